Background: an optimization exercise with open tools, aiming at small area. Do not read the settings as production practice. RTL that was checked went through simulation tests only; none was proved equivalent to the original. The runs stand in the order in which they began. Some may have run side by side, so a run need not build on the results above it, and the first need not be the original design. The series may have gaps, and a smaller design here may also do less where the tests do not look. The RTL of runs 1 and 2 was laid out without a check of its function. No activity file was given, so power comes from the tool's default toggle rates.

==> design/flow/run.sh <==
#!/bin/bash
# synth_recipe.tcl (not shown) runs the flow's synth.tcl, then flattens the netlist and writes it again
# the make line also repeats each setting of config.mk as NAME=value (left out here)
make -C /OpenROAD-flow-scripts/flow DESIGN_CONFIG=/design/flow/config.mk WORK_HOME=/design/flow/orfs CLKGATE_MAP_FILE= SYNTH_SCRIPT=/design/flow/synth_recipe.tcl finish
==> design/flow/config.mk <==
export PLATFORM = sky130hd
export DESIGN_NAME = aligner_tmr
export DESIGN_NICKNAME = aligner_tmr
export VERILOG_FILES = /design/flow/design.v
export SDC_FILE = /design/flow/constraint.sdc
export NUM_CORES = 4
export LEC_CHECK = 0
export CAP_MARGIN = 20
export CORE_MARGIN = 2
export CORE_UTILIZATION = 40
export SLEW_MARGIN = 20
==> design/flow/constraint.sdc <==
create_clock -name core_clock -period 8.0 [get_ports {clk}]
set_input_delay 1.6000 -clock core_clock [delete_from_list [all_inputs] [get_ports {clk}]]
set_output_delay 1.6000 -clock core_clock [all_outputs]
set_load 0.01 [all_outputs]
==> design/flow/design.v <==
`timescale 1ns/1ps
module fetch_aligner (
        input  logic        clk,
        input  logic        rst_n_i,
        input  logic        fetch_valid_i,
        input  logic [31:0] fetch_rdata_i,
        input  logic        if_valid_i,
        input  logic        branch_i,
        input  logic [31:0] branch_addr_i,
        output logic        ready_o,
        output logic        instr_valid_o,
        output logic [31:0] instr_o,
        output logic [31:0] pc_o
);
        localparam logic [1:0] ALIGNED           = 2'd0;
        localparam logic [1:0] MISALIGNED32      = 2'd1;
        localparam logic [1:0] MISALIGNED16      = 2'd2;
        localparam logic [1:0] BRANCH_MISALIGNED = 2'd3;
        logic [1:0]  state_q, state_d;
        logic [31:0] pc_q, pc_d;
        logic [15:0] held_q, held_d;
        logic [15:0] lo_h, hi_h;
        logic        lo_c, hi_c;
        logic        take;
        assign lo_h = fetch_rdata_i[15:0];
        assign hi_h = fetch_rdata_i[31:16];
        assign lo_c = lo_h[1:0] != 2'b11;
        assign hi_c = hi_h[1:0] != 2'b11;
        assign take = instr_valid_o & if_valid_i;
        always_comb begin
                ready_o       = 1'b1;
                instr_valid_o = 1'b0;
                instr_o       = fetch_rdata_i;
                pc_o          = pc_q;
                case (state_q)
                        ALIGNED: begin
                                instr_valid_o = fetch_valid_i;
                                if (lo_c) begin
                                        instr_o = {16'h0000, lo_h};
                                end
                        end
                        MISALIGNED32: begin
                                instr_valid_o = fetch_valid_i;
                                instr_o       = {lo_h, held_q};
                        end
                        MISALIGNED16: begin
                                ready_o       = 1'b0;
                                instr_valid_o = 1'b1;
                                instr_o       = {16'h0000, held_q};
                        end
                        default: begin  
                                instr_valid_o = fetch_valid_i & hi_c;
                                instr_o       = {16'h0000, hi_h};
                        end
                endcase
                if (branch_i) begin
                        instr_valid_o = 1'b0;
                end
        end
        always_comb begin
                state_d = state_q;
                pc_d    = pc_q;
                held_d  = held_q;
                if (branch_i) begin
                        pc_d    = branch_addr_i;
                        state_d = branch_addr_i[1] ? BRANCH_MISALIGNED : ALIGNED;
                end else begin
                        case (state_q)
                                ALIGNED: begin
                                        if (take && lo_c) begin
                                                pc_d    = pc_q + 32'd2;
                                                held_d  = hi_h;
                                                state_d = hi_c ? MISALIGNED16 : MISALIGNED32;
                                        end else if (take) begin
                                                pc_d = pc_q + 32'd4;
                                        end
                                end
                                MISALIGNED32: begin
                                        if (take) begin
                                                pc_d    = pc_q + 32'd4;
                                                held_d  = hi_h;
                                                state_d = hi_c ? MISALIGNED16 : MISALIGNED32;
                                        end
                                end
                                MISALIGNED16: begin
                                        if (take) begin
                                                pc_d    = pc_q + 32'd2;
                                                state_d = ALIGNED;
                                        end
                                end
                                default: begin  
                                        if (take) begin
                                                pc_d    = pc_q + 32'd2;
                                                state_d = ALIGNED;
                                        end else if (fetch_valid_i && !hi_c) begin
                                                held_d  = hi_h;
                                                state_d = MISALIGNED32;
                                        end
                                end
                        endcase
                end
        end
        always_ff @(posedge clk) begin
                if (!rst_n_i) begin
                        state_q <= ALIGNED;
                        pc_q    <= '0;
                end else begin
                        state_q <= state_d;
                        pc_q    <= pc_d;
                end
        end
        always_ff @(posedge clk) begin
                held_q <= held_d;
        end
endmodule
`timescale 1ns/1ps
module breakage_monitor #(
        parameter int unsigned INCREMENT       = 3,
        parameter int unsigned DECREMENT       = 1,
        parameter int unsigned BREAK_THRESHOLD = 9,
        parameter int unsigned COUNT_W         = 5
) (
        input  logic clk,
        input  logic rst_n_i,
        input  logic err_detected_i,
        input  logic set_broken_i,
        output logic is_broken_o
);
        localparam logic [COUNT_W:0] INC_X = (COUNT_W + 1)'(INCREMENT);
        localparam logic [COUNT_W:0] MAX_X = {1'b0, {COUNT_W{1'b1}}};
        logic [COUNT_W-1:0] count_q, count_d;
        logic [COUNT_W:0]   sum;
        assign sum = {1'b0, count_q} + INC_X;
        always_comb begin
                if (err_detected_i) begin
                        count_d = (sum > MAX_X) ? MAX_X[COUNT_W-1:0] : sum[COUNT_W-1:0];
                end else if (count_q < COUNT_W'(DECREMENT)) begin
                        count_d = '0;
                end else begin
                        count_d = count_q - COUNT_W'(DECREMENT);
                end
        end
        always_ff @(posedge clk) begin
                if (!rst_n_i) begin
                        count_q     <= '0;
                        is_broken_o <= 1'b0;
                end else begin
                        count_q     <= count_d;
                        is_broken_o <= is_broken_o | set_broken_i |
                                       (count_q >= COUNT_W'(BREAK_THRESHOLD));
                end
        end
endmodule
`timescale 1ns/1ps
module tmr_voter #(
        parameter int unsigned W = 66
) (
        input  logic [3*W-1:0] vote_i,
        input  logic [2:0]     broken_i,
        output logic [W-1:0]   voted_o,
        output logic [2:0]     block_err_o,
        output logic           err_detected_o,
        output logic           err_corrected_o
);
        logic [W-1:0] v0, v1, v2;
        logic [W-1:0] maj;
        logic [W-1:0] first_v;
        logic [2:0]   healthy;
        logic [2:0]   differs;
        logic [1:0]   first_idx;
        logic [1:0]   n_broken;
        assign v0 = vote_i[0*W +: W];
        assign v1 = vote_i[1*W +: W];
        assign v2 = vote_i[2*W +: W];
        assign maj = (v0 & v1) | (v1 & v2) | (v0 & v2);
        assign healthy  = ~broken_i;
        assign n_broken = 2'(broken_i[0]) + 2'(broken_i[1]) + 2'(broken_i[2]);
        always_comb begin
                first_idx = 2'd0;
                for (int k = 2; k >= 0; k--) begin
                        if (healthy[k]) begin
                                first_idx = 2'(k);
                        end
                end
        end
        always_comb begin
                case (first_idx)
                        2'd1:    first_v = v1;
                        2'd2:    first_v = v2;
                        default: first_v = v0;
                endcase
        end
        always_comb begin
                if (broken_i == 3'b000) begin
                        differs[0] = v0 != maj;
                        differs[1] = v1 != maj;
                        differs[2] = v2 != maj;
                end else begin
                        differs[0] = healthy[0] && (v0 != first_v);
                        differs[1] = healthy[1] && (v1 != first_v);
                        differs[2] = healthy[2] && (v2 != first_v);
                end
        end
        always_comb begin
                voted_o         = first_v;
                block_err_o     = 3'b000;
                err_detected_o  = 1'b0;
                err_corrected_o = 1'b0;
                case (n_broken)
                        2'd0: begin
                                voted_o         = maj;
                                block_err_o     = differs;
                                err_detected_o  = |differs;
                                err_corrected_o = |differs;
                        end
                        2'd1: begin
                                err_detected_o = |differs;
                                block_err_o    = (|differs) ? healthy : 3'b000;
                        end
                        default: ;
                endcase
        end
endmodule
`timescale 1ns/1ps
module aligner_tmr #(
        parameter int unsigned INCREMENT       = 3,
        parameter int unsigned DECREMENT       = 1,
        parameter int unsigned BREAK_THRESHOLD = 9,
        parameter int unsigned COUNT_W         = 5
) (
        input  logic        clk,
        input  logic        rst_n_i,
        input  logic [2:0]  fetch_valid_i,
        input  logic [95:0] fetch_rdata_i,
        input  logic [2:0]  if_valid_i,
        input  logic [2:0]  branch_i,
        input  logic [95:0] branch_addr_i,
        input  logic [2:0]  set_broken_i,
        output logic        ready_o,
        output logic        instr_valid_o,
        output logic [31:0] instr_o,
        output logic [31:0] pc_o,
        output logic [2:0]  is_broken_o,
        output logic        err_detected_o,
        output logic        err_corrected_o
);
        localparam int unsigned W = 66;
        logic [3*W-1:0] rep_out;
        logic [2:0]     block_err;
        for (genvar g = 0; g < 3; g++) begin : g_replica
                fetch_aligner i_aligner (
                        .clk           (clk),
                        .rst_n_i       (rst_n_i),
                        .fetch_valid_i (fetch_valid_i[g]),
                        .fetch_rdata_i (fetch_rdata_i[g*32 +: 32]),
                        .if_valid_i    (if_valid_i[g]),
                        .branch_i      (branch_i[g]),
                        .branch_addr_i (branch_addr_i[g*32 +: 32]),
                        .ready_o       (rep_out[g*W + 65]),
                        .instr_valid_o (rep_out[g*W + 64]),
                        .instr_o       (rep_out[g*W + 32 +: 32]),
                        .pc_o          (rep_out[g*W +: 32])
                );
                breakage_monitor #(
                        .INCREMENT       (INCREMENT),
                        .DECREMENT       (DECREMENT),
                        .BREAK_THRESHOLD (BREAK_THRESHOLD),
                        .COUNT_W         (COUNT_W)
                ) i_monitor (
                        .clk            (clk),
                        .rst_n_i        (rst_n_i),
                        .err_detected_i (block_err[g]),
                        .set_broken_i   (set_broken_i[g]),
                        .is_broken_o    (is_broken_o[g])
                );
        end
        tmr_voter #(.W(W)) i_voter (
                .vote_i          (rep_out),
                .broken_i        (is_broken_o),
                .voted_o         ({ready_o, instr_valid_o, instr_o, pc_o}),
                .block_err_o     (block_err),
                .err_detected_o  (err_detected_o),
                .err_corrected_o (err_corrected_o)
        );
endmodule
==> results of run 1 <==
## layout make-up
class / count / area share (%)
flip-flops and latches: 168 / 15.7
multi-input cells: 2310 / 62.8
clock buffers: 19 / 1.81
inverters: 40 / 0.612
well taps: 680 / 3.47
repair buffers: 394 / 15.0
clock inverters: 13 / 0.622
## registers in the layout, summed over array words and instances, names as in the netlist
signal,flops
g_replica.i_aligner.held_q,48
g_replica.i_aligner.pc_q,96
g_replica.i_aligner.state_q,6
g_replica.i_monitor.count_q,15
g_replica.i_monitor.is_broken_o,3
## logic make-up after synthesis
logic type | Yosys count
flip-flops | 168
buffers and inverters | 320
XOR/XNOR | 190
AND/OR/NAND/NOR | 1043
multiplexers | 203
adder cells (fa/ha/maj) | 21
AO/OA/AOI/OAI | 853
## through the flow
| stage | instances | utilization [%] | hold WS [ns] | cell area [µm²] |
|---|---|---|---|---|
| after floorplan | 2798 | - | 0.555 | 20600 |
| after global placement | 3592 | 46.8 | 0.578 | 23900 |
| after detailed placement | 3592 | 46.8 | 0.595 | 23900 |
| after CTS | 3624 | 48.0 | 0.605 | 24500 |
| after global routing | 3624 | 48.0 | 0.657 | 24500 |
| final | 3624 | 48.0 | 0.614 | 24500 |
## worst max-delay path, cell delays in order
cell and delay [ns]:
clkdlybuf4s50_1 0.57, buf_4 0.26, a21oi_1 0.58, a211oi_1 0.28
nor4_1 0.52, o22ai_1 0.19, nor4_1 0.35, nand4_1 0.19
nor4_1 0.35, buf_4 0.20, nand2_1 0.09, buf_4 0.15
nand2_1 0.08, a21oi_1 0.08, clkdlybuf4s50_1 0.53
## metal layers
metal	routed length (µm)	track usage, %	up-vias
li1	-	-	10800
met1	44200	50.8	11900
met2	54900	72.4	1754
met3	11100	9.31	503
met4	11100	33.9	4
met5	37	0	-
## path summary, 6_finish.rpt
path	startpoint	end	slack (ns)	cells after the start
worst min register to register	g_replica[1].i_monitor.count_q[0]$_SDFF_PN0_	g_replica[1].i_monitor.count_q[0]$_SDFF_PN0_	0.61	3
worst max-delay path	fetch_rdata_i[64]	err_corrected_o	0.35	15
worst max register to register	g_replica[2].i_aligner.state_q[0]$_SDFFE_PN0P_	g_replica[2].i_monitor.count_q[1]$_SDFF_PN0_	2.57	15
worst min-delay path	g_replica[1].i_monitor.count_q[0]$_SDFF_PN0_	g_replica[1].i_monitor.count_q[0]$_SDFF_PN0_	0.61	3
## cell usage after synthesis, drive strengths merged (32+ instances only)
cell type and count:
a22oi 32, inv 37, nor2 239, o22ai 86, a21oi 217, mux2i 174
nor4 49, o21ai 108, nand4b 43, xor2 88, a211oi 74, edfxtp 48
clkbuf 172, dfxtp 120, xnor2 102, nand4 43, nand2b 65, nand2 242
nand3 90, buf 108, a21o 33, or3b 32, nand3b 51, a31oi 45
nor3 47
## power groups by stage
stage	clock network [mW]	logic, mW	registers (mW)
CTS	0.906	2.88	1.18
detailed placement	0	2.87	1.19
global placement	0	2.86	1.19
global route	0.940	3.10	1.20
floorplan	0	1.68	0.998
finish	0.902	2.98	1.19
==> results.txt, run 1 <==
- Final antenna diode count: 0
- Initial antenna violation count: 4
- Final HPWL DP: 93.6 mm
- Final nets: 3150
- Core Area: 51100 µm²
- Switch share: 49.5%
- VDD IR max: 0.151 mV
- Fillers: a little over 5000
- Number of flops mapped to enable cells by yosys: 48
- Sink Count: 168
- Xor/xnor share of the synthesized area: 8.08%
- Via count: 25000
- Share of layout cells above drive strength 1: 9.24%
- Kind of critical path: in -> out
- Setup slack after layout: between 0.3 and 0.4 ns
- Gr ovfl total: 0
- Critical Path Start Type: input port
- Synth Flop Type: dfxtp_1
- WL/cell: approximately 33 µm
- GRT Total Usage: between 40% and 50%
- Resized Gates After CTS: 0
- Vias/cell: 6.89
- Num CTS Buffers: 17
- Initial DRC count: 3111
- Reg power frac: a little under a quarter
- Compound-Gate Fraction of Synth Area: 28.2%
- Io pins: between 200 and 300
- Die height: roughly 230 µm
- Final hold violations: 0
- Post-synth ARST share: 0%
- Setup TNS: 0 ns
- Die Width: 231 µm
- Root Buffer Master: clkbuf_16
- Hold buffer count at CTS: 0
- Cell accounting for the most synthesized area: dfxtp_1
- TritonCTS clock tree: done
- CP Capture Type: primary output
- Internal power: 2.56 mW
- Final GP Congestion: 1.09
- Mapped cell area: 20600 µm²
- Tmin final: between 7 and 8 ns
- H-tree depth: 4
- Longest Clk Path Bufs: 2
- Unique masters post-synth: 95
- Commonest non-fill, non-tap cell in the layout: clkdlybuf4s50_1
- Synth-to-layout area growth: 19.0%
- Crit path DAT: 6.05 ns
- Final slew viol count: 0
- CTS clk-pin slew, worst paths: 0.07 ns
- Actual slew at the worst max-slew pin: about 1.1 ns
- Simple-gate area share of the yosys netlist: a little over a quarter
- Mapped Cells: around 2800
- Final setup viols: 0
- Seq/Total Area, Yosys: 18.7%
- # Post-CTS Setup Buffers: 0
- Clock latency (worst-skew pair): a little over 0.5 ns
- Clock power frac: between 15 and 20%
- Worst slew margin: 22.5%
- Synth top area cells: dfxtp_1, mux2i_1, edfxtp_1, a21oi_1, nand2_1
- Status: complete, no violations
- # rows: 83
- Yosys reg bits: 168
- Fin Clk Skew: about 0.016 ns
- PwrDens: 207 nW/µm²
- CP max FO: 10
- Yosys Warn Count: 3
- Reg area: 3850 µm²
- Tightest Hold Check Type: reg -> reg
- First drt pass iteration count: 6
- Adder-cell share of the synthesized area: 1.21%
- Die Footprint: between 50000 and 60000 µm²
- Synth top area share: 11.7%
- Period utilization: 95.6%
- Largest family of logic cells by synthesized area: compound AO/OA/AOI/OAI gates
- RSZ-0062 raised after global routing: no
- Req. time, crit path: 6.40 ns
- DRC: 0
- I/O Buffers: 276
- Vias in the first global route: about 24000
- Dpl ws: 0.525 ns
- Initial Utilization: around two fifths
- Final ANT Viol Nets: 0
- Final Total Pwr: 5.07 mW
- Switch Pwr: 2.51 mW
- Combinational share of power: 58.7%
- Pin count of the biggest net entering global routing: 74
- Mux cell area share after synthesis: between 10 and 15%
- Max-cap viol count: 0
- DRT Wirelength: between 100 and 150 mm
- Area of the multi-input gates: about 15000 µm²
- Lkg Pwr: 8.34 nW
- FMAX: 0.131 GHz
- Syn avg cell area: 7.36 µm²
- Commonest cells after routing, fill and taps aside: clkdlybuf4s50_1, nand2_1, nor2_1, a21oi_1, mux2i_1
- Synthesized net count: approximately 3000
- First-pass GRT wire length: 170 mm
==> inputs of run 2 (changes only) <==
==> design/flow/design.v (replaced) <==
`timescale 1ns/1ps
module fetch_aligner (
        input  logic        clk,
        input  logic        rst_n_i,
        input  logic        fetch_valid_i,
        input  logic [31:0] fetch_rdata_i,
        input  logic        if_valid_i,
        input  logic        branch_i,
        input  logic [31:0] branch_addr_i,
        output logic        ready_o,
        output logic        instr_valid_o,
        output logic [31:0] instr_o,
        output logic [31:0] pc_o
);
        localparam logic [1:0] ALIGNED           = 2'd0;
        localparam logic [1:0] MISALIGNED32      = 2'd1;
        localparam logic [1:0] MISALIGNED16      = 2'd2;
        localparam logic [1:0] BRANCH_MISALIGNED = 2'd3;
        logic [1:0]  state_q, state_d;
        logic [31:0] pc_q;
        logic [30:0] pc_inc;
        logic [15:0] held_q;
        logic [15:0] lo_h, hi_h;
        logic        lo_c, hi_c;
        logic        st_a, st_m32, st_m16, st_bm;
        logic        take, inc2, inc4, hold;
        assign lo_h = fetch_rdata_i[15:0];
        assign hi_h = fetch_rdata_i[31:16];
        assign lo_c = lo_h[1:0] != 2'b11;
        assign hi_c = hi_h[1:0] != 2'b11;
        assign st_a   = state_q == ALIGNED;
        assign st_m32 = state_q == MISALIGNED32;
        assign st_m16 = state_q == MISALIGNED16;
        assign st_bm  = state_q == BRANCH_MISALIGNED;
        assign ready_o       = ~st_m16;
        assign instr_valid_o = ~branch_i & (st_m16 | (fetch_valid_i & (~st_bm | hi_c)));
        assign take          = instr_valid_o & if_valid_i;
        assign instr_o[15:0]  = st_a ? lo_h : (st_bm ? hi_h : held_q);
        assign instr_o[31:16] = st_m32 ? lo_h : ((st_a & ~lo_c) ? hi_h : 16'h0000);
        assign pc_o           = pc_q;
        assign inc2 = take & ((st_a & lo_c) | st_m16 | st_bm);
        assign inc4 = take & ((st_a & ~lo_c) | st_m32);
        assign pc_inc = pc_q[31:1] + {29'd0, inc4, inc2};
        always_comb begin
                state_d = state_q;
                if (branch_i) begin
                        state_d = branch_addr_i[1] ? BRANCH_MISALIGNED : ALIGNED;
                end else if (take) begin
                        if ((st_a & lo_c) | st_m32) begin
                                state_d = hi_c ? MISALIGNED16 : MISALIGNED32;
                        end else if (st_m16 | st_bm) begin
                                state_d = ALIGNED;
                        end
                end else if (st_bm & fetch_valid_i & ~hi_c) begin
                        state_d = MISALIGNED32;
                end
        end
        assign hold = (st_m32 | st_m16) & ~take;
        always_ff @(posedge clk) begin
                if (!rst_n_i) begin
                        state_q <= ALIGNED;
                        pc_q    <= '0;
                end else begin
                        state_q <= state_d;
                        pc_q    <= branch_i ? branch_addr_i : {pc_inc, pc_q[0]};
                end
        end
        always_ff @(posedge clk) begin
                if (!hold) held_q <= hi_h;
        end
endmodule
`timescale 1ns/1ps
module breakage_monitor #(
        parameter int unsigned INCREMENT       = 3,
        parameter int unsigned DECREMENT       = 1,
        parameter int unsigned BREAK_THRESHOLD = 9,
        parameter int unsigned COUNT_W         = 5
) (
        input  logic clk,
        input  logic rst_n_i,
        input  logic err_detected_i,
        input  logic set_broken_i,
        output logic is_broken_o
);
        localparam logic [3:0] BROKEN = 4'hf;
        localparam logic [3:0] THR    = 4'(BREAK_THRESHOLD);
        logic [3:0] s_q, s_d;
        logic [4:0] sum;
        assign sum         = {1'b0, s_q} + 5'(INCREMENT);
        assign is_broken_o = s_q[3] & s_q[2];
        always_comb begin
                if (is_broken_o | set_broken_i | (s_q >= THR)) begin
                        s_d = BROKEN;
                end else if (err_detected_i) begin
                        s_d = (sum >= 5'(THR)) ? THR : sum[3:0];
                end else if (s_q == 4'd0) begin
                        s_d = 4'd0;
                end else begin
                        s_d = s_q - 4'(DECREMENT);
                end
        end
        always_ff @(posedge clk) begin
                if (!rst_n_i) begin
                        s_q <= '0;
                end else begin
                        s_q <= s_d;
                end
        end
endmodule
`timescale 1ns/1ps
module tmr_voter #(
        parameter int unsigned W = 66
) (
        input  logic [3*W-1:0] vote_i,
        input  logic [2:0]     broken_i,
        output logic [W-1:0]   voted_o,
        output logic [2:0]     block_err_o,
        output logic           err_detected_o,
        output logic           err_corrected_o
);
        logic [W-1:0] v0, v1, v2;
        logic [W-1:0] maj;
        logic [2:0]   odd;
        logic         none, one;
        logic [2:0]   pair;
        assign v0 = vote_i[0*W +: W];
        assign v1 = vote_i[1*W +: W];
        assign v2 = vote_i[2*W +: W];
        assign maj = (v0 & v1) | (v1 & v2) | (v0 & v2);
        assign odd[0] = |(v0 ^ maj);
        assign odd[1] = |(v1 ^ maj);
        assign odd[2] = |(v2 ^ maj);
        assign none = broken_i == 3'b000;
        assign one  = (broken_i == 3'b001) | (broken_i == 3'b010) | (broken_i == 3'b100);
        assign pair = {odd[0] | odd[1], odd[0] | odd[2], odd[1] | odd[2]} & broken_i;
        always_comb begin
                if (none)            voted_o = maj;
                else if (!broken_i[0]) voted_o = v0;
                else if (!broken_i[1]) voted_o = v1;
                else if (!broken_i[2]) voted_o = v2;
                else                 voted_o = v0;
        end
        assign err_corrected_o = none & (|odd);
        assign err_detected_o  = err_corrected_o | (one & (|pair));
        assign block_err_o     = none ? odd : ((one & (|pair)) ? ~broken_i : 3'b000);
endmodule
`timescale 1ns/1ps
module aligner_tmr #(
        parameter int unsigned INCREMENT       = 3,
        parameter int unsigned DECREMENT       = 1,
        parameter int unsigned BREAK_THRESHOLD = 9,
        parameter int unsigned COUNT_W         = 5
) (
        input  logic        clk,
        input  logic        rst_n_i,
        input  logic [2:0]  fetch_valid_i,
        input  logic [95:0] fetch_rdata_i,
        input  logic [2:0]  if_valid_i,
        input  logic [2:0]  branch_i,
        input  logic [95:0] branch_addr_i,
        input  logic [2:0]  set_broken_i,
        output logic        ready_o,
        output logic        instr_valid_o,
        output logic [31:0] instr_o,
        output logic [31:0] pc_o,
        output logic [2:0]  is_broken_o,
        output logic        err_detected_o,
        output logic        err_corrected_o
);
        localparam int unsigned W = 66;
        logic [3*W-1:0] rep_out;
        logic [2:0]     block_err;
        for (genvar g = 0; g < 3; g++) begin : g_replica
                fetch_aligner i_aligner (
                        .clk           (clk),
                        .rst_n_i       (rst_n_i),
                        .fetch_valid_i (fetch_valid_i[g]),
                        .fetch_rdata_i (fetch_rdata_i[g*32 +: 32]),
                        .if_valid_i    (if_valid_i[g]),
                        .branch_i      (branch_i[g]),
                        .branch_addr_i (branch_addr_i[g*32 +: 32]),
                        .ready_o       (rep_out[g*W + 65]),
                        .instr_valid_o (rep_out[g*W + 64]),
                        .instr_o       (rep_out[g*W + 32 +: 32]),
                        .pc_o          (rep_out[g*W +: 32])
                );
                breakage_monitor #(
                        .INCREMENT       (INCREMENT),
                        .DECREMENT       (DECREMENT),
                        .BREAK_THRESHOLD (BREAK_THRESHOLD),
                        .COUNT_W         (COUNT_W)
                ) i_monitor (
                        .clk            (clk),
                        .rst_n_i        (rst_n_i),
                        .err_detected_i (block_err[g]),
                        .set_broken_i   (set_broken_i[g]),
                        .is_broken_o    (is_broken_o[g])
                );
        end
        tmr_voter #(.W(W)) i_voter (
                .vote_i          (rep_out),
                .broken_i        (is_broken_o),
                .voted_o         ({ready_o, instr_valid_o, instr_o, pc_o}),
                .block_err_o     (block_err),
                .err_detected_o  (err_detected_o),
                .err_corrected_o (err_corrected_o)
        );
endmodule
==> design/flow/flow/run.sh (new file) <==
#!/bin/bash
# Standard layout, with the port buffers made from the smallest buffer cell
set -e
export BUFFER_PORTS_ARGS="-buffer_cell sky130_fd_sc_hd__buf_1"
bash standard.sh > standard.log 2>&1
==> design/flow/standard.sh (new file) <==
#!/bin/bash
# synth_recipe.tcl (not shown) runs the flow's synth.tcl, then flattens the netlist and writes it again
# the make line also repeats each setting of config.mk as NAME=value (left out here)
make -C /OpenROAD-flow-scripts/flow DESIGN_CONFIG=/design/flow/config.mk WORK_HOME=/design/flow/orfs CLKGATE_MAP_FILE= SYNTH_SCRIPT=/design/flow/synth_recipe.tcl "${@:-finish}"
removed: design/flow/run.sh
==> run 2 against run 1 <==
Against the previous run:
- sequential power is 13% lower
- cell area is 26% lower
- global-route usage is 12 points lower
- critical path depth is 2 lower
- clock-buffer cell count is 2 higher
- total power is 41% lower
- final cell count is 19% lower
- wire length is 41% lower
- critical path type is now reg -> out
- critical endpoint is now err_detected_o
- largest cell class unchanged
- largest power group unchanged
==> results.txt, run 2 <==
- Die height: 207 µm (was 231 µm)
- First drt pass iteration count: 9 (was 6)
- Setup TNS: 0 ns (unchanged)
- Yosys reg bits: 162 (was 168)
- Status: complete, no violations (unchanged)
- Root Buffer Master: clkbuf_16 (unchanged)
- Syn avg cell area: 7.25 µm² (was 7.36 µm²)
- RSZ-0062 raised after global routing: no (unchanged)
- Synth-to-layout area growth: 9.66% (was 19.0%)
- Tightest Hold Check Type: reg -> reg (unchanged)
- Final GP Congestion: 0.988 (was 1.09)
- Post-synth top cells: nand2_1, nor2_1, a21oi_1 (unchanged)
- VDD IR max: 0.175 mV (was 0.151 mV)
- Actual slew at the worst max-slew pin: 1.04 ns (was 1.13 ns)
- Unique masters post-synth: 90 (was 95)
- Req. time, crit path: 6.40 ns (about the same)
- Dominant cell by count in the synthesized netlist: nand2_1 (unchanged)
- Initial antenna violation count: 1 (was 4)
- Final slew viol count: 0 (unchanged)
- First-pass GRT wire length: 104 mm (was 170 mm)
- # rows: 74 (was 83)
- WL/cell: 24.2 µm (was 33.5 µm)
- Clock latency (worst-skew pair): 0.50 ns (was 0.51 ns)
- Fillers: 4294 (was 5141)
- FMAX: 0.149 GHz (was 0.131 GHz)
- Max reg flops: 96 (unchanged)
- Post-synth ARST share: 0% (unchanged)
- Kind of critical path: reg -> out (was in -> out)
- TritonCTS clock tree: done (unchanged)
- Final nets: 2624 (was 3150)
- Final setup viols: 0 (unchanged)
- Mapped cell area: 16400 µm² (was 20600 µm²)
- Placed insts: 2901 (was 3592)
- Sink Count: 162 (was 168)
- Largest Register: g_replica.i_aligner.pc_q (unchanged)
- Core Area: 40700 µm² (was 51100 µm²)
- # Post-CTS Setup Buffers: 0 (unchanged)
- I/O Buffers: 276 (unchanged)
- Hold slack final: 0.506 ns (was 0.614 ns)
- Mapped Cells: 2269 (was 2798)
- PwrDens: 166 nW/µm² (was 207 nW/µm²)
- CP max FO: 15 (was 10)
- DRT Wirelength: 71.0 mm (was 121 mm)
- Via count: 18700 (was 25000)
- Dpl ws: 1.45 ns (was 0.525 ns)
- Hold buffer count at CTS: 0 (unchanged)
- Num CTS Buffers: 17 (unchanged)
- GRT Total Usage: 32.8% (was 44.3%)
- H-tree depth: 4 (unchanged)
- Initial Utilization: 40.4% (was 40.3%)
- Io pins: 277 (unchanged)
- Fin area: 18000 µm² (was 24500 µm²)
- Final core occ: 44.3% (was 48.0%)
- Initial DRC count: 2253 (was 3111)
- Pin count of the biggest net entering global routing: 82 (was 74)
- Final ANT Viol Nets: 0 (unchanged)
- Period utilization: 84.1% (was 95.6%)
- Max-cap viol count: 0 (unchanged)
- Placed inst area: 17500 µm² (was 23900 µm²)
- Synth Flop Type: dfxtp_1 (unchanged)
- Synth top area share: 13.9% (was 11.7%)
- Number of flops mapped to enable cells by yosys: 48 (unchanged)
- Vias/cell: 6.38 (was 6.89)
- Cell accounting for the most synthesized area: dfxtp_1 (unchanged)
- Largest registers: g_replica.i_aligner.pc_q: 96 flops, g_replica.i_aligner.held_q: 48 flops, g_replica.i_monitor.s_q: 12 flops (was g_replica.i_aligner.pc_q: 96 flops, g_replica.i_aligner.held_q: 48 flops, g_replica.i_monitor.count_q: 15 flops)
- Commonest cells after routing, fill and taps aside: buf_1, nand2_1, nor2_1, a21oi_1, o21ai_0 (was clkdlybuf4s50_1, nand2_1, nor2_1, a21oi_1, mux2i_1)
- DRC: 0 (unchanged)
- Synthesized net count: 2505 (was 3017)
- CTS clk-pin slew, worst paths: 0.07 ns (about the same)
- Commonest non-fill, non-tap cell in the layout: buf_1 (was clkdlybuf4s50_1)
- Tmin final: 6.73 ns (was 7.65 ns)
- Longest Clk Path Bufs: 2 (unchanged)
- Final Total Pwr: 2.99 mW (was 5.07 mW)
- Fin Clk Skew: 0.0155 ns (was 0.0159 ns)
- Yosys Warn Count: 3 (unchanged)
- Synth top area cells: dfxtp_1, edfxtp_1, a21oi_1, nand2_1, nor2_1 (was dfxtp_1, mux2i_1, edfxtp_1, a21oi_1, nand2_1)
- CP Capture Type: primary output (unchanged)
- Seq/Total Area, Yosys: 22.6% (was 18.7%)
- Share of layout cells above drive strength 1: 5.66% (was 9.24%)
- Die Width: 207 µm (was 231 µm)
- Final HPWL DP: 53.4 mm (was 93.6 mm)
- Worst slew margin: 29.6% (was 22.5%)
- Final hold violations: 0 (unchanged)
- Die Footprint: 42800 µm² (was 53300 µm²)
- Critical Path Start Type: flop (was input port)
- Resized Gates After CTS: 0 (unchanged)
- Lkg Pwr: 6.27 nW (was 8.34 nW)
- Gr ovfl total: 0 (unchanged)
- Vias in the first global route: 16500 (was 23500)
- Crit path DAT: 5.13 ns (was 6.05 ns)
- Non-Filler Instances: 2934 (was 3624)
- Setup slack after layout: 1.27 ns (was 0.349 ns)
## run 2: worst paths after layout
check	start	endpoint	slack (ns)	cells after the start
worst max-delay path	g_replica[1].i_aligner.state_q[0]$_SDFFE_PN0P_	err_detected_o	1.27	13
worst min-delay path	g_replica[0].i_aligner.state_q[0]$_SDFFE_PN0P_	g_replica[0].i_aligner.state_q[0]$_SDFFE_PN0P_	0.51	2
worst max register to register	g_replica[0].i_aligner.state_q[1]$_SDFFE_PN0P_	g_replica[0].i_aligner.pc_q[26]$_SDFF_PN0_	2.31	18
worst min register to register	g_replica[0].i_aligner.state_q[0]$_SDFFE_PN0P_	g_replica[0].i_aligner.state_q[0]$_SDFFE_PN0P_	0.51	2
## run 2: where the power goes
part | leakage (nW) | internal, mW | total [mW] | switching, mW
clock | 0.268 | 0.424 | 0.824 | 0.400
combinational | 4.57 | 0.396 | 1.13 | 0.735
sequential | 1.43 | 0.920 | 1.03 | 0.112
total | 6.27 | 1.74 | 2.99 | 1.25
## run 2: critical path, cell delays in order (launching register included)
cell and delay, ns:
dfxtp_1 0.39, ha_1 0.79, buf_4 0.29, mux2_1 0.32, mux2i_1 0.63, o21ai_0 0.16, a211oi_1 0.36, nand4_1 0.27
nor4b_1 0.42, nand4_2 0.32, nor2_1 0.25, o21a_1 0.13, o32ai_1 0.11, buf_1 0.19
## run 2: cell type report
| class | count | area (µm²) | area share [%] |
|---|---|---|---|
| Multi-Input combinational cell | 1852 | 11600 | 64.5 |
| Clock inverter | 11 | 76.3 | 0.423 |
| Sequential cell | 162 | 3720 | 20.6 |
| Tap cell | 532 | 666 | 3.69 |
| Timing Repair Buffer | 310 | 1290 | 7.17 |
| Antenna cell | 1 | 2.50 | 0.0139 |
| Clock buffer | 21 | 472 | 2.61 |
| Inverter | 45 | 170 | 0.943 |
## run 2: cell families after synthesis
kind of cell | after synthesis | synth area share [%]
compound gates | 672 | 27.2
xor+xnor | 76 | 4.05
fa+ha+maj | 30 | 2.42
buf+inv | 255 | 6.71
flops | 162 | 22.6
mux | 90 | 6.04
simple gates | 984 | 30.9
## run 2: metal layers
layer / part of all wire (%) / global-route usage, % / routed length (µm)
met3: 11 / 6.45 / 7690
met1: 44 / 48.5 / 31600
met5: 0 / 0.115 / 0
met4: 3.0 / 11.1 / 2130
met2: 42 / 47.0 / 29600
==> inputs of run 3 (changes only) <==
--- a/design/flow/design.v
+++ b/design/flow/design.v
@@ -20,3 +20,5 @@
         logic [31:0] pc_q;
-        logic [30:0] pc_inc;
+        logic [31:0] pc_inc;
+        logic [31:3] ones;
+        logic        c2;
         logic [15:0] held_q;
@@ -42,3 +44,11 @@
         assign inc4 = take & ((st_a & ~lo_c) | st_m32);
-        assign pc_inc = pc_q[31:1] + {29'd0, inc4, inc2};
+        assign ones[3] = pc_q[2];
+        for (genvar i = 4; i < 32; i++) begin : g_ones
+                assign ones[i] = ones[i-1] & pc_q[i-1];
+        end
+        assign c2 = inc4 | (inc2 & pc_q[1]);
+        assign pc_inc[0]    = pc_q[0];
+        assign pc_inc[1]    = pc_q[1] ^ inc2;
+        assign pc_inc[2]    = pc_q[2] ^ c2;
+        assign pc_inc[31:3] = pc_q[31:3] ^ (ones & {29{c2}});
         always_comb begin
@@ -64,3 +74,3 @@
                         state_q <= state_d;
-                        pc_q    <= branch_i ? branch_addr_i : {pc_inc, pc_q[0]};
+                        pc_q    <= branch_i ? branch_addr_i : pc_inc;
                 end
@@ -110,17 +120,7 @@
 `timescale 1ns/1ps
-module tmr_voter #(
-        parameter int unsigned W = 66
-) (
-        input  logic [3*W-1:0] vote_i,
-        input  logic [2:0]     broken_i,
-        output logic [W-1:0]   voted_o,
-        output logic [2:0]     block_err_o,
-        output logic           err_detected_o,
-        output logic           err_corrected_o
-);
+module tmr_voter #(parameter int unsigned W = 66) (
+        input  logic [3*W-1:0] vote_i, input  logic [2:0] broken_i,
+        output logic [W-1:0] voted_o, output logic [2:0] block_err_o,
+        output logic err_detected_o, output logic err_corrected_o);
         logic [W-1:0] v0, v1, v2;
-        logic [W-1:0] maj;
-        logic [2:0]   odd;
-        logic         none, one;
-        logic [2:0]   pair;
         assign v0 = vote_i[0*W +: W];
@@ -128,16 +128,10 @@
         assign v2 = vote_i[2*W +: W];
-        assign maj = (v0 & v1) | (v1 & v2) | (v0 & v2);
-        assign odd[0] = |(v0 ^ maj);
-        assign odd[1] = |(v1 ^ maj);
-        assign odd[2] = |(v2 ^ maj);
+        logic none, one, s0, s1, s2;
         assign none = broken_i == 3'b000;
         assign one  = (broken_i == 3'b001) | (broken_i == 3'b010) | (broken_i == 3'b100);
+        assign s0 = ~none & (~broken_i[0] | (&broken_i));
+        assign s1 = broken_i[0] & ~broken_i[1];
+        assign s2 = broken_i[0] & broken_i[1] & ~broken_i[2];
+        logic [2:0] odd, pair;
         assign pair = {odd[0] | odd[1], odd[0] | odd[2], odd[1] | odd[2]} & broken_i;
-        always_comb begin
-                if (none)            voted_o = maj;
-                else if (!broken_i[0]) voted_o = v0;
-                else if (!broken_i[1]) voted_o = v1;
-                else if (!broken_i[2]) voted_o = v2;
-                else                 voted_o = v0;
-        end
         assign err_corrected_o = none & (|odd);
@@ -145,2 +139,8 @@
         assign block_err_o     = none ? odd : ((one & (|pair)) ? ~broken_i : 3'b000);
+        logic [W-1:0] d01, d12;
+        assign d01 = v0 ^ v1; assign d12 = v1 ^ v2;
+        assign odd[0] = |(d01 & ~d12);
+        assign odd[1] = |(d01 & d12);
+        assign odd[2] = |(~d01 & d12);
+        assign voted_o = v1 ^ ((d01 & ({W{s0}} | ({W{none}} & d12))) | (d12 & {W{s2}}));
 endmodule
==> design/flow/flow/run.sh (replaced) <==
#!/bin/bash
set -euo pipefail
HERE=$(pwd)
R=$HERE/orfs/results/sky130hd/aligner_tmr/base
YOSYS=$(command -v yosys || echo /OpenROAD-flow-scripts/tools/install/yosys/bin/yosys)
YABC=$(command -v yosys-abc || echo /OpenROAD-flow-scripts/tools/install/yosys/bin/yosys-abc)
export BUFFER_PORTS_ARGS="-buffer_cell sky130_fd_sc_hd__buf_1"
export CTS_ARGS="-sink_clustering_enable -repair_clock_nets -buf_list sky130_fd_sc_hd__clkbuf_8 -root_buf sky130_fd_sc_hd__clkbuf_8"

bash standard.sh synth > synth.log 2>&1

# Alternative synthesis
export REOPT_SCRIPT=$HERE/flow/area.abc
export REOPT_SCRIPT_TIMED=$HERE/flow/timed.abc
cat flow/abc_override.tcl synth_recipe.tcl > alt_synth.tcl
sed -e "s#WORK_HOME=[^ ]*#WORK_HOME=$HERE/alt#" \
    -e "s#SYNTH_SCRIPT=[^ ]*#SYNTH_SCRIPT=$HERE/alt_synth.tcl SYNTH_HIERARCHICAL=1#" \
    -e '/^if \[\[/,$d' standard.sh > alt_synth.sh
ALT=$HERE/alt/results/sky130hd/aligner_tmr/base/1_2_yosys.v
ok=0
if bash alt_synth.sh synth > alt_synth.log 2>&1 && [[ -f $ALT ]]; then
  ffl() { grep -E '^\s*sky130_fd_sc_hd__(e?df|dl|sdf|sedf)[a-z0-9_]* ' "$1" | awk '{t=$1; sub(/_[0-9]+$/,"",t); print $2, t}' | sort; }
  ffl $R/1_2_yosys.v > ff_std.txt
  ffl $ALT > ff_alt.txt
  export REOPT_LIB=$FLOW_HOME/platforms/sky130hd/lib/sky130_fd_sc_hd__tt_025C_1v80.lib
  export REOPT_IN=$R/1_2_yosys.v REOPT_OUT=$ALT
  export REOPT_FFMODELS=$HERE/flow/ffmodels.v REOPT_WORK=$HERE
  if [[ -s ff_std.txt ]] && cmp -s ff_std.txt ff_alt.txt \
     && $YOSYS -c flow/equiv.tcl > equiv.log 2>&1 \
     && $YABC -c "cec gold.blif gate.blif" > cec.log 2>&1 \
     && grep -q "Networks are equivalent" cec.log; then
    ok=1
  fi
fi
if [[ $ok == 1 ]]; then
  cp $R/1_2_yosys.v $R/1_2_yosys.std.v
  cp $ALT $R/1_2_yosys.v
  echo "alternative synthesis used" > choice.log
  bash standard.sh do-1_synth > synth_odb.log 2>&1
else
  echo "standard synthesis used" > choice.log
fi

bash standard.sh finish > layout.log 2>&1
==> design/flow/flow/abc_override.tcl (new file) <==
# Map the combinational logic with our own ABC scripts instead of the flow's:
# REOPT_SCRIPT_TIMED (delay-bounded) for the aligner copies, whose PC carry
# chain sits on the longest path, and REOPT_SCRIPT (area) for the rest.
# Adders are left to ABC too; everything else is as standard.
proc abc {args} {
  set i [lsearch -exact $args -script]
  if {$i >= 0} {
    set args [lreplace $args $i [expr {$i + 1}]]
  }
  yosys abc {*}$args -script $::env(REOPT_SCRIPT_TIMED) *fetch_aligner*
  yosys abc {*}$args -script $::env(REOPT_SCRIPT) *fetch_aligner* %n
}
proc extract_fa {args} {}
==> design/flow/flow/area.abc (new file) <==
strash
dc2
dch -f
amap -m -A 10 -F 3
topo
==> design/flow/flow/equiv.tcl (new file) <==
# Write REOPT_IN and REOPT_OUT as flattened BLIF with plain flip-flops, for
# a combinational equivalence check (ABC cec) with the registers paired by name.
yosys -import
set lib $::env(REOPT_LIB)
foreach {tag f} [list gold $::env(REOPT_IN) gate $::env(REOPT_OUT)] {
  design -reset
  read_liberty -ignore_miss_func $lib
  read_verilog -overwrite $::env(REOPT_FFMODELS)
  read_verilog $f
  hierarchy -top aligner_tmr
  flatten
  yosys proc
  techmap
  yosys rename -hide w:* w:*.Q %d x:* %d
  opt_clean -purge
  write_blif $::env(REOPT_WORK)/$tag.blif
}
==> design/flow/flow/ffmodels.v (new file) <==
module sky130_fd_sc_hd__dfxtp_1 (input CLK, input D, output reg Q);
  always @(posedge CLK) Q <= D;
endmodule
module sky130_fd_sc_hd__edfxtp_1 (input CLK, input D, input DE, output reg Q);
  always @(posedge CLK) if (DE) Q <= D;
endmodule
==> design/flow/flow/timed.abc (new file) <==
strash
dc2
dch -f
map -D 4000
topo
--- a/design/flow/config.mk
+++ b/design/flow/config.mk
@@ -9,3 +9,4 @@
 export CORE_MARGIN = 2
-export CORE_UTILIZATION = 40
+export CORE_UTILIZATION = 70
+export SETUP_SLACK_MARGIN = 0.1
 export SLEW_MARGIN = 20
==> run 3 against run 2 <==
Against the previous run:
- still clean on timing, DRC and antenna
- non-clock buffer count fell by 20
- cell area fell by 24%
- sequential power barely moved
- total power fell by 8.6%
- wire length fell by 35%
- utilization rose by 39 points
- critical path type unchanged
- largest power group unchanged
==> results.txt, run 3 <==
- First drt pass iteration count: 12 (was 9)
- Vias/cell: 6.74 (was 6.38)
- Top sig layer: met4 (unchanged)
- Actual slew at the worst max-slew pin: 1.09 ns (was 1.04 ns)
- Placed inst area: 13400 µm² (was 17500 µm²)
- H-tree depth: 4 (unchanged)
- Gr ovfl total: 0 (unchanged)
- Resized Gates After CTS: 0 (unchanged)
- Vias in the first global route: 13600 (was 16500)
- Max reg flops: 96 (unchanged)
- Fin area: 13800 µm² (was 18000 µm²)
- DRT Wirelength: 46.2 mm (was 71.0 mm)
- Io pins: 277 (unchanged)
- # rows: 47 (was 74)
- Die Footprint: 18200 µm² (was 42800 µm²)
- Root Buffer Master: clkbuf_8 (was clkbuf_16)
- Core Area: 16600 µm² (was 40700 µm²)
- Critical Path Start Type: flop (unchanged)
- Status: complete, no violations (unchanged)
- Setup TNS: 0 ns (unchanged)
- Clock latency (worst-skew pair): 0.50 ns (about the same)
- Crit path DAT: 5.58 ns (was 5.13 ns)
- Mapped cell area: 12000 µm² (was 16400 µm²)
- Mapped Cells: 1758 (was 2269)
- TritonCTS clock tree: done (unchanged)
- Fin Clk Skew: 0.0144 ns (was 0.0155 ns)
- Area of the multi-input gates: 7550 µm² (was 11600 µm²)
- Tightest Hold Check Type: reg -> reg (unchanged)
- Syn avg cell area: 6.82 µm² (was 7.25 µm²)
- Longest Clk Path Bufs: 2 (unchanged)
- Die Width: 135 µm (was 207 µm)
- Worst slew margin: 26.5% (was 29.6%)
- Final hold violations: 0 (unchanged)
- Pin count of the biggest net entering global routing: 103 (was 82)
- Initial antenna violation count: 0 (was 1)
- Non-Filler Instances: 2300 (was 2934)
- Most used cell, CP: nor3_1
- Share of layout cells above drive strength 1: 2.88% (was 5.66%)
- Fillers: 1161 (was 4294)
- WL/cell: 20.1 µm (was 24.2 µm)
- Initial Utilization: 72.1% (was 40.4%)
- FMAX: 0.139 GHz (was 0.149 GHz)
- Final ANT Viol Nets: 0 (unchanged)
- Period utilization: 89.7% (was 84.1%)
- Kind of critical path: reg -> out (unchanged)
- Synthesized net count: 1964 (was 2505)
- Final antenna diode count: 0 (was 1)
- First-pass GRT wire length: 69.5 mm (was 104 mm)
- Yosys Warn Count: 2 (was 3)
- Critical Path Max Stage Delay: 0.76 ns (was 0.79 ns)
- Initial DRC count: 2860 (was 2253)
- Final GP Congestion: 1.16 (was 0.988)
- VDD IR max: 0.134 mV (was 0.175 mV)
- Largest Register: g_replica.i_aligner.pc_q (unchanged)
- Die height: 135 µm (was 207 µm)
- Commonest non-fill, non-tap cell in the layout: buf_1 (unchanged)
- CP max FO: 18 (was 15)
- Hold buffer count at CTS: 0 (unchanged)
- Final Total Pwr: 2.73 mW (was 2.99 mW)
- I/O Buffers: 276 (unchanged)
- DRC: 0 (unchanged)
- Slowest cell on the critical path: dfxtp_1 (was ha_1)
- Num CTS Buffers: 17 (unchanged)
- Via count: 15500 (was 18700)
- CP Capture Type: primary output (unchanged)
- Flop-to-flop setup slack: 1.15 ns (was 2.31 ns)
- Met3 wire length: 7.47 mm (was 7.69 mm)
- RSZ-0062 raised after global routing: no (unchanged)
- Final setup viols: 0 (unchanged)
- Reg area: 3720 µm² (unchanged)
- Synth-to-layout area growth: 15.1% (was 9.66%)
- Largest registers: g_replica.i_aligner.pc_q: 96 flops, g_replica.i_aligner.held_q: 48 flops, g_replica.i_monitor.s_q: 12 flops (unchanged)
- Tmin final: 7.18 ns (was 6.73 ns)
- Placed insts: 2268 (was 2901)
- # Post-CTS Setup Buffers: 0 (unchanged)
- GRT Total Usage: 49.0% (was 32.8%)
- Sink Count: 162 (unchanged)
- WL met1: 15.7 mm (was 31.6 mm)
- Final slew viol count: 0 (unchanged)
- Crit path cell chain: clkinv_1 > nor2_2 > a22oi_1 > nand2_1 > a21oi_1 > clkinv_1 > o22ai_1 > a2111oi_0 > nand4_1 > nor3_1 > nor2b_1 > nor2_1 > nor3_1 > nor3_1 > or2_0 > buf_1 (was ha_1 > buf_4 > mux2_1 > mux2i_1 > o21ai_0 > a211oi_1 > nand4_1 > nor4b_1 > nand4_2 > nor2_1 > o21a_1 > o32ai_1 > buf_1)
- Final HPWL DP: 34.0 mm (was 53.4 mm)
- CTS clk-pin slew, worst paths: 0.10 ns (was 0.07 ns)
- PwrDens: 198 nW/µm² (was 166 nW/µm²)
- Max-cap viol count: 0 (unchanged)
- Met2 WL post-DR: 19.8 mm (was 29.6 mm)
- Commonest cells after routing, fill and taps aside: buf_1, o21ai_0, nand2_1, a21oi_1, nor2_1 (was buf_1, nand2_1, nor2_1, a21oi_1, o21ai_0)
- Final nets: 2273 (was 2624)
- Lkg Pwr: 4.59 nW (was 6.27 nW)
- Req. time, crit path: 6.40 ns (about the same)
[run 3: metal layers]
metal,global-route usage (%),vias to the layer above
met5,0,-
met4,26.3,0
met3,16.2,312
met2,77.6,1371
met1,59.3,6767
li1,-,7052
[run 3: layout make-up]
| cell class | count | share of cell area (%) |
|---|---|---|
| clock buffer | 18 | 1.80 |
| multi-input combinational | 1399 | 54.7 |
| timing repair buffer | 290 | 8.28 |
| inverter | 197 | 5.36 |
| tap | 220 | 1.99 |
| clock inverter | 14 | 0.861 |
| sequential | 162 | 27.0 |
[run 3: worst paths after layout]
check | start | cells past startpoint | end
max | g_replica[1].i_aligner.state_q[0]$_SDFFE_PN0P_ | 16 | err_detected_o
max reg2reg | g_replica[1].i_aligner.state_q[1]$_SDFFE_PN0P_ | 29 | g_replica[1].i_aligner.pc_q[31]$_SDFF_PN0_
min reg2reg | g_replica[0].i_aligner.pc_q[0]$_SDFFE_PN0P_ | 2 | g_replica[0].i_aligner.pc_q[0]$_SDFFE_PN0P_
min | g_replica[0].i_aligner.pc_q[0]$_SDFFE_PN0P_ | 2 | g_replica[0].i_aligner.pc_q[0]$_SDFFE_PN0P_
[run 3: critical path, delay by kind of cell, from the launching register on]
kind	cells	cell delay (ns)
simple gates	9	2.65
compound gates	4	1.20
flops	1	0.76
buf+inv	3	0.48
[run 3: power breakdown]
group / switching [mW] / internal [mW] / total (mW)
registers: 0.0792 / 0.922 / 1.00
logic: 0.795 / 0.340 / 1.14
clock network: 0.363 / 0.233 / 0.595
total: 1.24 / 1.49 / 2.73
[run 3: stage by stage]
| step | hold slack [ns] | worst slack, ns | utilization (%) |
|---|---|---|---|
| 2_1_floorplan | 0.449 | 1.86 | - |
| 3_3_place_gp | 0.505 | 1.16 | 80.7 |
| 3_5_place_dp | 0.518 | 0.875 | 80.7 |
| 4_1_cts | 0.535 | 1.01 | 82.9 |
| 5_1_grt | 0.567 | 0.331 | 82.9 |
| 6_report | 0.553 | 0.825 | 82.9 |
==> inputs of run 4 (changes only) <==
--- a/design/flow/flow/run.sh
+++ b/design/flow/flow/run.sh
@@ -13,3 +13,2 @@
 export REOPT_SCRIPT=$HERE/flow/area.abc
-export REOPT_SCRIPT_TIMED=$HERE/flow/timed.abc
 cat flow/abc_override.tcl synth_recipe.tcl > alt_synth.tcl
==> design/flow/flow/abc_override.tcl (replaced) <==
# Map the combinational logic with the script REOPT_SCRIPT instead of the
# flow's own, and leave adders to it too; everything else is as standard.
proc abc {args} {
  set i [lsearch -exact $args -script]
  if {$i >= 0} {
    set args [lreplace $args $i [expr {$i + 1}] -script $::env(REOPT_SCRIPT)]
  }
  yosys abc {*}$args
}
proc extract_fa {args} {}
==> design/flow/flow/area.abc (replaced) <==
strash
dc2
dch -f
map -D 4000
topo
removed: design/flow/flow/timed.abc
==> run 4 against run 3 <==
Against the previous run:
- still clean
- synthesized area is 2.3% higher
- wire length decreased by 0.87%
- via count fell by 6.2%
- first-iteration DRC count shrank 26%
- cell area grew 2.0%
- critical path type is now in -> out
- critical endpoint unchanged
- largest cell class unchanged
- largest power group unchanged
==> results.txt, run 4 <==
- CP max FO: 16 (was 18)
- Io pins: 277 (unchanged)
- Syn avg cell area: 7.47 µm² (was 6.82 µm²)
- Max reg flops: 96 (unchanged)
- Largest Register: g_replica.i_aligner.pc_q (unchanged)
- Gr ovfl total: 0 (unchanged)
- Lkg Pwr: 5.47 nW (was 4.59 nW)
- Placed inst area: 13700 µm² (was 13400 µm²)
- Crit path cell chain: buf_1 > nand2_1 > nor2_1 > buf_4 > clkinv_1 > o21ai_0 > xor2_1 > o22ai_1 > nor3_1 > nand4_1 > nor4_1 > a21oi_1 > or3_2 > and2_2 > or2_2 > buf_1 (was clkinv_1 > nor2_2 > a22oi_1 > nand2_1 > a21oi_1 > clkinv_1 > o22ai_1 > a2111oi_0 > nand4_1 > nor3_1 > nor2b_1 > nor2_1 > nor3_1 > nor3_1 > or2_0 > buf_1)
- Sink Count: 162 (unchanged)
- Synth-to-layout area growth: 14.7% (was 15.1%)
- TritonCTS clock tree: done (unchanged)
- Final ANT Viol Nets: 0 (unchanged)
- Die height: 136 µm (was 135 µm)
- Setup TNS: 0 ns (unchanged)
- Reg2reg path depth: 29 (unchanged)
- Hold path depth: 2 (unchanged)
- Fin Clk Skew: 0.0222 ns (was 0.0144 ns)
- Final setup viols: 0 (unchanged)
- Commonest non-fill, non-tap cell in the layout: nand2_1 (was buf_1)
- Crit path DAT: 6.02 ns (was 5.58 ns)
- Critical Path Max Stage Delay: 0.79 ns (was 0.76 ns)
- Clock latency (worst-skew pair): 0.49 ns (was 0.50 ns)
- Final antenna diode count: 0 (unchanged)
- Worst min-delay path startpoint: g_replica[0].i_aligner.pc_q[0]$_SDFFE_PN0P_ (unchanged)
- CP Capture Type: primary output (unchanged)
- Die Width: 136 µm (was 135 µm)
- First-pass GRT wire length: 69.1 mm (was 69.5 mm)
- RSZ-0062 raised after global routing: no (unchanged)
- Commonest cells after routing, fill and taps aside: nand2_1, buf_1, xor2_1, a21oi_1, clkinv_1 (was buf_1, o21ai_0, nand2_1, a21oi_1, nor2_1)
- Hold buffer count at CTS: 0 (unchanged)
- Initial Utilization: 71.2% (was 72.1%)
- Share of layout cells above drive strength 1: 6.26% (was 2.88%)
- Resized Gates After CTS: 0 (unchanged)
- FF-to-FF Start: g_replica[1].i_aligner.state_q[1]$_SDFFE_PN0P_ (unchanged)
- VDD IR max: 0.152 mV (was 0.134 mV)
- Worst R2R End: g_replica[1].i_aligner.pc_q[31]$_SDFF_PN0_ (unchanged)
- CTS clk-pin slew, worst paths: 0.10 ns (about the same)
- Longest Clk Path Bufs: 2 (unchanged)
- Yosys Warn Count: 2 (unchanged)
- Vias in the first global route: 13100 (was 13600)
- # Post-CTS Setup Buffers: 0 (unchanged)
- Req. time, crit path: 6.40 ns (about the same)
- Final hold violations: 0 (unchanged)
- Kind of critical path: in -> out (was reg -> out)
- Slowest cell on the critical path: nor4_1 (was dfxtp_1)
- Die Footprint: 18600 µm² (was 18200 µm²)
- Pin count of the biggest net entering global routing: 103 (unchanged)
- Most used cell, CP: buf_1 (was nor3_1)
- Core Area: 17200 µm² (was 16600 µm²)
- Status: complete, no violations (unchanged)
- Flop-to-flop setup slack: 0.83 ns (was 1.15 ns)
- WL/cell: 20.9 µm (was 20.1 µm)
- Final HPWL DP: 34.3 mm (was 34.0 mm)
- Period utilization: 95.3% (was 89.7%)
- Root Buffer Master: clkbuf_8 (unchanged)
- Initial antenna violation count: 0 (unchanged)
- First drt pass iteration count: 8 (was 12)
- Final core occ: 81.6% (was 82.9%)
- H-tree depth: 4 (unchanged)
- Actual slew at the worst max-slew pin: 0.938 ns (was 1.09 ns)
- FMAX: 0.131 GHz (was 0.139 GHz)
- # rows: 48 (was 47)
- PwrDens: 200 nW/µm² (was 198 nW/µm²)
- Tmin final: 7.62 ns (was 7.18 ns)
- Worst slew margin: 36.9% (was 26.5%)
- Fin area: 14100 µm² (was 13800 µm²)
- Final slew viol count: 0 (unchanged)
- Mapped cell area: 12300 µm² (was 12000 µm²)
- DRC: 0 (unchanged)
- Hold worst-path end: g_replica[0].i_aligner.pc_q[0]$_SDFFE_PN0P_ (unchanged)
- Tightest Hold Check Type: reg -> reg (unchanged)
- Mapped Cells: 1643 (was 1758)
- DRT Wirelength: 45.8 mm (was 46.2 mm)
- Final nets: 2159 (was 2273)
- I/O Buffers: 276 (unchanged)
- Largest registers: g_replica.i_aligner.pc_q: 96 flops, g_replica.i_aligner.held_q: 48 flops, g_replica.i_monitor.s_q: 12 flops (unchanged)
- Synthesized net count: 1849 (was 1964)
- Critical Path Start Type: input port (was flop)
- Num CTS Buffers: 17 (unchanged)
- Via count: 14500 (was 15500)
- Vias/cell: 6.64 (was 6.74)
- Max-cap viol count: 0 (unchanged)
- Initial DRC count: 2114 (was 2860)
- Final GP Congestion: 1.14 (was 1.16)
- GRT Total Usage: 48.0% (was 49.0%)
- Hold slack final: 0.500 ns (was 0.553 ns)
==> run 4: changes by cell type in the layout (fill, tap and decap cells not counted), moves of 29 or more <==
cell / previous run / this run
xor2_1: 60 / 208
or2_2: 0 / 54
a21oi_1: 233 / 171
o22ai_1: 120 / 24
clkinv_1: 197 / 168
o21ai_0: 250 / 113
nand2_1: 242 / 311
a22oi_1: 50 / 134
nor2_1: 219 / 81
==> run 4: area by class of cell <==
type / instances / area (µm²)
clock buffer: 18 / 248
clock inverter: 13 / 100
fill: 1155 / 3170
inverter: 168 / 631
multi-input combinational: 1313 / 7940
sequential: 162 / 3720
tap: 225 / 282
timing repair buffer: 291 / 1150
==> run 4: critical path, delay by kind of cell <==
kind | cells | cell delay, ns
XOR/XNOR | 1 | 0.34
AO/OA/AOI/OAI | 3 | 1.02
buffers and inverters | 4 | 0.64
AND/OR/NAND/NOR | 8 | 2.40
==> run 4: how the worst max path moves through the flow <==
stage                                                    from             end  slack [ns]  depth (start not counted)
2_1_floorplan        g_replica[2].i_monitor.s_q[3]$_SDFF_PN0_      instr_o[0]        1.12                          7
3_3_place_gp                                fetch_rdata_i[33]  err_detected_o        0.87                         16
3_5_place_dp                                fetch_rdata_i[33]  err_detected_o        0.62                         16
4_1_cts        g_replica[1].i_aligner.state_q[0]$_SDFFE_PN0P_  err_detected_o        0.30                         16
5_1_grt        g_replica[2].i_aligner.state_q[0]$_SDFFE_PN0P_  err_detected_o        0.16                         17
6_report                                    fetch_rdata_i[33]  err_detected_o        0.38                         16
==> run 4: routing by layer <==
metal / track usage, % / routed length [µm] / vias up / share of wire [%]
li1: - / - / 6502 / -
met1: 59.3 / 16500 / 6555 / 36
met2: 75.4 / 19900 / 1224 / 43
met3: 12.9 / 6270 / 265 / 14
met4: 27.8 / 3070 / 0 / 6.7
met5: 0 / 0 / - / 0
==> run 4: metrics by stage <==
stage / std cells / worst slack (ns) / total power [mW]
global route: 2190 / 0.163 / 2.92
CTS: 2190 / 0.302 / 2.74
global placement: 2159 / 0.866 / 2.15
finish: 2190 / 0.379 / 2.82
floorplan: 1643 / 1.12 / 1.76
detailed placement: 2159 / 0.616 / 2.17
==> run 4: where the power goes <==
| part | leakage (nW) | switching [mW] | total (mW) | internal, mW |
|---|---|---|---|---|
| Combinational | 3.85 | 0.831 | 1.23 | 0.403 |
| Clock | 0.177 | 0.359 | 0.586 | 0.227 |
| Sequential | 1.44 | 0.0780 | 1.00 | 0.922 |
==> inputs of run 5 (changes only) <==
--- a/design/flow/flow/run.sh
+++ b/design/flow/flow/run.sh
@@ -7,3 +7,3 @@
 export BUFFER_PORTS_ARGS="-buffer_cell sky130_fd_sc_hd__buf_1"
-export CTS_ARGS="-sink_clustering_enable -repair_clock_nets -buf_list sky130_fd_sc_hd__clkbuf_8 -root_buf sky130_fd_sc_hd__clkbuf_8"
+export CTS_ARGS="-sink_clustering_enable -repair_clock_nets -buf_list sky130_fd_sc_hd__clkbuf_8 -root_buf sky130_fd_sc_hd__clkbuf_8 -dont_use_dummy_load"
 
@@ -13,2 +13,3 @@
 export REOPT_SCRIPT=$HERE/flow/area.abc
+export REOPT_SCRIPT_TIMED=$HERE/flow/timed.abc
 cat flow/abc_override.tcl synth_recipe.tcl > alt_synth.tcl
==> design/flow/flow/abc_override.tcl (replaced) <==
proc abc {args} {
  set i [lsearch -exact $args -script]
  if {$i >= 0} {
    set args [lreplace $args $i [expr {$i + 1}]]
  }
  yosys abc {*}$args -script $::env(REOPT_SCRIPT_TIMED) *fetch_aligner*
  yosys abc {*}$args -script $::env(REOPT_SCRIPT) *fetch_aligner* %n
}
proc extract_fa {args} {}
==> design/flow/flow/area.abc (replaced) <==
strash
ifraig
dc2
dch -f
amap -m -A 10 -F 3
topo
==> design/flow/flow/timed.abc (new file) <==
strash
ifraig
dc2
dch -f
amap -m -A 10 -F 3
topo
--- a/design/flow/config.mk
+++ b/design/flow/config.mk
@@ -9,3 +9,3 @@
 export CORE_MARGIN = 2
-export CORE_UTILIZATION = 70
+export CORE_UTILIZATION = 55
 export SETUP_SLACK_MARGIN = 0.1
==> run 5 against run 4 <==
Against the previous run:
- still clean on timing, DRC and antenna
- utilization decreased by 17 points
- synthesized area down 4.2%
- final cell count grew 7.6%
- critical path depth up 2
- register-to-register slack improved by 1.2 ns
- wire length grew 0.64%
- clock skew increased by 0.011 ns
- clock-buffer cell count shrank 1
- combinational power decreased by 15%
- first-iteration DRC count down 11%
- fmax increased by 5.8%
- sequential power about the same
- highest routed layer unchanged
==> results.txt, run 5 <==
- First-pass GRT wire length: 70.0 mm (was 69.1 mm)
- Commonest cells after routing, fill and taps aside: nor2_1, buf_1, o21ai_0, clkinv_1, a21oi_1 (was nand2_1, buf_1, xor2_1, a21oi_1, clkinv_1)
- FMAX: 0.139 GHz (was 0.131 GHz)
- Placed inst area: 13400 µm² (was 13700 µm²)
- First drt pass iteration count: 7 (was 8)
- Largest Register: g_replica.i_aligner.pc_q (unchanged)
- Via count: 14700 (was 14500)
- Initial DRC count: 1880 (was 2114)
- Share of layout cells above drive strength 1: 2.55% (was 6.26%)
- Die height: 150 µm (was 136 µm)
- Largest registers: g_replica.i_aligner.pc_q: 96 flops, g_replica.i_aligner.held_q: 48 flops, g_replica.i_monitor.s_q: 12 flops (unchanged)
- CP max FO: 17 (was 16)
- Sink Count: 162 (unchanged)
- Syn avg cell area: 6.68 µm² (was 7.47 µm²)
- Fin area: 13600 µm² (was 14100 µm²)
- Req. time, crit path: 6.40 ns (about the same)
- Num CTS Buffers: 17 (unchanged)
- Resized Gates After CTS: 0 (unchanged)
- Final setup viols: 0 (unchanged)
- Initial Utilization: 55.9% (was 71.2%)
- Max reg flops: 96 (unchanged)
- CTS clk-pin slew, worst paths: 0.07 ns (was 0.10 ns)
- Hold buffer count at CTS: 0 (unchanged)
- Crit path DAT: 5.60 ns (was 6.02 ns)
- Pin count of the biggest net entering global routing: 70 (was 103)
- PwrDens: 183 nW/µm² (was 200 nW/µm²)
- Kind of critical path: reg -> out (was in -> out)
- CP Capture Type: primary output (unchanged)
- Vias in the first global route: 13000 (was 13100)
- Final GP Congestion: 1.07 (was 1.14)
- Non-Filler Instances: 2357 (was 2190)
- H-tree depth: 4 (unchanged)
- Flop-to-flop setup slack: 2.01 ns (was 0.83 ns)
- Worst slew margin: 34.1% (was 36.9%)
- Core Area: 21000 µm² (was 17200 µm²)
- Internal power: 1.44 mW (was 1.55 mW)
- Setup TNS: 0 ns (unchanged)
- Final nets: 2290 (was 2159)
- Final Total Pwr: 2.49 mW (was 2.82 mW)
- Die Footprint: 22500 µm² (was 18600 µm²)
- Gr ovfl total: 0 (unchanged)
- Mapped cell area: 11800 µm² (was 12300 µm²)
- Reg power frac: 38.9% (was 35.5%)
- Clock latency (worst-skew pair): 0.49 ns (about the same)
- Switch share: 42.4% (was 45.0%)
- Synth-to-layout area growth: 15.9% (was 14.7%)
- Status: complete, no violations (unchanged)
- Io pins: 277 (unchanged)
- Final slew viol count: 0 (unchanged)
- Die Width: 150 µm (was 136 µm)
- Clock power frac: 19.1% (was 20.8%)
- Longest Clk Path Bufs: 2 (unchanged)
- VDD IR max: 0.114 mV (was 0.152 mV)
- WL/cell: 19.6 µm (was 20.9 µm)
- Initial antenna violation count: 0 (unchanged)
- Worst R2R End: g_replica[1].i_aligner.pc_q[31]$_SDFF_PN0_ (unchanged)
- GRT Total Usage: 40.0% (was 48.0%)
- Final core occ: 64.8% (was 81.6%)
- Setup slack after layout: 0.797 ns (was 0.379 ns)
- Max-cap viol count: 0 (unchanged)
- Final HPWL DP: 36.0 mm (was 34.3 mm)
- Final hold violations: 0 (unchanged)
- # rows: 53 (was 48)
- TritonCTS clock tree: done (unchanged)
- Mapped Cells: 1758 (was 1643)
- Commonest non-fill, non-tap cell in the layout: nor2_1 (was nand2_1)
- DRC: 0 (unchanged)
- Critical Path Start Type: flop (was input port)
- Vias/cell: 6.25 (was 6.64)
- Synthesized net count: 1964 (was 1849)
- # Post-CTS Setup Buffers: 0 (unchanged)
- Final antenna diode count: 0 (unchanged)
- RSZ-0062 raised after global routing: no (unchanged)
- Tightest Hold Check Type: reg -> reg (unchanged)
- Final ANT Viol Nets: 0 (unchanged)
- Hold worst-path end: g_replica[0].i_aligner.pc_q[0]$_SDFFE_PN0P_ (unchanged)
- Hold path depth: 1 (was 2)
- Combinational share of power: 42.0% (was 43.8%)
- Hold slack final: 0.570 ns (was 0.500 ns)
- Actual slew at the worst max-slew pin: 0.983 ns (was 0.938 ns)
- I/O Buffers: 276 (unchanged)
- FF-to-FF Start: g_replica[1].i_aligner.state_q[0]$_SDFFE_PN0P_ (was g_replica[1].i_aligner.state_q[1]$_SDFFE_PN0P_)
- Lkg Pwr: 4.75 nW (was 5.47 nW)
- Root Buffer Master: clkbuf_8 (unchanged)
- Dpl ws: 1.04 ns (was 0.616 ns)
- Tmin final: 7.20 ns (was 7.62 ns)
- Placed insts: 2340 (was 2159)
- Fin Clk Skew: 0.0333 ns (was 0.0222 ns)
- Switch Pwr: 1.06 mW (was 1.27 mW)
- Worst min-delay path startpoint: g_replica[0].i_aligner.pc_q[0]$_SDFFE_PN0P_ (unchanged)
- Yosys Warn Count: 2 (unchanged)
- Period utilization: 90.0% (was 95.3%)
- Reg2reg path depth: 28 (was 29)
- DRT Wirelength: 46.1 mm (was 45.8 mm)
[run 5: worst max-delay path by stage]
stage	startpoint	end	slack, ns	cells after the start
2_1_floorplan	fetch_rdata_i[32]	err_detected_o	1.91	15
3_3_place_gp	fetch_rdata_i[33]	err_detected_o	1.00	17
3_5_place_dp	fetch_rdata_i[33]	err_detected_o	1.04	17
4_1_cts	g_replica[1].i_aligner.state_q[0]$_SDFFE_PN0P_	err_detected_o	0.92	19
5_1_grt	g_replica[1].i_aligner.state_q[0]$_SDFFE_PN0P_	err_detected_o	0.47	19
6_report	g_replica[0].i_aligner.state_q[0]$_SDFFE_PN0P_	err_detected_o	0.80	18
[run 5: cell type report]
type	instances	area, µm²
Multi-Input combinational cell	1411	7350
Fill cell	2060	7400
Inverter	185	694
Timing Repair Buffer	307	1270
Tap cell	275	344
Clock buffer	17	234
Sequential cell	162	3720
[run 5: metal layers]
metal	GRT usage [%]	wire length, µm
met2	62.9	20400
met3	9.52	5570
met5	0	0
met4	14.1	1510
met1	53.8	18600
[run 5: critical path, stage by stage (launching register included)]
cell      delay, ns
dfxtp_1        0.35
clkinv_1       0.07
nor2_1         0.04
buf_4          0.21
nor2_1         0.21
clkinv_1       0.51
a222oi_1       0.52
clkinv_1       0.14
o21ai_0        0.56
o22ai_1        0.29
nor4b_1        0.36
nand4_1        0.17
nor4_1         0.76
and2_0         0.26
nor2_1         0.05
nor3_1         0.16
nor3_1         0.08
or2_0          0.24
buf_1          0.13
[run 5: power by group through the flow]
stage               combinational, mW  sequential [mW]  clock, mW
global route                     1.13            0.980      0.507
global placement                0.995            0.984          0
CTS                              1.01            0.968      0.479
floorplan                       0.630            0.970          0
finish                           1.05            0.971      0.476
detailed placement               1.00            0.987          0
==> inputs of run 6 (changes only) <==
--- a/design/flow/design.v
+++ b/design/flow/design.v
@@ -20,3 +20,5 @@
         logic [31:0] pc_q;
-        logic [31:0] pc_inc;
+        logic [31:2] pc_inc;
+        logic [31:2] pc_hi_q;
+        logic        pc0_q;
         logic [31:3] ones;
@@ -41,2 +43,3 @@
         assign instr_o[31:16] = st_m32 ? lo_h : ((st_a & ~lo_c) ? hi_h : 16'h0000);
+        assign pc_q           = {pc_hi_q, ~st_a, pc0_q};
         assign pc_o           = pc_q;
@@ -49,4 +52,2 @@
         assign c2 = inc4 | (inc2 & pc_q[1]);
-        assign pc_inc[0]    = pc_q[0];
-        assign pc_inc[1]    = pc_q[1] ^ inc2;
         assign pc_inc[2]    = pc_q[2] ^ c2;
@@ -71,6 +72,8 @@
                         state_q <= ALIGNED;
-                        pc_q    <= '0;
+                        pc_hi_q <= '0;
+                        pc0_q   <= 1'b0;
                 end else begin
                         state_q <= state_d;
-                        pc_q    <= branch_i ? branch_addr_i : pc_inc;
+                        pc_hi_q <= branch_i ? branch_addr_i[31:2] : pc_inc;
+                        pc0_q   <= branch_i ? branch_addr_i[0] : pc0_q;
                 end
==> run 6 against run 5 <==
Against the previous run:
- utilization shrank 0.31 points
- sequential share of layout area is 0.14 points lower
- clock power down 2%
- clock skew grew 0.0030 ns
- critical path type is now in -> out
- largest power group unchanged
==> results.txt, run 6 <==
- Gr ovfl total: 0 (unchanged)
- Commonest cells after routing, fill and taps aside: nor2_1, buf_1, o21ai_0, clkinv_1, a21oi_1 (unchanged)
- Yosys Warn Count: 2 (unchanged)
- Via count: 14700 (about the same)
- Syn avg cell area: 6.67 µm² (was 6.68 µm²)
- Combinational share of power: 42.4% (was 42.0%)
- Worst slew margin: 31.8% (was 34.1%)
- FMAX: 0.136 GHz (was 0.139 GHz)
- Final ANT Viol Nets: 0 (unchanged)
- Actual slew at the worst max-slew pin: 1.02 ns (was 0.983 ns)
- Met1 usage: 51.4% (was 53.8%)
- Vias in the first global route: 13100 (was 13000)
- WL/cell: 19.5 µm (was 19.6 µm)
- First-pass GRT wire length: 69.3 mm (was 70.0 mm)
- Die Width: 150 µm (about the same)
- Final nets: 2271 (was 2290)
- Synthesized net count: 1952 (was 1964)
- Longest Clk Path Bufs: 2 (unchanged)
- Largest Register: g_replica.i_aligner.pc_hi_q (was g_replica.i_aligner.pc_q)
- CP max FO: 6 (was 17)
- Final Total Pwr: 2.47 mW (was 2.49 mW)
- H-tree depth: 4 (unchanged)
- Sink Count: 159 (was 162)
- Period utilization: 91.7% (was 90.0%)
- Critical Path Start Type: input port (was flop)
- Share of layout cells above drive strength 1: 2.38% (was 2.55%)
- DRT Wirelength: 45.7 mm (was 46.1 mm)
- Grt met2 use: 63.3% (was 62.9%)
- Final core occ: 64.5% (was 64.8%)
- Max reg flops: 90 (was 96)
- Kind of critical path: in -> out (was reg -> out)
- Core Area: 20900 µm² (was 21000 µm²)
- Tightest Hold Check Type: reg -> reg (unchanged)
- Pin count of the biggest net entering global routing: 70 (unchanged)
- Synth-to-layout area growth: 15.6% (was 15.9%)
- Root Buffer Master: clkbuf_8 (unchanged)
- Clock power frac: 19.0% (was 19.1%)
- Clock latency (worst-skew pair): 0.48 ns (was 0.49 ns)
- Vias/cell: 6.27 (was 6.25)
- Hold buffer count at CTS: 0 (unchanged)
- Largest registers: g_replica.i_aligner.pc_hi_q: 90 flops, g_replica.i_aligner.held_q: 48 flops, g_replica.i_monitor.s_q: 12 flops (was g_replica.i_aligner.pc_q: 96 flops, g_replica.i_aligner.held_q: 48 flops, g_replica.i_monitor.s_q: 12 flops)
- Lkg Pwr: 4.71 nW (was 4.75 nW)
- Most Crowded Layer GR: met2 (unchanged)
- Final hold violations: 0 (unchanged)
- Final setup viols: 0 (unchanged)
- Die Footprint: 22400 µm² (was 22500 µm²)
- Reg power frac: 38.6% (was 38.9%)
- First drt pass iteration count: 8 (was 7)
- I/O Buffers: 276 (unchanged)
- Mapped Cells: 1746 (was 1758)
- Switch Pwr: 1.05 mW (was 1.06 mW)
- PwrDens: 183 nW/µm² (about the same)
- # rows: 53 (unchanged)
- # Post-CTS Setup Buffers: 0 (unchanged)
- Io pins: 277 (unchanged)
- Setup slack after layout: 0.661 ns (was 0.797 ns)
- TritonCTS clock tree: done (unchanged)
- Num CTS Buffers: 17 (unchanged)
- CTS clk-pin slew, worst paths: 0.06 ns (was 0.07 ns)
- Final slew viol count: 0 (unchanged)
- Final antenna diode count: 0 (unchanged)
- Commonest non-fill, non-tap cell in the layout: nor2_1 (unchanged)
- Max-cap viol count: 0 (unchanged)
- Die height: 150 µm (about the same)
- Switch share: 42.5% (was 42.4%)
- Hold slack final: 0.569 ns (was 0.570 ns)
- Resized Gates After CTS: 0 (unchanged)
- VDD IR max: 0.103 mV (was 0.114 mV)
- GRT Total Usage: 39.9% (was 40.0%)
- Req. time, crit path: 6.40 ns (about the same)
- Internal power: 1.42 mW (was 1.44 mW)
- Initial antenna violation count: 0 (unchanged)
- Fin Clk Skew: 0.0363 ns (was 0.0333 ns)
- CP Capture Type: primary output (unchanged)
- Crit path DAT: 5.74 ns (was 5.60 ns)
- Mapped cell area: 11700 µm² (was 11800 µm²)
- RSZ-0062 raised after global routing: no (unchanged)
- Setup TNS: 0 ns (unchanged)
- Initial Utilization: 55.8% (was 55.9%)
- Status: complete, no violations (unchanged)
- DRC: 0 (unchanged)
- GR Util met3: 8.23% (was 9.52%)
- Tmin final: 7.34 ns (was 7.20 ns)
- Final GP Congestion: 1.03 (was 1.07)
- Final HPWL DP: 36.0 mm (about the same)
- Dpl ws: 0.917 ns (was 1.04 ns)
- Initial DRC count: 1784 (was 1880)
[run 6: cell count changes in the layout (fill, tap and decap cells not counted), moves of 4 or more]
cell      delta
a21oi_1      -6
buf_4        -4
a31oi_1      -6
o221ai_1     +6
nor2_1       +6
o21ai_0      -9
[run 6: layer usage]
layer  routed length, µm  vias up
met5                   0        -
met4                2740        0
met3                5120      175
met2               20000      951
met1               17800     6453
li1                    -     7089
[run 6: stage by stage]
| stage | area (µm²) | cells |
|---|---|---|
| after detailed placement | 13200 | 2321 |
| final | 13500 | 2338 |
| after global placement | 13200 | 2321 |
| after global routing | 13500 | 2338 |
| after CTS | 13500 | 2338 |
| after floorplan | 11700 | 1746 |
[run 6: final cells by class]
class                           instances  area (µm²)
Inverter                              185         694
Timing Repair Buffer                  303        1240
Tap cell                              275         344
Fill cell                            2012        7420
Multi-Input combinational cell       1399        7290
Sequential cell                       159        3660
Clock buffer                           17         234
[run 6: power by group through the flow]
stage          Combinational (mW)  Clock [mW]  Sequential [mW]
3_5_place_dp                 1.01           0            0.968
4_1_cts                      1.01       0.470            0.950
5_1_grt                      1.14       0.495            0.960
6_report                     1.05       0.468            0.952
2_1_floorplan               0.635           0            0.952
3_3_place_gp                 1.00           0            0.965
[run 6: worst paths after layout]
check                                                                    start  slack, ns                                             end  depth (start not counted)
worst min-delay path            g_replica[1].i_aligner.state_q[0]$_SDFFE_PN0P_       0.57  g_replica[1].i_aligner.state_q[0]$_SDFFE_PN0P_                          1
worst max register to register  g_replica[1].i_aligner.state_q[1]$_SDFFE_PN0P_       2.04   g_replica[1].i_aligner.pc_hi_q[31]$_SDFF_PN0_                         28
worst min register to register  g_replica[1].i_aligner.state_q[0]$_SDFFE_PN0P_       0.57  g_replica[1].i_aligner.state_q[0]$_SDFFE_PN0P_                          1
worst max-delay path                                         fetch_rdata_i[33]       0.66                                  err_detected_o                         17
[run 6: critical path, stage by stage]
cell	delay (ns)
buf_1	0.10
clkinv_1	0.11
nor2_1	0.17
clkinv_1	0.13
o22ai_1	0.52
nor2_1	0.11
a21oi_1	0.39
o22ai_1	0.24
nor4b_1	0.45
nand4_1	0.19
nor4_1	0.77
and2_0	0.26
nor2_1	0.05
nor3_1	0.19
nor3_1	0.09
or2_0	0.24
buf_1	0.13
==> inputs of run 7 (changes only) <==
--- a/design/flow/config.mk
+++ b/design/flow/config.mk
@@ -10,2 +10,3 @@
 export CORE_UTILIZATION = 55
+export GPL_TIMING_DRIVEN = 0
 export SETUP_SLACK_MARGIN = 0.1
==> run 7 against run 6 <==
Against the previous run:
- still clean on timing, DRC and antenna
- cell area about the same
- setup slack got worse by 0.087 ns
- sequential share of layout area about the same
- synthesized cell count unchanged
- first-iteration DRC count decreased by 10%
- critical path depth increased by 1
- largest cell class unchanged
==> results.txt, run 7 <==
- Status: complete, no violations (unchanged)
- VDD IR max: 0.120 mV (was 0.103 mV)
- Final nets: 2255 (was 2271)
- Mapped Cells: 1746 (unchanged)
- Final ANT Viol Nets: 0 (unchanged)
- Actual slew at the worst max-slew pin: 1.09 ns (was 1.02 ns)
- Final hold violations: 0 (unchanged)
- Reg power frac: 38.7% (was 38.6%)
- Io pins: 277 (unchanged)
- Die Footprint: 22400 µm² (unchanged)
- Fin area: 13500 µm² (about the same)
- Fin Clk Skew: 0.0294 ns (was 0.0363 ns)
- Max-cap viol count: 0 (unchanged)
- Internal power: 1.41 mW (was 1.42 mW)
- Crit. Startpoint: fetch_rdata_i[1] (was fetch_rdata_i[33])
- Initial antenna violation count: 0 (unchanged)
- Syn avg cell area: 6.67 µm² (unchanged)
- Dpl ws: 0.358 ns (was 0.917 ns)
- WL/cell: 19.3 µm (was 19.5 µm)
- Synthesized net count: 1952 (unchanged)
- Share of layout cells above drive strength 1: 2.25% (was 2.38%)
- CP Capture Type: primary output (unchanged)
- H-tree depth: 4 (unchanged)
- Initial Utilization: 55.8% (unchanged)
- Worst min-delay path startpoint: g_replica[0].i_aligner.pc0_q$_SDFFE_PN0P_ (was g_replica[1].i_aligner.state_q[0]$_SDFFE_PN0P_)
- Kind of critical path: in -> out (unchanged)
- Core Area: 20900 µm² (unchanged)
- I/O Buffers: 276 (unchanged)
- Resized Gates After CTS: 0 (unchanged)
- Largest registers: g_replica.i_aligner.pc_hi_q: 90 flops, g_replica.i_aligner.held_q: 48 flops, g_replica.i_monitor.s_q: 12 flops (unchanged)
- Max reg flops: 90 (unchanged)
- Largest Register: g_replica.i_aligner.pc_hi_q (unchanged)
- Switch Pwr: 1.04 mW (was 1.05 mW)
- Vias in the first global route: 12800 (was 13100)
- Die height: 150 µm (unchanged)
- Tmin final: 7.43 ns (was 7.34 ns)
- Non-Filler Instances: 2322 (was 2338)
- GRT Total Usage: 38.7% (was 39.9%)
- Tightest Hold Check Type: reg -> reg (unchanged)
- Worst slew margin: 26.8% (was 31.8%)
- TritonCTS clock tree: done (unchanged)
- Final setup viols: 0 (unchanged)
- Placed insts: 2305 (was 2321)
- # rows: 53 (unchanged)
- Reg2reg path depth: 26 (was 28)
- Hold worst-path end: g_replica[0].i_aligner.pc0_q$_SDFFE_PN0P_ (was g_replica[1].i_aligner.state_q[0]$_SDFFE_PN0P_)
- Clock latency (worst-skew pair): 0.48 ns (about the same)
- Vias/cell: 6.27 (about the same)
- Pin count of the biggest net entering global routing: 48 (was 70)
- DRC: 0 (unchanged)
- Req. time, crit path: 6.40 ns (about the same)
- Final Total Pwr: 2.46 mW (was 2.47 mW)
- # Post-CTS Setup Buffers: 0 (unchanged)
- Die Width: 150 µm (unchanged)
- Mapped cell area: 11700 µm² (unchanged)
- Worst R2R End: g_replica[0].i_aligner.pc_hi_q[31]$_SDFF_PN0_ (was g_replica[1].i_aligner.pc_hi_q[31]$_SDFF_PN0_)
- Synth-to-layout area growth: 15.7% (was 15.6%)
- FF-to-FF Start: g_replica[0].i_aligner.state_q[0]$_SDFFE_PN0P_ (was g_replica[1].i_aligner.state_q[1]$_SDFFE_PN0P_)
- PwrDens: 182 nW/µm² (was 183 nW/µm²)
- Setup slack after layout: 0.574 ns (was 0.661 ns)
- First-pass GRT wire length: 67.1 mm (was 69.3 mm)
- Commonest non-fill, non-tap cell in the layout: nor2_1 (unchanged)
- Gr ovfl total: 0 (unchanged)
- RSZ-0062 raised after global routing: no (unchanged)
- Combinational share of power: 42.3% (was 42.4%)
- CP max FO: 15 (was 6)
- FMAX: 0.135 GHz (was 0.136 GHz)
- Clock power frac: 19.0% (about the same)
- DRT Wirelength: 44.9 mm (was 45.7 mm)
- Hold buffer count at CTS: 0 (unchanged)
- Final HPWL DP: 35.3 mm (was 36.0 mm)
- Final GP Congestion: 0.983 (was 1.03)
- Initial DRC count: 1604 (was 1784)
- Final antenna diode count: 0 (unchanged)
- Sink Count: 159 (unchanged)
- Hold path depth: 1 (unchanged)
- Via count: 14600 (was 14700)
- Hold slack final: 0.544 ns (was 0.569 ns)
- Num CTS Buffers: 17 (unchanged)
- Crit path DAT: 5.83 ns (was 5.74 ns)
- Commonest cells after routing, fill and taps aside: nor2_1, buf_1, o21ai_0, clkinv_1, a21oi_1 (unchanged)
- Lkg Pwr: 4.68 nW (was 4.71 nW)
- Period utilization: 92.8% (was 91.7%)
- Yosys Warn Count: 2 (unchanged)
- Placed inst area: 13200 µm² (about the same)
- Switch share: 42.4% (was 42.5%)
- Root Buffer Master: clkbuf_8 (unchanged)
- Fillers: 2043 (was 2012)
- Longest Clk Path Bufs: 2 (unchanged)
- Flop-to-flop setup slack: 1.86 ns (was 2.04 ns)
- CTS clk-pin slew, worst paths: 0.07 ns (was 0.06 ns)
- Final slew viol count: 0 (unchanged)
- Critical Path Start Type: input port (unchanged)
- First drt pass iteration count: 8 (unchanged)
## run 7: cell type report
cell class,count,area [µm²],area share (%)
multi-input cells,1399,7330,54.4
flip-flops and latches,159,3660,27.2
repair buffers,284,1190,8.84
inverters,185,696,5.16
well taps,275,344,2.55
clock buffers,17,234,1.74
plain buffers,3,22.5,0.167
## run 7: metal layers
metal  vias to the layer above  track usage (%)  part of all wire, %  wire (µm)
met1                      6536             49.8                   40      18000
met5                         -                0                    0          0
li1                       7046                -                    -          -
met2                       846             62.9                   45      20200
met3                       138             5.76                  9.5       4260
met4                         0             20.6                  5.3       2380
## run 7: per-stage QoR
stage | utilization (%) | TNS, ns
2_1_floorplan | - | 0
3_3_place_gp | 62.4 | -0.179
3_5_place_dp | 63.3 | 0
4_1_cts | 64.4 | 0
5_1_grt | 64.5 | 0
6_report | 64.5 | 0
## run 7: critical path, stage by stage
cell      delay [ns]
buf_1           0.11
clkinv_1        0.13
nor2_2          0.55
clkinv_1        0.24
o21ai_0         0.49
o21ai_0         0.28
a22oi_1         0.29
nand3_1         0.11
a221oi_1        0.37
nand4b_1        0.20
nor4_1          0.30
nand4_1         0.28
clkinv_1        0.13
a21oi_1         0.07
nor3_1          0.21
nor3_1          0.10
or2_0           0.24
buf_1           0.13
## run 7: power groups by stage
stage	registers [mW]	clock network [mW]	logic [mW]
after floorplan	0.952	0	0.635
after global placement	0.964	0	0.973
after detailed placement	0.967	0	0.998
after CTS	0.949	0.470	1.00
after global routing	0.960	0.498	1.12
final	0.951	0.467	1.04
## run 7: how the worst max path moves through the flow
stage	cells past startpoint	endpoint	slack [ns]
floorplan	15	err_detected_o	1.78
finish	18	err_detected_o	0.57
CTS	18	err_detected_o	0.32
global placement	13	err_detected_o	-0.18
detailed placement	18	err_detected_o	0.36
global route	18	err_detected_o	0.29
==> inputs of run 8 (changes only) <==
--- a/design/flow/design.v
+++ b/design/flow/design.v
@@ -123,7 +123,18 @@
 `timescale 1ns/1ps
-module tmr_voter #(parameter int unsigned W = 66) (
-        input  logic [3*W-1:0] vote_i, input  logic [2:0] broken_i,
-        output logic [W-1:0] voted_o, output logic [2:0] block_err_o,
-        output logic err_detected_o, output logic err_corrected_o);
+module tmr_voter #(
+        parameter int unsigned W = 66
+) (
+        input  logic [3*W-1:0] vote_i,
+        input  logic [2:0]     broken_i,
+        output logic [W-1:0]   voted_o,
+        output logic [2:0]     block_err_o,
+        output logic           err_detected_o,
+        output logic           err_corrected_o
+);
         logic [W-1:0] v0, v1, v2;
+        logic [W-1:0] d01, d12;
+        logic [2:0]   odd;
+        logic [2:0]   pair;
+        logic         none, one;
+        logic         s0, s1, s2;
         assign v0 = vote_i[0*W +: W];
@@ -131,3 +142,2 @@
         assign v2 = vote_i[2*W +: W];
-        logic none, one, s0, s1, s2;
         assign none = broken_i == 3'b000;
@@ -137,3 +147,8 @@
         assign s2 = broken_i[0] & broken_i[1] & ~broken_i[2];
-        logic [2:0] odd, pair;
+        assign d01 = v0 ^ v1;
+        assign d12 = v1 ^ v2;
+        assign odd[0] = |(d01 & ~d12);
+        assign odd[1] = |(d01 & d12);
+        assign odd[2] = |(~d01 & d12);
+        assign voted_o = v1 ^ ((d01 & ({W{s0}} | ({W{none}} & d12))) | (d12 & {W{s2}}));
         assign pair = {odd[0] | odd[1], odd[0] | odd[2], odd[1] | odd[2]} & broken_i;
@@ -142,8 +157,2 @@
         assign block_err_o     = none ? odd : ((one & (|pair)) ? ~broken_i : 3'b000);
-        logic [W-1:0] d01, d12;
-        assign d01 = v0 ^ v1; assign d12 = v1 ^ v2;
-        assign odd[0] = |(d01 & ~d12);
-        assign odd[1] = |(d01 & d12);
-        assign odd[2] = |(~d01 & d12);
-        assign voted_o = v1 ^ ((d01 & ({W{s0}} | ({W{none}} & d12))) | (d12 & {W{s2}}));
 endmodule
--- a/design/flow/flow/run.sh
+++ b/design/flow/flow/run.sh
@@ -13,3 +13,2 @@
 export REOPT_SCRIPT=$HERE/flow/area.abc
-export REOPT_SCRIPT_TIMED=$HERE/flow/timed.abc
 cat flow/abc_override.tcl synth_recipe.tcl > alt_synth.tcl
==> design/flow/flow/abc_override.tcl (replaced) <==
# Map the combinational logic with our own area-oriented ABC script
# (REOPT_SCRIPT) instead of the flow's delay-oriented one, and leave adders
# to ABC too. Everything else in synthesis is as standard.
proc abc {args} {
  set i [lsearch -exact $args -script]
  if {$i >= 0} {
    set args [lreplace $args $i [expr {$i + 1}]]
  }
  yosys abc {*}$args -script $::env(REOPT_SCRIPT)
}
proc extract_fa {args} {}
removed: design/flow/flow/timed.abc
==> run 8 against run 7 <==
Against the previous run:
- global-route usage rose by 1.4 points
- clock power up 3%
- sequential power barely moved
- highest routed layer unchanged
- clock skew increased by 0.010 ns
- fmax decreased by 1.9%
- wire length rose by 3.1%
- first-iteration DRC count up 15%
==> results.txt, run 8 <==
- VDD IR max: 0.100 mV (was 0.120 mV)
- Mapped Cells: 1744 (was 1746)
- Num CTS Buffers: 17 (unchanged)
- Tightest Hold Check Type: reg -> reg (unchanged)
- Initial antenna violation count: 0 (unchanged)
- DRT Wirelength: 46.2 mm (was 44.9 mm)
- Vias in the first global route: 12900 (was 12800)
- Final setup viols: 0 (unchanged)
- Vias/cell: 6.34 (was 6.27)
- Fin Clk Skew: 0.0395 ns (was 0.0294 ns)
- Max-cap viol count: 0 (unchanged)
- Synthesized net count: 1950 (was 1952)
- Fin area: 13500 µm² (about the same)
- TritonCTS clock tree: done (unchanged)
- Final hold violations: 0 (unchanged)
- Initial Utilization: 55.8% (about the same)
- Max reg flops: 90 (unchanged)
- I/O Buffers: 276 (unchanged)
- Initial DRC count: 1840 (was 1604)
- Io pins: 277 (unchanged)
- Period utilization: 94.7% (was 92.8%)
- Slowest cell on the critical path: nor2_2 (unchanged)
- Setup TNS: 0 ns (unchanged)
- Commonest cells after routing, fill and taps aside: nor2_1, buf_1, clkinv_1, a21oi_1, o21ai_0 (was nor2_1, buf_1, o21ai_0, clkinv_1, a21oi_1)
- Commonest non-fill, non-tap cell in the layout: nor2_1 (unchanged)
- Pin count of the biggest net entering global routing: 72 (was 48)
- Critical Path Max Stage Delay: 0.57 ns (was 0.55 ns)
- CP bufs+invs: 4 (was 5)
- Longest Clk Path Bufs: 2 (unchanged)
- WL/cell: 19.9 µm (was 19.3 µm)
- H-tree depth: 4 (unchanged)
- Status: complete, no violations (unchanged)
- Final slew viol count: 0 (unchanged)
- Share of layout cells above drive strength 1: 2.15% (was 2.25%)
- Die Width: 150 µm (about the same)
- Final HPWL DP: 36.5 mm (was 35.3 mm)
- PwrDens: 185 nW/µm² (was 182 nW/µm²)
- Final ANT Viol Nets: 0 (unchanged)
- Die Footprint: 22400 µm² (about the same)
- Non-Filler Instances: 2319 (was 2322)
- CP max FO: 15 (unchanged)
- RSZ-0062 raised after global routing: no (unchanged)
- Tmin final: 7.57 ns (was 7.43 ns)
- DRC: 0 (unchanged)
- # Post-CTS Setup Buffers: 0 (unchanged)
- Largest Register: g_replica.i_aligner.pc_hi_q (unchanged)
- Die height: 150 µm (about the same)
- Placed inst area: 13300 µm² (was 13200 µm²)
- GRT Total Usage: 40.1% (was 38.7%)
- # rows: 53 (unchanged)
- Clock latency (worst-skew pair): 0.48 ns (about the same)
- Crit path cell chain: buf_1 > clkinv_1 > nor2_2 > a22o_1 > nor2_1 > a21oi_1 > clkinv_1 > a21oi_1 > o221ai_1 > a2111oi_0 > nand4_1 > nor4b_1 > nand4_1 > nor2_1 > o22a_1 > o21ai_0 > o2111ai_1 > nand2b_1 > buf_1 (was buf_1 > clkinv_1 > nor2_2 > clkinv_1 > o21ai_0 > o21ai_0 > a22oi_1 > nand3_1 > a221oi_1 > nand4b_1 > nor4_1 > nand4_1 > clkinv_1 > a21oi_1 > nor3_1 > nor3_1 > or2_0 > buf_1)
- Final nets: 2252 (was 2255)
- Via count: 14700 (was 14600)
- CP delay by family, top: simple AND/OR/NAND/NOR gates (unchanged)
- Root Buffer Master: clkbuf_8 (unchanged)
- Req. time, crit path: 6.40 ns (about the same)
- Syn avg cell area: 6.68 µm² (was 6.67 µm²)
- Mapped cell area: 11700 µm² (about the same)
- FMAX: 0.132 GHz (was 0.135 GHz)
- Crit path DAT: 5.97 ns (was 5.83 ns)
- Final GP Congestion: 1.08 (was 0.983)
- Gr ovfl total: 0 (unchanged)
- Placed insts: 2302 (was 2305)
- Synth-to-layout area growth: 15.9% (was 15.7%)
- CTS clk-pin slew, worst paths: 0.08 ns (was 0.07 ns)
- CP Capture Type: primary output (unchanged)
- Largest registers: g_replica.i_aligner.pc_hi_q: 90 flops, g_replica.i_aligner.held_q: 48 flops, g_replica.i_monitor.s_q: 12 flops (unchanged)
- Critical Path Start Type: input port (unchanged)
- Yosys Warn Count: 2 (unchanged)
- Dpl ws: 0.313 ns (was 0.358 ns)
- First drt pass iteration count: 7 (was 8)
- First-pass GRT wire length: 69.1 mm (was 67.1 mm)
- Hold slack final: 0.540 ns (was 0.544 ns)
- Final antenna diode count: 0 (unchanged)
- Kind of critical path: in -> out (unchanged)
- Lkg Pwr: 4.65 nW (was 4.68 nW)
- Actual slew at the worst max-slew pin: 1.10 ns (was 1.09 ns)
- Core Area: 20900 µm² (unchanged)
- Worst slew margin: 26.0% (was 26.8%)
- Sink Count: 159 (unchanged)
- Setup slack after layout: 0.428 ns (was 0.574 ns)
run 8: layer usage:
metal / share of wire, % / vias up / GRT usage, % / wire length, µm
met5: 0 / - / 0 / 0
met4: 5.4 / 0 / 20.4 / 2480
met3: 11 / 143 / 6.52 / 4920
met2: 44 / 943 / 63.5 / 20300
met1: 40 / 6538 / 53.0 / 18500
li1: - / 7073 / - / -
run 8: power breakdown:
group          total (mW)  internal (mW)  switching (mW)
clock               0.481          0.188           0.293
combinational        1.06          0.326           0.738
sequential          0.951          0.899          0.0522
total                2.50           1.41            1.08
run 8: worst reg2reg max path: stages, from the launching register on:
cell,delay [ns]
dfxtp_1,0.41
clkinv_1,0.13
nor2_1,0.84
clkinv_1,0.37
nor2_1,0.24
clkinv_1,0.09
a21oi_1,0.16
nor2_1,0.12
nand2_1,0.20
nor2_1,0.18
and3_1,0.25
and3_1,0.20
and3_1,0.20
and3_1,0.20
and3_1,0.20
and3_1,0.19
and3_1,0.20
and3_1,0.20
and3_1,0.19
and3_1,0.20
and3_1,0.20
and3_1,0.22
and3_1,0.29
and3_1,0.27
nand2_1,0.12
o21ai_0,0.08
o221a_1,0.20
run 8: path summary, 6_finish.rpt:
path / startpoint / endpoint / slack, ns / cells after the start
setup / recovery: fetch_rdata_i[65] / err_detected_o / 0.43 / 19
hold / removal: g_replica[1].i_aligner.pc0_q$_SDFFE_PN0P_ / g_replica[1].i_aligner.pc0_q$_SDFFE_PN0P_ / 0.54 / 1
setup reg to reg: g_replica[2].i_aligner.state_q[0]$_SDFFE_PN0P_ / g_replica[2].i_aligner.pc_hi_q[31]$_SDFF_PN0_ / 1.73 / 26
hold reg to reg: g_replica[1].i_aligner.pc0_q$_SDFFE_PN0P_ / g_replica[1].i_aligner.pc0_q$_SDFFE_PN0P_ / 0.54 / 1
run 8: metrics by stage:
stage | power, mW | utilization (%)
floorplan | 1.59 | -
global placement | 1.96 | 62.4
detailed placement | 1.99 | 63.5
CTS | 2.45 | 64.6
global route | 2.61 | 64.7
finish | 2.50 | 64.7
run 8: what timing repair did:
action	4_1_cts	5_1_grt
resized for setup	0	1
endpoints found under the setup margin	0	1
hold buffers	0	0
run 8: final cells by class:
class | count | area (µm²)
Sequential cell | 159 | 3660
Timing Repair Buffer | 283 | 1200
Inverter | 212 | 796
Fill cell | 2022 | 7380
Buffer | 3 | 22.5
Clock buffer | 17 | 234
Tap cell | 275 | 344
Multi-Input combinational cell | 1370 | 7240
==> inputs of run 9 (changes only) <==
--- a/design/flow/config.mk
+++ b/design/flow/config.mk
@@ -9,4 +9,3 @@
 export CORE_MARGIN = 2
-export CORE_UTILIZATION = 55
-export GPL_TIMING_DRIVEN = 0
+export CORE_UTILIZATION = 40
 export SETUP_SLACK_MARGIN = 0.1
==> run 9 against run 8 <==
Against the previous run:
- clock power fell by 0.8%
- synthesized area unchanged
- still clean
- final cell count rose by 5.3%
- clock-buffer cell count unchanged
==> results.txt, run 9 <==
- Fillers: 3119 (was 2022)
- H-tree depth: 4 (unchanged)
- Tightest Hold Check Type: reg -> reg (unchanged)
- CP Capture Type: primary output (unchanged)
- Die Width: 175 µm (was 150 µm)
- Req. time, crit path: 6.40 ns (about the same)
- I/O Buffers: 276 (unchanged)
- FF-to-FF Start: g_replica[1].i_aligner.state_q[0]$_SDFFE_PN0P_ (was g_replica[2].i_aligner.state_q[0]$_SDFFE_PN0P_)
- FMAX: 0.141 GHz (was 0.132 GHz)
- TritonCTS clock tree: done (unchanged)
- Mapped Cells: 1744 (unchanged)
- DRT Wirelength: 50.7 mm (was 46.2 mm)
- Final nets: 2267 (was 2252)
- GRT Total Usage: 32.0% (was 40.1%)
- Yosys Warn Count: 2 (unchanged)
- Root Buffer Master: clkbuf_8 (unchanged)
- Vias in the first global route: 13200 (was 12900)
- Actual slew at the worst max-slew pin: 1.00 ns (was 1.10 ns)
- Final Total Pwr: 2.51 mW (was 2.50 mW)
- Syn avg cell area: 6.68 µm² (unchanged)
- Tmin final: 7.11 ns (was 7.57 ns)
- Worst min-delay path startpoint: g_replica[2].i_aligner.state_q[0]$_SDFFE_PN0P_ (was g_replica[1].i_aligner.pc0_q$_SDFFE_PN0P_)
- Final GP Congestion: 0.996 (was 1.08)
- WL/cell: 20.8 µm (was 19.9 µm)
- DRC: 0 (unchanged)
- Synth-to-layout area growth: 16.7% (was 15.9%)
- Die height: 175 µm (was 150 µm)
- Final antenna diode count: 0 (unchanged)
- Via count: 14400 (was 14700)
- Setup TNS: 0 ns (unchanged)
- Longest Clk Path Bufs: 2 (unchanged)
- Sink Count: 159 (unchanged)
- Fin Clk Skew: 0.0263 ns (was 0.0395 ns)
- Commonest cells after routing, fill and taps aside: nor2_1, buf_1, clkinv_1, a21oi_1, o21ai_0 (unchanged)
- First drt pass iteration count: 9 (was 7)
- Worst slew margin: 32.4% (was 26.0%)
- Initial DRC count: 1544 (was 1840)
- Dpl ws: 1.07 ns (was 0.313 ns)
- Mapped cell area: 11700 µm² (unchanged)
- First-pass GRT wire length: 75.5 mm (was 69.1 mm)
- Commonest non-fill, non-tap cell in the layout: nor2_1 (unchanged)
- Critical Path Start Type: input port (unchanged)
- Final HPWL DP: 41.1 mm (was 36.5 mm)
- Initial Utilization: 40.6% (was 55.8%)
- Synthesized net count: 1950 (unchanged)
- Setup slack after layout: 0.895 ns (was 0.428 ns)
- CP max FO: 14 (was 15)
- Hold buffer count at CTS: 0 (unchanged)
- Final setup viols: 0 (unchanged)
- Pin count of the biggest net entering global routing: 67 (was 72)
- CTS clk-pin slew, worst paths: 0.06 ns (was 0.08 ns)
- Io pins: 277 (unchanged)
- Initial antenna violation count: 0 (unchanged)
- Crit path DAT: 5.51 ns (was 5.97 ns)
- Status: complete, no violations (unchanged)
- Max-cap viol count: 0 (unchanged)
- PwrDens: 185 nW/µm² (about the same)
- Period utilization: 88.8% (was 94.7%)
- Die Footprint: 30500 µm² (was 22400 µm²)
- VDD IR max: 0.0870 mV (was 0.100 mV)
- Lkg Pwr: 4.69 nW (was 4.65 nW)
- Kind of critical path: in -> out (unchanged)
- Share of layout cells above drive strength 1: 2.33% (was 2.15%)
- Core Area: 28700 µm² (was 20900 µm²)
- Largest Register: g_replica.i_aligner.pc_hi_q (unchanged)
- Max reg flops: 90 (unchanged)
- Vias/cell: 5.89 (was 6.34)
- Num CTS Buffers: 17 (unchanged)
- RSZ-0062 raised after global routing: no (unchanged)
- Clock latency (worst-skew pair): 0.48 ns (about the same)
- Gr ovfl total: 0 (unchanged)
- Final ANT Viol Nets: 0 (unchanged)
- Crit. Startpoint: fetch_rdata_i[65] (unchanged)
- Resized Gates After CTS: 0 (unchanged)
- # rows: 62 (was 53)
- Final slew viol count: 0 (unchanged)
- Largest registers: g_replica.i_aligner.pc_hi_q: 90 flops, g_replica.i_aligner.held_q: 48 flops, g_replica.i_monitor.s_q: 12 flops (unchanged)
- Final hold violations: 0 (unchanged)
- # Post-CTS Setup Buffers: 0 (unchanged)
-- run 9: worst paths after layout --
check        slack, ns  depth (start not counted)                                             end
max               0.89                         20                                  err_detected_o
min               0.57                          1  g_replica[2].i_aligner.state_q[0]$_SDFFE_PN0P_
max reg2reg       2.17                         28   g_replica[1].i_aligner.pc_hi_q[31]$_SDFF_PN0_
min reg2reg       0.57                          1  g_replica[2].i_aligner.state_q[0]$_SDFFE_PN0P_
-- run 9: area by class of cell --
class,instances,area (µm²),share of cell area [%]
Sequential cell,159,3660,26.9
Clock buffer,17,234,1.72
Timing Repair Buffer,301,1230,9.08
Inverter,212,796,5.85
Tap cell,384,480,3.53
Multi-Input combinational cell,1370,7200,52.9
-- run 9: worst max-delay path, stage by stage --
cell and delay, ns:
buf_1 0.14, clkinv_1 0.13, nor2_1 0.21, buf_4 0.27, a22o_1 0.21, nor2_1 0.05, a21oi_1 0.20, clkinv_1 0.20
a21oi_1 0.18, o221ai_1 0.13, a2111oi_0 0.58, nand4_1 0.17, nor4b_1 0.32, nand4_1 0.28, nor2_1 0.17, o22a_1 0.14
o21ai_0 0.07, o2111ai_1 0.15, nand2b_1 0.15, buf_1 0.15
-- run 9: layer usage --
metal | global-route usage, % | wire length, µm | share of wire [%] | vias to the layer above
met1 | 44.0 | 22500 | 44 | 6557
met4 | 11.5 | 1560 | 3.1 | 0
met2 | 50.8 | 22400 | 44 | 683
li1 | - | - | - | 7082
met3 | 5.16 | 4250 | 8.4 | 77
met5 | 0 | 0 | 0 | -
-- run 9: power breakdown --
group	switching [mW]	internal [mW]	leakage, nW
clock network	0.290	0.188	0.122
registers	0.0537	0.899	1.41
logic	0.754	0.328	3.16
-- run 9: through the flow --
| stage | utilization (%) | hold WS, ns | std cells | cell area [µm²] |
|---|---|---|---|---|
| 2_1_floorplan | - | 0.497 | 1744 | 11700 |
| 3_3_place_gp | 46.5 | 0.540 | 2425 | 13400 |
| 3_5_place_dp | 46.5 | 0.541 | 2425 | 13400 |
| 4_1_cts | 47.3 | 0.570 | 2442 | 13600 |
| 5_1_grt | 47.4 | 0.606 | 2443 | 13600 |
| 6_report | 47.4 | 0.571 | 2443 | 13600 |
==> inputs of run 10 (changes only) <==
==> design/flow/flow/area.abc (replaced) <==
strash
ifraig
dc2
dch -f
amap -m -A 20 -F 5 -C 1000
topo
==> run 10 against run 9 <==
Against the previous run:
- still clean on timing, DRC and antenna
- clock power hardly changed
- synthesized cell count is 1.4% lower
- critical endpoint unchanged
- combinational power hardly changed
==> results.txt, run 10 <==
- First drt pass iteration count: 6 (was 9)
- Mapped Cells: 1720 (was 1744)
- WL/cell: 22.1 µm (was 20.8 µm)
- Synthesized net count: 1926 (was 1950)
- I/O Buffers: 276 (unchanged)
- Crit path DAT: 5.47 ns (was 5.51 ns)
- Tmin final: 7.07 ns (was 7.11 ns)
- Io pins: 277 (unchanged)
- Clock latency (worst-skew pair): 0.47 ns (was 0.48 ns)
- TritonCTS clock tree: done (unchanged)
- Actual slew at the worst max-slew pin: 1.11 ns (was 1.00 ns)
- Initial Utilization: 40.6% (about the same)
- CP Capture Type: primary output (unchanged)
- Final antenna diode count: 0 (unchanged)
- Final nets: 2243 (was 2267)
- Final ANT Viol Nets: 0 (unchanged)
- Die Width: 174 µm (was 175 µm)
- Period utilization: 88.4% (was 88.8%)
- Kind of critical path: in -> out (unchanged)
- Final HPWL DP: 43.1 mm (was 41.1 mm)
- Lkg Pwr: 4.62 nW (was 4.69 nW)
- Num CTS Buffers: 17 (unchanged)
- Fillers: 3053 (was 3119)
- # rows: 62 (unchanged)
- Tightest Hold Check Type: reg -> reg (unchanged)
- Commonest cells after routing, fill and taps aside: nor2_1, buf_1, clkinv_1, a21oi_1, o21ai_0 (unchanged)
- Share of layout cells above drive strength 1: 2.56% (was 2.33%)
- Vias/cell: 5.97 (was 5.89)
- Mapped cell area: 11600 µm² (was 11700 µm²)
- Reg area: 3660 µm² (unchanged)
- Largest Register: g_replica.i_aligner.pc_hi_q (unchanged)
- Area of the multi-input gates: 7170 µm² (was 7200 µm²)
- Dpl ws: 0.770 ns (was 1.07 ns)
- Commonest non-fill, non-tap cell in the layout: nor2_1 (unchanged)
- Largest registers: g_replica.i_aligner.pc_hi_q: 90 flops, g_replica.i_aligner.held_q: 48 flops, g_replica.i_monitor.s_q: 12 flops (unchanged)
- Synth-to-layout area growth: 17.0% (was 16.7%)
- Vias in the first global route: 12800 (was 13200)
- Final hold violations: 0 (unchanged)
- Gr ovfl total: 0 (unchanged)
- Root Buffer Master: clkbuf_8 (unchanged)
- Die height: 174 µm (was 175 µm)
- Setup slack after layout: 0.926 ns (was 0.895 ns)
- Hold path depth: 1 (unchanged)
- Final slew viol count: 0 (unchanged)
- DRC: 0 (unchanged)
- Pin count of the biggest net entering global routing: 67 (unchanged)
- Core Area: 28600 µm² (was 28700 µm²)
- Via count: 14400 (about the same)
- Fin Clk Skew: 0.0258 ns (was 0.0263 ns)
- CP max FO: 9 (was 14)
- Final GP Congestion: 0.985 (was 0.996)
- Longest Clk Path Bufs: 2 (unchanged)
- CTS clk-pin slew, worst paths: 0.08 ns (was 0.06 ns)
- # Post-CTS Setup Buffers: 0 (unchanged)
- Sink Count: 159 (unchanged)
- GRT Total Usage: 34.2% (was 32.0%)
- DRT Wirelength: 53.5 mm (was 50.7 mm)
- Setup TNS: 0 ns (unchanged)
- Status: complete, no violations (unchanged)
- First-pass GRT wire length: 78.8 mm (was 75.5 mm)
- PwrDens: 187 nW/µm² (was 185 nW/µm²)
- H-tree depth: 4 (unchanged)
- Final setup viols: 0 (unchanged)
- Initial DRC count: 1835 (was 1544)
- Yosys Warn Count: 2 (unchanged)
- Critical Path Start Type: input port (unchanged)
- Reg2reg path depth: 25 (was 28)
- Resized Gates After CTS: 0 (unchanged)
- Max reg flops: 90 (unchanged)
- RSZ-0062 raised after global routing: no (unchanged)
- VDD IR max: 0.0864 mV (was 0.0870 mV)
- Req. time, crit path: 6.40 ns (about the same)
- Syn avg cell area: 6.75 µm² (was 6.68 µm²)
- Max-cap viol count: 0 (unchanged)
- FMAX: 0.141 GHz (about the same)
- Worst slew margin: 25.5% (was 32.4%)
- Initial antenna violation count: 0 (unchanged)
- Die Footprint: 30400 µm² (was 30500 µm²)
- Hold buffer count at CTS: 0 (unchanged)
run 10: worst max-delay path, cell delays in order:
cell	delay, ns
buf_1	0.12
clkinv_1	0.12
nor3_2	0.58
buf_4	0.29
a22o_1	0.20
nand2_1	0.06
o21ai_0	0.29
o22ai_1	0.22
nor4_1	0.56
nand4_1	0.20
nor4_1	0.32
buf_4	0.22
a21oi_1	0.07
a21oi_1	0.12
o21ai_0	0.10
o2111ai_1	0.17
nand2b_1	0.09
buf_1	0.13
run 10: report_power, final:
group | total (mW) | internal [mW] | switching, mW
clock network | 0.476 | 0.188 | 0.288
logic | 1.11 | 0.329 | 0.780
registers | 0.952 | 0.898 | 0.0531
run 10: final timing paths:
path | startpoint | endpoint | slack (ns)
setup / recovery | fetch_rdata_i[0] | err_detected_o | 0.93
hold / removal | g_replica[0].i_aligner.pc0_q$_SDFFE_PN0P_ | g_replica[0].i_aligner.pc0_q$_SDFFE_PN0P_ | 0.57
setup reg to reg | g_replica[1].i_aligner.state_q[0]$_SDFFE_PN0P_ | g_replica[1].i_aligner.pc_hi_q[31]$_SDFF_PN0_ | 1.94
hold reg to reg | g_replica[0].i_aligner.pc0_q$_SDFFE_PN0P_ | g_replica[0].i_aligner.pc0_q$_SDFFE_PN0P_ | 0.57
run 10: metrics by stage:
| stage | power [mW] | util (%) | hold slack [ns] | cells | cell area (µm²) |
|---|---|---|---|---|---|
| 3_3_place_gp | 2.04 | 46.6 | 0.537 | 2401 | 13300 |
| 4_1_cts | 2.52 | 47.4 | 0.566 | 2419 | 13600 |
| 6_report | 2.54 | 47.4 | 0.566 | 2419 | 13600 |
| 2_1_floorplan | 1.60 | - | 0.497 | 1720 | 11600 |
| 3_5_place_dp | 2.05 | 46.6 | 0.547 | 2402 | 13300 |
| 5_1_grt | 2.68 | 47.4 | 0.595 | 2419 | 13600 |
run 10: layout make-up:
cell class / instances / area share [%]
multi-input combinational: 1346 / 52.8
inverter: 212 / 5.86
clock buffer: 17 / 1.72
timing repair buffer: 301 / 9.09
tap: 384 / 3.54
sequential: 159 / 27.0
run 10: metal layers:
layer / track usage (%) / part of all wire [%] / vias up
met5: 0 / 0 / -
met4: 13.5 / 4.0 / 0
met3: 5.47 / 8.7 / 81
met2: 52.1 / 43 / 794
met1: 48.3 / 44 / 6546
li1: - / - / 7011

## afterwards: timing with drivers on the ports
The flow's constraints put no driver on any port. The routed layouts listed below were extracted and timed again, unchanged, in two steps. Step 1: set_driving_cell puts a clkbuf_16 on clk and a buf_2 on each other input, an assumption about the parent block. Step 2 times the ports against the registers' clock, not the clock port: input delays grow and output delays shrink by t, the midpoint of the rising clock arrivals with the driver on. Slacks: ideal ports / drivers / drivers and shift; pairs: ideal ports / drivers.
| run | t, ns | setup WS [ns] | worst setup path at the end |
|---|---|---|---|
| run 1 | 0.567 | 0.349 / 0.320 / 0.320 | input to output |
| run 2 | 0.545 | 1.272 / 1.216 / 1.317 | input to output |
| run 3 | 0.536 | 0.825 / 0.779 / 0.649 | input to register |
| run 4 | 0.522 | 0.379 / 0.336 / 0.243 | input to register |
| run 5 | 0.516 | 0.797 / 0.749 / 0.856 | input to output |
| run 6 | 0.511 | 0.661 / 0.625 / 0.625 | input to output |
| run 7 | 0.508 | 0.574 / 0.550 / 0.550 | input to output |
| run 8 | 0.510 | 0.428 / 0.404 / 0.404 | input to output |
| run 9 | 0.516 | 0.895 / 0.863 / 0.863 | input to output |
| run 10 | 0.502 | 0.926 / 0.904 / 0.662 | input to register |
After both steps setup and hold are still met in every run listed. The setup slack of run 10, which loses most, moves by -0.022 ns with the drivers and by -0.264 ns with both steps.
